This design comes from an exercise in tuning for small area, a short achievable clock period and few clock cycles per item on the open sky130 flow, not from production work.
The RTL was checked by simulation tests, not by an equivalence proof against the original design.
Runs are listed by start time; runs that overlapped did not see each other's results, and the first one shown may already differ from the original design.
The series may have gaps, and a smaller design here may also do less where the tests do not look.
Power figures rest on the tool's default switching activity, not on a simulated workload.

==> design/flow/design.v <==
`timescale 1ns / 1ps
`default_nettype none
package irt_pkg;
  localparam int TableDepth = 64;
  localparam int KeyBits    = 32;
  localparam int ValueBits  = 8;
  localparam int CountBits  = $clog2(TableDepth + 1);
  localparam int PassBits   = $clog2(TableDepth);
  localparam int StatusBits = 2;
  typedef logic [KeyBits-1:0]   key_t;
  typedef logic [ValueBits-1:0] value_t;
  typedef logic [CountBits-1:0] count_t;
  typedef enum logic {
    CMD_ASSIGN = 1'b0,
    CMD_LOOKUP = 1'b1
  } cmd_t;
  typedef enum logic [StatusBits-1:0] {
    STATUS_DONE  = 2'd0,
    STATUS_EMPTY = 2'd1,
    STATUS_FULL  = 2'd2
  } status_t;
  typedef struct packed {
    logic   valid;
    key_t   key;
    value_t value;
  } entry_t;
  typedef struct packed {
    logic   shift;
    logic   clear;
    value_t seed_value;
  } ring_ctl_t;
endpackage
`default_nettype wire
`timescale 1ns / 1ps
`default_nettype none
module irt_cell (
  input  logic      clk,
  input  logic      rst,
  input  irt_pkg::ring_ctl_t ctl,
  input  logic      seed,
  input  irt_pkg::entry_t    d,
  output irt_pkg::entry_t    q
);
  always_ff @(posedge clk) begin
    if (rst) begin
      q <= {seed, irt_pkg::KeyBits'(0), irt_pkg::ValueBits'(0)};
    end else if (ctl.clear) begin
      q <= {seed, irt_pkg::KeyBits'(0), ctl.seed_value};
    end else if (ctl.shift) begin
      q <= d;
    end
  end
endmodule
`default_nettype wire
`timescale 1ns / 1ps
`default_nettype none
module irt_ctrl (
  input  logic      clk,
  input  logic      rst,
  input  logic                  req_valid,
  output logic                  req_ready,
  input  logic                  req_command,
  input  irt_pkg::key_t                  req_key_begin,
  input  irt_pkg::key_t                  req_key_end,
  input  irt_pkg::value_t                req_new_value,
  input  irt_pkg::key_t                  req_query_key,
  output logic                  rsp_valid,
  input  logic                  rsp_ready,
  output irt_pkg::value_t                rsp_found_value,
  output logic [irt_pkg::StatusBits-1:0] rsp_status,
  output irt_pkg::count_t                rsp_entries_used,
  input  logic                  cfg_valid,
  output logic                  cfg_ready,
  input  irt_pkg::value_t                cfg_initial_value,
  input  irt_pkg::entry_t    ring_out,
  output irt_pkg::entry_t    ring_in,
  output irt_pkg::ring_ctl_t ctl
);
  typedef enum logic [3:0] {
    ST_IDLE   = 4'b0001,
    ST_SCAN   = 4'b0010,
    ST_WRITE  = 4'b0100,
    ST_FINISH = 4'b1000
  } state_t;
  state_t                state;
  logic [irt_pkg::PassBits-1:0]   pass_idx;
  irt_pkg::cmd_t                  op;
  irt_pkg::key_t                  key_b;
  irt_pkg::key_t                  key_e;
  irt_pkg::value_t                new_val;
  irt_pkg::key_t                  best_key;
  irt_pkg::value_t                best_value;
  logic                  best_found;
  irt_pkg::count_t                seen;
  irt_pkg::count_t                removed;
  irt_pkg::count_t                need;
  irt_pkg::count_t                entry_count;
  logic                  pend_b;
  logic                  pend_e;
  irt_pkg::value_t                res_value;
  irt_pkg::status_t               res_status;
  logic                  out_valid;
  irt_pkg::value_t                out_value;
  irt_pkg::status_t               out_status;
  irt_pkg::count_t                out_count;
  logic                  pass_last;
  logic                  le_lim;
  logic                  take;
  logic                  in_range;
  logic                  keep;
  logic                  tail;
  irt_pkg::count_t                seen_next;
  irt_pkg::count_t                removed_next;
  logic [irt_pkg::CountBits:0]    need_sum;
  logic                  full;
  logic                  cfg_write;
  assign pass_last = (pass_idx == irt_pkg::PassBits'(irt_pkg::TableDepth - 1));
  assign le_lim    = (ring_out.key <= key_e);
  assign take      = ring_out.valid && le_lim && (!best_found || (ring_out.key > best_key));
  assign in_range  = ring_out.valid && le_lim && (ring_out.key >= key_b);
  assign keep      = ring_out.valid && !in_range;
  assign tail      = (key_e != '1);
  assign seen_next    = seen + irt_pkg::count_t'(ring_out.valid);
  assign removed_next = removed + irt_pkg::count_t'(in_range);
  assign need_sum     = {1'b0, seen_next} + (irt_pkg::CountBits + 1)'(1)
                        + (irt_pkg::CountBits + 1)'(tail) - {1'b0, removed_next};
  assign full         = (need_sum > (irt_pkg::CountBits + 1)'(irt_pkg::TableDepth));
  assign cfg_write = cfg_valid && cfg_ready;
  assign cfg_ready = 1'b1;
  assign ctl.shift      = (state == ST_SCAN) || (state == ST_WRITE);
  assign ctl.clear      = cfg_write;
  assign ctl.seed_value = cfg_initial_value;
  assign req_ready        = (state == ST_IDLE);
  assign rsp_valid        = out_valid;
  assign rsp_found_value  = out_value;
  assign rsp_status       = out_status;
  assign rsp_entries_used = out_count;
  always_comb begin
    ring_in = ring_out;
    if (state == ST_WRITE && !keep) begin
      if (pend_b) begin
        ring_in = {1'b1, key_b, new_val};
      end else if (pend_e) begin
        ring_in = {1'b1, key_e, best_value};
      end else begin
        ring_in = '0;
      end
    end
  end
  always_ff @(posedge clk) begin
    if (rst) begin
      state       <= ST_IDLE;
      pass_idx    <= '0;
      pend_b      <= 1'b0;
      pend_e      <= 1'b0;
      entry_count <= irt_pkg::count_t'(1);
      out_valid   <= 1'b0;
    end else begin
      if (rsp_valid && rsp_ready) begin
        out_valid <= 1'b0;
      end
      case (state)
        ST_IDLE: begin
          if (req_valid && req_ready) begin
            op         <= irt_pkg::cmd_t'(req_command);
            key_b      <= req_key_begin;
            key_e      <= (irt_pkg::cmd_t'(req_command) == irt_pkg::CMD_LOOKUP) ? req_query_key : req_key_end;
            new_val    <= req_new_value;
            pass_idx   <= '0;
            seen       <= '0;
            removed    <= '0;
            best_found <= 1'b0;
            best_key   <= '0;
            res_value  <= '0;
            if (irt_pkg::cmd_t'(req_command) == irt_pkg::CMD_ASSIGN && !(req_key_begin < req_key_end)) begin
              res_status <= irt_pkg::STATUS_EMPTY;
              state      <= ST_FINISH;
            end else begin
              state <= ST_SCAN;
            end
          end
        end
        ST_SCAN: begin
          pass_idx <= pass_last ? '0 : pass_idx + irt_pkg::PassBits'(1);
          seen     <= seen_next;
          removed  <= removed_next;
          if (take) begin
            best_found <= 1'b1;
            best_key   <= ring_out.key;
            best_value <= ring_out.value;
          end
          if (pass_last) begin
            if (op == irt_pkg::CMD_LOOKUP) begin
              res_value  <= take ? ring_out.value : best_value;
              res_status <= irt_pkg::STATUS_DONE;
              state      <= ST_FINISH;
            end else if (full) begin
              res_status <= irt_pkg::STATUS_FULL;
              state      <= ST_FINISH;
            end else begin
              need   <= need_sum[irt_pkg::CountBits-1:0];
              pend_b <= 1'b1;
              pend_e <= tail;
              state  <= ST_WRITE;
            end
          end
        end
        ST_WRITE: begin
          pass_idx <= pass_last ? '0 : pass_idx + irt_pkg::PassBits'(1);
          if (!keep) begin
            if (pend_b) begin
              pend_b <= 1'b0;
            end else if (pend_e) begin
              pend_e <= 1'b0;
            end
          end
          if (pass_last) begin
            entry_count <= need;
            res_status  <= irt_pkg::STATUS_DONE;
            state       <= ST_FINISH;
          end
        end
        ST_FINISH: begin
          if (!out_valid || rsp_ready) begin
            out_valid  <= 1'b1;
            out_value  <= res_value;
            out_status <= res_status;
            out_count  <= entry_count;
            state      <= ST_IDLE;
          end
        end
        default: begin
          state <= ST_IDLE;
        end
      endcase
      if (cfg_write) begin
        entry_count <= irt_pkg::count_t'(1);
      end
    end
  end
endmodule
`default_nettype wire
`timescale 1ns / 1ps
`default_nettype none
module interval_range_table (
  input  logic                  clk,
  input  logic                  rst,
  input  logic                  cfg_valid,
  output logic                  cfg_ready,
  input  logic [irt_pkg::ValueBits-1:0]  cfg_initial_value,
  input  logic                  req_valid,
  output logic                  req_ready,
  input  logic                  req_command,
  input  logic [irt_pkg::KeyBits-1:0]    req_key_begin,
  input  logic [irt_pkg::KeyBits-1:0]    req_key_end,
  input  logic [irt_pkg::ValueBits-1:0]  req_new_value,
  input  logic [irt_pkg::KeyBits-1:0]    req_query_key,
  output logic                  rsp_valid,
  input  logic                  rsp_ready,
  output logic [irt_pkg::ValueBits-1:0]  rsp_found_value,
  output logic [irt_pkg::StatusBits-1:0] rsp_status,
  output logic [irt_pkg::CountBits-1:0]  rsp_entries_used
);
  localparam int EntryBits = 1 + irt_pkg::KeyBits + irt_pkg::ValueBits;
  logic [EntryBits*(irt_pkg::TableDepth+1)-1:0] link;
  irt_pkg::ring_ctl_t             ring_ctl;
  irt_ctrl u_ctrl (
    .clk               (clk),
    .rst               (rst),
    .req_valid         (req_valid),
    .req_ready         (req_ready),
    .req_command       (req_command),
    .req_key_begin     (req_key_begin),
    .req_key_end       (req_key_end),
    .req_new_value     (req_new_value),
    .req_query_key     (req_query_key),
    .rsp_valid         (rsp_valid),
    .rsp_ready         (rsp_ready),
    .rsp_found_value   (rsp_found_value),
    .rsp_status        (rsp_status),
    .rsp_entries_used  (rsp_entries_used),
    .cfg_valid         (cfg_valid),
    .cfg_ready         (cfg_ready),
    .cfg_initial_value (cfg_initial_value),
    .ring_out          (link[irt_pkg::TableDepth*EntryBits +: EntryBits]),
    .ring_in           (link[0 +: EntryBits]),
    .ctl               (ring_ctl)
  );
  for (genvar i = 0; i < irt_pkg::TableDepth; i++) begin : g_cell
    irt_cell u_cell (
      .clk  (clk),
      .rst  (rst),
      .ctl  (ring_ctl),
      .seed ((i == 0) ? 1'b1 : 1'b0),
      .d    (link[i*EntryBits +: EntryBits]),
      .q    (link[(i+1)*EntryBits +: EntryBits])
    );
  end
endmodule
`default_nettype wire
==> design/flow/run.sh <==
#!/bin/bash
# synth_recipe.tcl (not shown) runs the flow's synth.tcl, then flattens the netlist and writes it again
# the make line also repeats each setting of config.mk as NAME=value (left out here)
make -C /OpenROAD-flow-scripts/flow DESIGN_CONFIG=/design/flow/config.mk WORK_HOME=/design/flow/orfs CLKGATE_MAP_FILE= SYNTH_SCRIPT=/design/flow/synth_recipe.tcl finish
==> design/flow/config.mk <==
export PLATFORM = sky130hd
export DESIGN_NAME = interval_range_table
export DESIGN_NICKNAME = interval_range_table
export VERILOG_FILES = /design/flow/design.v
export SDC_FILE = /design/flow/constraint.sdc
export NUM_CORES = 4
export LEC_CHECK = 0
export CAP_MARGIN = 20
export CORE_MARGIN = 2
export CORE_UTILIZATION = 40
export SLEW_MARGIN = 20
==> design/flow/constraint.sdc <==
create_clock -name core_clock -period 8.0 [get_ports {clk}]
set_input_delay 1.6000 -clock core_clock [delete_from_list [all_inputs] [get_ports {clk}]]
set_output_delay 1.6000 -clock core_clock [all_outputs]
set_load 0.01 [all_outputs]
==> reports/summary.json, run 1 <==
{
  "avgSynthCellArea_um2": 8.08,
  "setup.worst_path.start_class": "flop",
  "post-route-period-util_pct": 84.9,
  "grt_ovf": 0,
  "clock_input_transition_at_the_sequential_cells_of_the_worst_setup_and_hold_paths_ns": 0.06,
  "max_clock_freq_mhz": 147,
  "slowest_stage_cell_cp": "nor4_1",
  "max_cap_violations": 0,
  "initial_antenna_violation_count": 2,
  "floorplan.io_pins": 138,
  "buffer_type_at_the_clock_tree_root": "clkbuf_16",
  "critPathRequiredTime_ns": 8.49,
  "largest_net_degree_at_the_start_of_global_routing": 253,
  "timing_hold_violations_final": 0,
  "setup_tns_ns": 0,
  "worst-path-buf-inv": 2,
  "n_fill_cell": 24600,
  "reg2reg_setup_slack_ns": 1.20,
  "dieHeight_um": 505,
  "p_int_mw": 22.8,
  "total_switching_power_mw": 6.35,
  "report.final.slew_viol_count": 0,
  "min_path_type": "flop to flop",
  "synthArstFlopShare_pct": 0,
  "grt_pass1_wl_mm": 379,
  "yosysWarningCount": 2,
  "crit_path_cell_trace": "inv_1, ha_1, nand4_1, nor4_1, o21ai_0, a41oi_1, nor2_1, nor3_1, ha_1, ha_1, ha_1, inv_1, ha_1, fa_1, a21o_1, a21oi_1, xnor2_1, or4_1, a211oi_1, and2_1, nand2_1, nor2_1",
  "synth_ff_type": "dfxtp_1",
  "cts_htree_levels": 5,
  "commonest_cells_after_routing_fill_and_taps_aside": "nand2_1 (5230), dfxtp_1 (2644), a21oi_1 (2127)",
  "synthesis.area_mm2": 0.101,
  "peakVddDrop_uv": 222,
  "timing.critical_path.slowest_cell_delay_ns": 0.56,
  "placeableCoreArea_mm2": 0.251,
  "post-cts-setup-buffers": 0,
  "crit_fanout": 7,
  "cts-hold-fix-buffers": 0,
  "std_cell_rows": 184,
  "floorplan.die_area_mm2": 0.255,
  "drt_first_pass_iters": 6,
  "finalWirelength_mm": 230,
  "cp_arrival_ns": 7.29,
  "synthDistinctLibCells": 64,
  "final_layout_size_suffix_gt1_share_pct": 4.52,
  "syn2layout_area_growth_pct": 12.6,
  "period_minus_slack_ns": 6.80,
  "post-route-drc-count": 0,
  "final_wtd_congestion": 0.837,
  "tritoncts_num_sinks": 2806,
  "grt_setup_unrepaired": "no",
  "finish.net_count": 12300,
  "seq_area_mm2": 0.0578,
  "synth_enable_flop_cells": 162,
  "flip_flop_and_latch_count_after_synthesis": 2806,
  "layout.cells.most_common": "nand2_1",
  "powerDensity_mw_per_mm2": 257,
  "final-instance-count-excl-fill": 15600,
  "io_buffer_count": 136,
  "total_leakage_power_nw": 36.3,
  "seq_power_share_pct": 49.7,
  "path_common_cell": "ha_1",
  "power_frac_comb_pct": 3.7,
  "timing.max_slew.rel_slack_pct": 16.7,
  "tritoncts.num_buffers": 297,
  "timing_worst_slew_pin_value_ns": 1.25,
  "clock_power_share_pct": 46.6,
  "multi_input_comb_area_mm2": 0.0386,
  "first_global_vias": 75200,
  "setup_viol": 0,
  "clk-insertion-delay-late_ns": 0.93,
  "cp_top_family": "simple AND/OR/NAND/NOR gates",
  "end_kind": "flop",
  "drt-vias-per-instance": 5.07,
  "layout.core_utilization_pct": 45.2,
  "dr_total_vias": 78800,
  "die_width_um": 505,
  "path_class": "flop to flop",
  "initial_utilization_pct": 40.1,
  "numPlacedInstances": 15000,
  "routedWlPerCell_um": 14.8,
  "ctsResizeCount": 0,
  "ant_nets": 0,
  "detailed_placement_wirelength_estimate_mm": 132,
  "ys_seq_area_share_pct": 57.5,
  "timing.clock.skew_ns": 0.0811,
  "global_route.usage.total_pct": 17.3,
  "final.hold.worst_slack_ns": 0.389,
  "cts_max_path_buffers": 4,
  "detailedRoute.firstIterationViolations": 6151,
  "syn_inst": 12400,
  "tritoncts": "built",
  "run_status": "finished clean",
  "sw_frac_of_total_pct": 21.8,
  "synth.net_count": 12700
}
==> per-layer routing <==
layer  track usage [%]  wire (um)  vias to the layer above
li1                  -          -                    39800
met4              5.26       6140                        0
met1              21.8     102000                    37800
met3              2.39       6490                      398
met5                 0          0                        -
met2              30.6     115000                      873
==> cells by family after synthesis <==
logic type,share of synthesized area [%]
and+or+nand+nor,20.6
AOI/OAI and AO/OA,15.5
DFF,57.5
buffers and inverters,4.25
adders and majority gates,1.83
muxes,0.260
xor gates and xnor gates,0.113
other,0.00373
==> cell type report <==
cell class                 instances  area share, %
clock inverter                    67          0.740
inverter                         175          0.593
clock buffer                     433           7.71
antenna                            1        0.00221
sequential                      2806           51.0
timing repair buffer             216           2.12
multi-input combinational       8505           34.1
tap                             3348           3.70
==> synth_stat cells (all sizes together) (17+ instances only) <==
cell type  number  share of area (%)
a21oi        2128                 11
a221oi         34               0.30
a211oi         17               0.14
nand2        5230                 20
buf            44               0.19
a31oi         506                3.1
a22oi          33               0.25
ha            144                1.8
nand3          18              0.090
nor2           94               0.35
edfxtp        162                4.8
dfxtp        2644                 53
o21ai          84               0.42
inv           174               0.65
nand4          33               0.21
clkbuf        914                3.4
==> power by group through the flow <==
stage / Clock, mW / Combinational, mW / Sequential, mW
6_report: 13.6 / 1.09 / 14.5
5_1_grt: 14.5 / 1.22 / 14.5
4_1_cts: 13.9 / 1.10 / 14.5
3_5_place_dp: 0 / 1.09 / 14.8
3_3_place_gp: 0 / 1.08 / 14.8
2_1_floorplan: 0 / 0.773 / 14.7
==> per-stage QoR <==
stage / area [um^2] / worst slack (ns) / total power [mW]
floorplan: 101000 / 2.52 / 15.5
global placement: 104000 / 1.12 / 15.9
detailed placement: 104000 / 1.13 / 15.9
CTS: 113000 / 1.10 / 29.5
global route: 113000 / 0.761 / 30.2
finish: 113000 / 1.20 / 29.1
==> final timing paths <==
check                                           start             endpoint  cells after the start
worst min register to register  u_ctrl.entry_count[3]  u_ctrl.out_count[3]                      0
worst min-delay path            u_ctrl.entry_count[3]  u_ctrl.out_count[3]                      0
worst max register to register       u_ctrl.key_b[31]       u_ctrl.need[0]                     22
worst max-delay path                 u_ctrl.key_b[31]       u_ctrl.need[0]                     22
==> state kept, by name, indices dropped and copies added (netlist names) <==
register and flops:
u_ctrl.new_val 8, u_ctrl.best_key 32, u_ctrl.best_value 8, u_ctrl.out_valid 1, u_ctrl.out_count 7, u_ctrl.res_value 8
u_ctrl.state 4, u_ctrl.pass_idx 6, u_ctrl.op 1, u_ctrl.removed 7, u_ctrl.res_status 2, u_ctrl.pend_e 1
u_ctrl.key_b 32, u_ctrl.best_found 1, u_ctrl.out_status 2, u_ctrl.key_e 32, g_cell.u_cell.q 2624, u_ctrl.out_value 8
u_ctrl.pend_b 1, u_ctrl.seen 7, u_ctrl.need 7, u_ctrl.entry_count 7
Testbench counts, summed over its fixed seeds: cycles 290,120, ops 3,200.
==> inputs of run 2 (changes only) <==
==> design/flow/design.v (replaced) <==
`timescale 1ns / 1ps
`default_nettype none
package irt_pkg;
  localparam int TableDepth = 64;
  localparam int KeyBits    = 32;
  localparam int ValueBits  = 8;
  localparam int CountBits  = $clog2(TableDepth + 1);
  localparam int PassBits   = $clog2(TableDepth);
  localparam int StatusBits = 2;
  typedef logic [KeyBits-1:0]   key_t;
  typedef logic [ValueBits-1:0] value_t;
  typedef logic [CountBits-1:0] count_t;
  typedef enum logic {
    CMD_ASSIGN = 1'b0,
    CMD_LOOKUP = 1'b1
  } cmd_t;
  typedef enum logic [StatusBits-1:0] {
    STATUS_DONE  = 2'd0,
    STATUS_EMPTY = 2'd1,
    STATUS_FULL  = 2'd2
  } status_t;
  typedef struct packed {
    logic   valid;
    key_t   key;
    value_t value;
  } entry_t;
  typedef struct packed {
    logic   shift;
    logic   clear;
    value_t seed_value;
  } ring_ctl_t;
endpackage
`default_nettype wire
`timescale 1ns / 1ps
`default_nettype none
module irt_cell (
  input  logic [31:0] a,
  input  logic [31:0] b,
  output logic        lt,
  output logic        gt
);
  logic [31:0] l0, g0;
  logic [15:0] l1, g1;
  logic [7:0]  l2, g2;
  logic [3:0]  l3, g3;
  logic [1:0]  l4, g4;
  always_comb begin
    l0 = ~a & b;
    g0 = a & ~b;
    for (int k = 0; k < 16; k++) begin
      l1[k] = l0[2*k+1] | (~g0[2*k+1] & l0[2*k]);
      g1[k] = g0[2*k+1] | (~l0[2*k+1] & g0[2*k]);
    end
    for (int k = 0; k < 8; k++) begin
      l2[k] = l1[2*k+1] | (~g1[2*k+1] & l1[2*k]);
      g2[k] = g1[2*k+1] | (~l1[2*k+1] & g1[2*k]);
    end
    for (int k = 0; k < 4; k++) begin
      l3[k] = l2[2*k+1] | (~g2[2*k+1] & l2[2*k]);
      g3[k] = g2[2*k+1] | (~l2[2*k+1] & g2[2*k]);
    end
    for (int k = 0; k < 2; k++) begin
      l4[k] = l3[2*k+1] | (~g3[2*k+1] & l3[2*k]);
      g4[k] = g3[2*k+1] | (~l3[2*k+1] & g3[2*k]);
    end
    lt = l4[1] | (~g4[1] & l4[0]);
    gt = g4[1] | (~l4[1] & g4[0]);
  end
endmodule
`default_nettype wire
`timescale 1ns / 1ps
`default_nettype none
module interval_range_table (
  input  logic                  clk,
  input  logic                  rst,
  input  logic                  cfg_valid,
  output logic                  cfg_ready,
  input  logic [irt_pkg::ValueBits-1:0]  cfg_initial_value,
  input  logic                  req_valid,
  output logic                  req_ready,
  input  logic                  req_command,
  input  logic [irt_pkg::KeyBits-1:0]    req_key_begin,
  input  logic [irt_pkg::KeyBits-1:0]    req_key_end,
  input  logic [irt_pkg::ValueBits-1:0]  req_new_value,
  input  logic [irt_pkg::KeyBits-1:0]    req_query_key,
  output logic                  rsp_valid,
  input  logic                  rsp_ready,
  output logic [irt_pkg::ValueBits-1:0]  rsp_found_value,
  output logic [irt_pkg::StatusBits-1:0] rsp_status,
  output logic [irt_pkg::CountBits-1:0]  rsp_entries_used
);
  localparam int N  = irt_pkg::TableDepth;
  localparam int KB = irt_pkg::KeyBits;
  localparam int VB = irt_pkg::ValueBits;
  localparam int CB = irt_pkg::CountBits;
  localparam int QB = 3 + 2 * KB + VB;    
  function automatic logic [N-1:0] incl_up(input logic [N-1:0] x);
    logic [N-1:0] y;
    y = x;
    for (int s = 1; s < N; s = s * 2) y = y | (y << s);
    incl_up = y;
  endfunction
  function automatic logic [N-1:0] incl_dn(input logic [N-1:0] x);
    logic [N-1:0] y;
    y = x;
    for (int s = 1; s < N; s = s * 2) y = y | (y >> s);
    incl_dn = y;
  endfunction
  function automatic logic [1:0] any_two(input logic [N-1:0] x);
    logic [N-1:0] a;
    logic [N-1:0] t;
    a = x;
    t = '0;
    for (int w = N / 2; w >= 1; w = w / 2) begin
      for (int k = 0; k < w; k++) begin
        t[k] = t[2*k] | t[2*k+1] | (a[2*k] & a[2*k+1]);
        a[k] = a[2*k] | a[2*k+1];
      end
    end
    any_two = {t[0], a[0]};
  endfunction
  function automatic int tzc(input int i);
    int k;
    k = 0;
    for (int j = 1; j < 6; j++) begin
      if (i % (1 << j) == 0) k = j;
    end
    tzc = (i == 0) ? 6 : k;
  endfunction
  function automatic logic [N-1:0] aligned(input logic [N-1:0] x);
    logic [6:0]   lvl;
    logic [6:0]   top;
    logic [N-1:0] y;
    lvl = '0;
    for (int i = 0; i < N; i++) begin
      for (int k = 0; k < 7; k++) begin
        if (tzc(i) == k) lvl[k] = lvl[k] | x[i];
      end
    end
    for (int k = 0; k < 7; k++) begin
      top[k] = lvl[k];
      for (int j = k + 1; j < 7; j++) top[k] = top[k] & !lvl[j];
    end
    for (int i = 0; i < N; i++) begin
      y[i] = x[i] & top[tzc(i)];
    end
    aligned = y;
  endfunction
  function automatic logic [CB-1:0] popcount(input logic [N-1:0] x);
    logic [CB-1:0] c;
    c = '0;
    for (int i = 0; i < N; i++) c = c + CB'(x[i]);
    popcount = c;
  endfunction
  logic          s_v;
  logic [QB-1:0] s_q;
  logic          a_v;
  logic [QB-1:0] a_q;
  logic          b_v;
  logic [QB-1:0] b_q;
  logic [QB-1:0] in_q;
  logic          a_lookup, a_empty, a_tail;
  logic [KB-1:0] a_b, a_x;
  logic [VB-1:0] a_nv;
  logic          r_lookup, r_empty, r_tail;
  logic [KB-1:0] r_b, r_x;
  logic [VB-1:0] r_nv;
  assign in_q = {req_command,
                 !req_command && !(req_key_begin < req_key_end),
                 req_key_end != '1,
                 req_key_begin,
                 req_command ? req_query_key : req_key_end,
                 req_new_value};
  assign {a_lookup, a_empty, a_tail, a_b, a_x, a_nv} = a_q;
  assign {r_lookup, r_empty, r_tail, r_b, r_x, r_nv} = b_q;
  logic [N-1:0]  v;
  logic [KB-1:0] key [N];
  logic [VB-1:0] val [N];
  logic [N-1:0]  tb;
  logic [N-1:0]  tx;
  logic          y_v;
  logic [VB-1:0] y_value;
  logic [1:0]    y_status;
  logic          out_valid;
  logic [VB-1:0] out_value;
  logic [1:0]    out_status;
  logic [CB-1:0] out_count;
  logic out_free;
  logic y_move;
  logic y_free;
  logic exec;
  logic consume;
  logic a_move;
  logic a_free;
  logic cfg_write;
  assign out_free  = !out_valid || rsp_ready;
  assign y_move    = y_v && out_free;
  assign y_free    = !y_v || y_move;
  assign exec      = b_v && y_free && !rst;
  assign a_move    = a_v && (!b_v || consume);
  assign a_free    = !a_v || a_move;
  assign req_ready = !s_v;
  assign cfg_ready = 1'b1;
  assign cfg_write = cfg_valid;
  assign rsp_valid        = out_valid;
  assign rsp_found_value  = out_value;
  assign rsp_status       = out_status;
  assign rsp_entries_used = out_count;
  logic [N-1:0] a_tb;
  logic [N-1:0] a_tx;
  logic         bb_lt, ee_lt, bb_le, ee_le;    
  localparam int BW = 8;
  localparam int NB = N / BW;
  logic [NB:0]   hb, hx;           
  logic [NB-1:0] jb, jx;           
  logic [KB-1:0] kb_blk [BW];
  logic [KB-1:0] kx_blk [BW];
  logic [BW-1:0] lb, lx;           
  assign hb[0]  = (a_b != '0);
  assign hx[0]  = 1'b1;
  assign hb[NB] = 1'b0;
  assign hx[NB] = 1'b0;
  for (genvar j = 1; j < NB; j++) begin : g_head
    logic lt_b, gt_b, lt_x, gt_x;
    irt_cell u_cmp_b (.a(key[BW*j]), .b(a_b), .lt(lt_b), .gt(gt_b));
    irt_cell u_cmp_x (.a(key[BW*j]), .b(a_x), .lt(lt_x), .gt(gt_x));
    assign hb[j] = lt_b;
    assign hx[j] = !gt_x;
  end
  assign jb = hb[NB-1:0] & ~hb[NB:1];
  assign jx = hx[NB-1:0] & ~hx[NB:1];
  always_comb begin
    for (int m = 0; m < BW; m++) begin
      kb_blk[m] = '0;
      kx_blk[m] = '0;
      for (int j = 0; j < NB; j++) begin
        kb_blk[m] = kb_blk[m] | ({KB{jb[j]}} & key[BW*j+m]);
        kx_blk[m] = kx_blk[m] | ({KB{jx[j]}} & key[BW*j+m]);
      end
    end
  end
  assign lb[0] = 1'b1;
  assign lx[0] = 1'b1;
  for (genvar m = 1; m < BW; m++) begin : g_blk
    logic lt_b, gt_b, lt_x, gt_x;
    irt_cell u_cmp_b (.a(kb_blk[m]), .b(a_b), .lt(lt_b), .gt(gt_b));
    irt_cell u_cmp_x (.a(kx_blk[m]), .b(a_x), .lt(lt_x), .gt(gt_x));
    assign lb[m] = lt_b;
    assign lx[m] = !gt_x;
  end
  for (genvar i = 0; i < N; i++) begin : g_cmp
    assign a_tb[i] = hb[i/BW+1] || (jb[i/BW] && lb[i%BW]);
    assign a_tx[i] = hx[i/BW+1] || (jx[i/BW] && lx[i%BW]);
  end
  assign bb_lt = (r_b <  a_b);
  assign ee_lt = (r_x <  a_b);
  assign bb_le = (r_b <= a_x);
  assign ee_le = (r_x <= a_x);
  logic [N-1:0] lt;       
  logic [N-1:0] le;       
  logic [N-1:0] gt;       
  logic [N-1:0] in_rng;
  assign lt     = v & tb;
  assign le     = v & tx;
  assign gt     = v & ~tx;
  assign in_rng = le & ~lt;
  logic [N-1:0] le_above;
  logic [N-1:0] hit;
  logic [VB-1:0] found;
  assign le_above = tx >> 1;
  assign hit      = tx & ~le_above;
  always_comb begin
    found = '0;
    for (int i = 0; i < N; i++) found = found | ({VB{hit[i]}} & val[i]);
  end
  logic [N-1:0] at_p;      
  logic [N-1:0] at_s;      
  logic [N-1:0] rgn;       
  logic [N-1:0] p_slot;
  logic [N-1:0] s_slot;
  logic [N-1:0] hole_up;   
  logic [N-1:0] hole_dn;   
  logic [N-1:0] sh_up;     
  logic [N-1:0] sh_dn;     
  logic [N-1:0] fill;      
  logic [N-1:0] fill_lo;
  logic [N-1:0] fill_hi;
  logic [1:0]   rgn_n;
  logic [1:0]   free_n;
  logic         has_up;
  logic         has_dn;
  logic         full;
  logic         short1;
  logic         short2;
  logic         act;
  logic         do_up;
  logic         do_dn;
  logic         stall;
  logic         ins;
  assign at_p    = incl_dn(lt);
  assign at_s    = incl_up(gt);
  assign rgn     = ~at_p & ~at_s;
  assign p_slot  = at_p & ~(at_p >> 1);
  assign s_slot  = at_s & ~(at_s << 1);
  assign hole_up = ~v & at_s;
  assign hole_dn = ~v & at_p;
  assign sh_up   = (at_s << 1) & ~(incl_up(hole_up) << 1);
  assign sh_dn   = (at_p >> 1) & ~(incl_dn(hole_dn) >> 1);
  assign has_up  = |hole_up;
  assign has_dn  = |hole_dn;
  assign rgn_n  = any_two(rgn);
  assign free_n = any_two(~v | in_rng);
  assign full   = !free_n[0] || (r_tail && !free_n[1]);
  assign short1 = r_tail ? (rgn_n[0] && !rgn_n[1]) : !rgn_n[0];
  assign short2 = r_tail && !rgn_n[0];
  assign act     = exec && !r_lookup && !r_empty && !full;
  assign do_up   = act && (short1 || short2) && has_up;
  assign do_dn   = act && ((short1 && !has_up) || short2) && has_dn;
  assign stall   = act && short2 && !(has_up && has_dn);
  assign ins     = act && !stall;
  assign consume = exec && !stall;
  logic         short_any;
  logic [N-1:0] cand;
  logic [N-1:0] pick;
  logic [N-1:0] e_up;      
  logic [N-1:0] b_set;     
  logic [N-1:0] e_set;     
  logic [N-1:0] b_dat;     
  logic [N-1:0] e_dat;     
  assign fill      = rgn | (do_dn ? p_slot : '0) | (do_up ? s_slot : '0);
  assign fill_lo   = fill & ~(fill << 1);
  assign fill_hi   = fill & ~(fill >> 1);
  assign short_any = short1 || short2;
  assign cand      = r_tail ? (rgn & (rgn << 1)) : rgn;
  assign pick      = aligned(cand);
  assign e_up      = r_tail ? (incl_up(pick) & rgn) : '0;
  assign b_set = short_any ? fill_lo : (r_tail ? (pick >> 1) : pick);
  assign e_set = r_tail ? (short_any ? fill_hi : pick) : '0;
  assign e_dat = short_any ? e_set : e_up;
  assign b_dat = fill & ~e_dat;
  always_ff @(posedge clk) begin
    if (rst) begin
      s_v       <= 1'b0;
      a_v       <= 1'b0;
      b_v       <= 1'b0;
      y_v       <= 1'b0;
      out_valid <= 1'b0;
    end else begin
      if (req_valid && req_ready) begin
        if (a_free) begin
          a_v <= 1'b1;
        end else begin
          s_v <= 1'b1;
        end
      end else if (s_v && a_free) begin
        a_v <= 1'b1;
        s_v <= 1'b0;
      end else if (a_move) begin
        a_v <= 1'b0;
      end
      if (a_move) begin
        b_v <= 1'b1;
      end else if (consume) begin
        b_v <= 1'b0;
      end
      if (consume) begin
        y_v <= 1'b1;
      end else if (y_move) begin
        y_v <= 1'b0;
      end
      if (y_move) begin
        out_valid <= 1'b1;
      end else if (rsp_ready) begin
        out_valid <= 1'b0;
      end
    end
  end
  always_ff @(posedge clk) begin
    if (!s_v) begin
      s_q <= in_q;
    end
    if (a_free) begin
      a_q <= s_v ? s_q : in_q;
    end
    if (a_move) begin
      b_q <= a_q;
    end
    if (consume) begin
      y_value  <= r_lookup ? found : '0;
      y_status <= r_lookup ? irt_pkg::STATUS_DONE
                : r_empty  ? irt_pkg::STATUS_EMPTY
                : full     ? irt_pkg::STATUS_FULL
                :            irt_pkg::STATUS_DONE;
    end
    if (y_move) begin
      out_value  <= y_value;
      out_status <= y_status;
      out_count  <= popcount(v);
    end
  end
  logic          clr_all;
  logic [KB-1:0] bus_key;
  logic [VB-1:0] bus_val;
  assign clr_all = rst || cfg_write;
  assign bus_key = clr_all ? '0 : r_b;
  assign bus_val = rst ? '0 : cfg_write ? cfg_initial_value : r_nv;
  for (genvar i = 0; i < N; i++) begin : g_slot
    logic wb, we, mv_up, mv_dn, clr;
    logic [KB-1:0] key_up, key_dn;
    logic [VB-1:0] val_up, val_dn;
    logic          a_tb_up, a_tb_dn, a_tx_up, a_tx_dn;
    logic          tb_up, tb_dn, tx_up, tx_dn;
    assign we    = ins && e_dat[i];
    assign wb    = ins && b_dat[i];
    assign mv_up = do_up && sh_up[i];
    assign mv_dn = do_dn && sh_dn[i];
    assign clr   = act && (in_rng[i] || (do_up && s_slot[i]) || (do_dn && p_slot[i]));
    if (i == 0) begin : g_first
      assign key_up  = '0;
      assign val_up  = '0;
      assign a_tb_up = 1'b0;
      assign a_tx_up = 1'b0;
      assign tb_up   = 1'b0;
      assign tx_up   = 1'b0;
    end else begin : g_up
      assign key_up  = key[i-1];
      assign val_up  = val[i-1];
      assign a_tb_up = a_tb[i-1];
      assign a_tx_up = a_tx[i-1];
      assign tb_up   = tb[i-1];
      assign tx_up   = tx[i-1];
    end
    if (i == N - 1) begin : g_last
      assign key_dn  = '0;
      assign val_dn  = '0;
      assign a_tb_dn = 1'b0;
      assign a_tx_dn = 1'b0;
      assign tb_dn   = 1'b0;
      assign tx_dn   = 1'b0;
    end else begin : g_dn
      assign key_dn  = key[i+1];
      assign val_dn  = val[i+1];
      assign a_tb_dn = a_tb[i+1];
      assign a_tx_dn = a_tx[i+1];
      assign tb_dn   = tb[i+1];
      assign tx_dn   = tx[i+1];
    end
    always_ff @(posedge clk) begin
      if (rst || cfg_write) begin
        v[i] <= (i == 0);
      end else if (ins && fill[i]) begin
        v[i] <= b_set[i] || e_set[i];
      end else if (mv_up || mv_dn) begin
        v[i] <= 1'b1;
      end else if (clr) begin
        v[i] <= 1'b0;
      end
    end
    always_ff @(posedge clk) begin
      if (a_move) begin
        if (wb) begin
          tb[i] <= bb_lt;
          tx[i] <= bb_le;
        end else if (we) begin
          tb[i] <= ee_lt;
          tx[i] <= ee_le;
        end else if (mv_up) begin
          tb[i] <= a_tb_up;
          tx[i] <= a_tx_up;
        end else if (mv_dn) begin
          tb[i] <= a_tb_dn;
          tx[i] <= a_tx_dn;
        end else begin
          tb[i] <= a_tb[i];
          tx[i] <= a_tx[i];
        end
      end else if (mv_up) begin
        tb[i] <= tb_up;
        tx[i] <= tx_up;
      end else if (mv_dn) begin
        tb[i] <= tb_dn;
        tx[i] <= tx_dn;
      end
    end
    logic sb, hold;
    assign sb   = wb || clr_all;
    assign hold = !(sb || we || mv_up || mv_dn);
    always_ff @(posedge clk) begin
      key[i] <= ({KB{sb}} & bus_key) | ({KB{we}} & r_x) | ({KB{mv_up}} & key_up)
              | ({KB{mv_dn}} & key_dn) | ({KB{hold}} & key[i]);
      val[i] <= ({VB{sb}} & bus_val) | ({VB{we}} & found) | ({VB{mv_up}} & val_up)
              | ({VB{mv_dn}} & val_dn) | ({VB{hold}} & val[i]);
    end
  end
endmodule
`default_nettype wire
==> run 2 against run 1 <==
Net effect:
- the run now fails in global routing (5_1_grt)
- synthesized cell count up 110%
- area after synthesis rose by 100%
==> reports/summary.json, run 2 <==
{
  "failed_stage": "global routing (5_1_grt)",
  "netlist.area_leader.share": {"value": 26.4, "unit": "%", "change": "-26 points"},
  "synthArstFlopShare": {"value": 0, "unit": "%", "change": "unchanged"},
  "cts_htree_levels": {"value": 5, "change": "unchanged"},
  "floorplan.io_pins": {"value": 138, "change": "unchanged"},
  "std_cell_rows": {"value": 263, "change": "+43%"},
  "synthDominantAreaCellType": "dfxtp_1",
  "tritoncts_num_sinks": {"value": 3009, "change": "+7.2%"},
  "buffer_type_at_the_clock_tree_root": "clkbuf_16",
  "global_route.usage.total_pct": 97.7,
  "synthesis.area": {"value": 0.205, "unit": "mm^2", "change": "+100%"},
  "run_status": "stopped before the end",
  "synth_enable_flop_cells": {"value": 305, "change": "+88%"},
  "cts_max_path_buffers": {"value": 4, "change": "unchanged"},
  "numPlacedInstances": {"value": 34900, "change": "+130%"},
  "synthDistinctLibCells": {"value": 129, "change": "+100%"},
  "first_global_vias": 337000,
  "io_buffer_count": {"value": 136, "change": "unchanged"},
  "tritoncts.num_buffers": {"value": 370, "change": "+25%"},
  "synth.net_count": {"value": 26400, "change": "+110%"},
  "synth_ff_type": "dfxtp_1",
  "ys_seq_area_share": {"value": 30.8, "unit": "%", "change": "-27 points"},
  "grt_pass1_wl_mm": 3570,
  "avgSynthCellArea": {"value": 7.89, "unit": "um^2", "change": "-2.4%"},
  "yosysWarningCount": {"value": 10, "change": "+8"},
  "synth.top_cells.by_count": "nand2_1 (4237), dfxtp_1 (2704), clkbuf_1 (2321), a222oi_1 (1730), a22oi_1 (1514)",
  "dieHeight": {"value": 720, "unit": "um", "change": "+43%"},
  "synth_most_common_cell": "nand2_1",
  "initial_utilization": {"value": 40.1, "unit": "%", "change": "about the same"},
  "final_wtd_congestion": {"value": 1.41, "change": "+69%"},
  "grt_ovf": 11700,
  "die_width": {"value": 720, "unit": "um", "change": "+43%"},
  "run.stop_error": "[ERROR GRT-0116] Global routing finished with congestion. Check the congestion regions in the DRC Viewer.",
  "flip_flop_and_latch_count_after_synthesis": {"value": 3009, "change": "+7.2%"},
  "setup_slack_at_placement": {"value": -2.16, "unit": "ns", "change": "-3.28 ns"},
  "largest_net_degree_at_the_start_of_global_routing": 73,
  "yosys-top-cells-area": "dfxtp_1 (26%), a222oi_1 (8.4%), nand2_1 (7.7%), a22oi_1 (5.5%), edfxtp_1 (4.5%)",
  "detailed_placement_wirelength_estimate": {"value": 1790, "unit": "mm", "change": "+1300%"},
  "syn_inst": {"value": 26000, "change": "+110%"}
}
run 2: worst max path at each step:
stage / slack, ns / depth (start not counted) / end
after CTS: 0.0005 / 32 / tb[16]
after detailed placement: -2.16 / 29 / tb[10]
after global placement: -2.52 / 30 / tx[12]
after floorplan: 1.04 / 19 / tb[62]
run 2: repair_timing:
action	4_1_cts
pin swaps	38
gates resized for setup	182
endpoints found under the setup margin	321
hold buffers	0
setup buffers	62
run 2: logic make-up after synthesis:
logic type                 after synthesis  synth area share (%)
buffers and inverters                 3501                  6.75
and+or+nand+nor                       8784                  20.1
xor gates and xnor gates                 4                0.0171
other                                    1               0.00183
DFF                                   3009                  30.8
AOI/OAI and AO/OA                     9846                  37.5
adders and majority gates              626                  3.53
muxes                                  241                  1.22
run 2: per-layer routing:
layer | overflow | global-route usage (%)
met1 | 1653 | 96.7
met5 | 199 | 86.0
met4 | 2752 | 97.4
met2 | 5186 | 103
met3 | 1876 | 94.6
run 2: power by group through the flow:
stage / sequential, mW / clock (mW) / combinational [mW]
floorplan: 16.3 / 0 / 2.64
global placement: 16.8 / 0 / 6.93
detailed placement: 16.8 / 0 / 6.97
CTS: 16.4 / 18.6 / 7.05
run 2: per-stage QoR:
stage | TNS, ns | cell area (um^2)
4_1_cts | 0 | 274000
2_1_floorplan | 0 | 205000
3_5_place_dp | -156.65 | 259000
3_3_place_gp | -223.43 | 259000
Testbench counts for the RTL of run 2, summed over its fixed seeds: cycles 3,232, ops 3,200.
==> inputs of run 3 (changes only) <==
--- a/design/flow/design.v
+++ b/design/flow/design.v
@@ -94,6 +94,7 @@
   localparam int VB = irt_pkg::ValueBits;
   localparam int CB = irt_pkg::CountBits;
   localparam int QB = 3 + 2 * KB + VB;    
+  localparam int RB = VB + 2 + CB;        
   function automatic logic [N-1:0] incl_up(input logic [N-1:0] x);
     logic [N-1:0] y;
     y = x;
@@ -178,101 +179,64 @@
   logic [VB-1:0] val [N];
   logic [N-1:0]  tb;
   logic [N-1:0]  tx;
-  logic          y_v;
-  logic [VB-1:0] y_value;
-  logic [1:0]    y_status;
-  logic          out_valid;
-  logic [VB-1:0] out_value;
-  logic [1:0]    out_status;
-  logic [CB-1:0] out_count;
-  logic out_free;
-  logic y_move;
-  logic y_free;
+  logic          w_act;      
+  logic          w_res;      
+  logic [N-1:0]  w_wb, w_we, w_mu, w_md, w_hit;
+  logic [KB-1:0] w_b, w_x;
+  logic [VB-1:0] w_nv;
+  logic          w_lookup;
+  logic [1:0]    w_status;
+  logic [1:0]    q_n;
+  logic [RB-1:0] q0, q1, q2;
+  logic [RB-1:0] w_result;
+  logic pop;
+  logic room;
   logic exec;
   logic consume;
   logic a_move;
   logic a_free;
   logic cfg_write;
-  assign out_free  = !out_valid || rsp_ready;
-  assign y_move    = y_v && out_free;
-  assign y_free    = !y_v || y_move;
-  assign exec      = b_v && y_free && !rst;
+  assign pop       = (q_n != 2'd0) && rsp_ready;
+  assign room      = (q_n == 2'd0) || (q_n == 2'd1) || (q_n == 2'd2 && !w_res);
+  assign exec      = b_v && room;
   assign a_move    = a_v && (!b_v || consume);
   assign a_free    = !a_v || a_move;
   assign req_ready = !s_v;
   assign cfg_ready = 1'b1;
   assign cfg_write = cfg_valid;
-  assign rsp_valid        = out_valid;
-  assign rsp_found_value  = out_value;
-  assign rsp_status       = out_status;
-  assign rsp_entries_used = out_count;
+  assign rsp_valid = (q_n != 2'd0);
+  assign {rsp_found_value, rsp_status, rsp_entries_used} = q0;
   logic [N-1:0] a_tb;
   logic [N-1:0] a_tx;
-  logic         bb_lt, ee_lt, bb_le, ee_le;    
-  localparam int BW = 8;
-  localparam int NB = N / BW;
-  logic [NB:0]   hb, hx;           
-  logic [NB-1:0] jb, jx;           
-  logic [KB-1:0] kb_blk [BW];
-  logic [KB-1:0] kx_blk [BW];
-  logic [BW-1:0] lb, lx;           
-  assign hb[0]  = (a_b != '0);
-  assign hx[0]  = 1'b1;
-  assign hb[NB] = 1'b0;
-  assign hx[NB] = 1'b0;
-  for (genvar j = 1; j < NB; j++) begin : g_head
-    logic lt_b, gt_b, lt_x, gt_x;
-    irt_cell u_cmp_b (.a(key[BW*j]), .b(a_b), .lt(lt_b), .gt(gt_b));
-    irt_cell u_cmp_x (.a(key[BW*j]), .b(a_x), .lt(lt_x), .gt(gt_x));
-    assign hb[j] = lt_b;
-    assign hx[j] = !gt_x;
-  end
-  assign jb = hb[NB-1:0] & ~hb[NB:1];
-  assign jx = hx[NB-1:0] & ~hx[NB:1];
-  always_comb begin
-    for (int m = 0; m < BW; m++) begin
-      kb_blk[m] = '0;
-      kx_blk[m] = '0;
-      for (int j = 0; j < NB; j++) begin
-        kb_blk[m] = kb_blk[m] | ({KB{jb[j]}} & key[BW*j+m]);
-        kx_blk[m] = kx_blk[m] | ({KB{jx[j]}} & key[BW*j+m]);
-      end
-    end
-  end
-  assign lb[0] = 1'b1;
-  assign lx[0] = 1'b1;
-  for (genvar m = 1; m < BW; m++) begin : g_blk
-    logic lt_b, gt_b, lt_x, gt_x;
-    irt_cell u_cmp_b (.a(kb_blk[m]), .b(a_b), .lt(lt_b), .gt(gt_b));
-    irt_cell u_cmp_x (.a(kx_blk[m]), .b(a_x), .lt(lt_x), .gt(gt_x));
-    assign lb[m] = lt_b;
-    assign lx[m] = !gt_x;
-  end
+  logic [N-1:0] c_tb;      
+  logic [N-1:0] c_tx;
+  logic         wb_lt, we_lt, wb_le, we_le;
+  logic         bb_lt, be_lt, bb_le, be_le;
   for (genvar i = 0; i < N; i++) begin : g_cmp
-    assign a_tb[i] = hb[i/BW+1] || (jb[i/BW] && lb[i%BW]);
-    assign a_tx[i] = hx[i/BW+1] || (jx[i/BW] && lx[i%BW]);
+    logic lt_b, gt_b, lt_x, gt_x;
+    irt_cell u_cmp_b (.a(key[i]), .b(a_b), .lt(lt_b), .gt(gt_b));
+    irt_cell u_cmp_x (.a(key[i]), .b(a_x), .lt(lt_x), .gt(gt_x));
+    assign a_tb[i] = lt_b;
+    assign a_tx[i] = !gt_x;
   end
+  assign wb_lt = (w_b <  a_b);
+  assign we_lt = (w_x <  a_b);
+  assign wb_le = (w_b <= a_x);
+  assign we_le = (w_x <= a_x);
   assign bb_lt = (r_b <  a_b);
-  assign ee_lt = (r_x <  a_b);
+  assign be_lt = (r_x <  a_b);
   assign bb_le = (r_b <= a_x);
-  assign ee_le = (r_x <= a_x);
+  assign be_le = (r_x <= a_x);
   logic [N-1:0] lt;       
   logic [N-1:0] le;       
   logic [N-1:0] gt;       
   logic [N-1:0] in_rng;
+  logic [N-1:0] hit;
   assign lt     = v & tb;
   assign le     = v & tx;
   assign gt     = v & ~tx;
   assign in_rng = le & ~lt;
-  logic [N-1:0] le_above;
-  logic [N-1:0] hit;
-  logic [VB-1:0] found;
-  assign le_above = tx >> 1;
-  assign hit      = tx & ~le_above;
-  always_comb begin
-    found = '0;
-    for (int i = 0; i < N; i++) found = found | ({VB{hit[i]}} & val[i]);
-  end
+  assign hit    = le & ~(incl_dn(le) >> 1);
   logic [N-1:0] at_p;      
   logic [N-1:0] at_s;      
   logic [N-1:0] rgn;       
@@ -308,7 +272,7 @@
   assign sh_dn   = (at_p >> 1) & ~(incl_dn(hole_dn) >> 1);
   assign has_up  = |hole_up;
   assign has_dn  = |hole_dn;
-  assign rgn_n  = any_two(rgn);
+  assign rgn_n  = {|(rgn & (rgn >> 1)), |rgn};
   assign free_n = any_two(~v | in_rng);
   assign full   = !free_n[0] || (r_tail && !free_n[1]);
   assign short1 = r_tail ? (rgn_n[0] && !rgn_n[1]) : !rgn_n[0];
@@ -319,32 +283,33 @@
   assign stall   = act && short2 && !(has_up && has_dn);
   assign ins     = act && !stall;
   assign consume = exec && !stall;
+  assign fill    = rgn | (do_dn ? p_slot : '0) | (do_up ? s_slot : '0);
   logic         short_any;
   logic [N-1:0] cand;
   logic [N-1:0] pick;
-  logic [N-1:0] e_up;      
-  logic [N-1:0] b_set;     
-  logic [N-1:0] e_set;     
-  logic [N-1:0] b_dat;     
-  logic [N-1:0] e_dat;     
-  assign fill      = rgn | (do_dn ? p_slot : '0) | (do_up ? s_slot : '0);
-  assign fill_lo   = fill & ~(fill << 1);
-  assign fill_hi   = fill & ~(fill >> 1);
+  logic [N-1:0] b_set;
+  logic [N-1:0] e_set;
+  logic [N-1:0] wb, we, mv_up, mv_dn, clr;
   assign short_any = short1 || short2;
   assign cand      = r_tail ? (rgn & (rgn << 1)) : rgn;
   assign pick      = aligned(cand);
-  assign e_up      = r_tail ? (incl_up(pick) & rgn) : '0;
-  assign b_set = short_any ? fill_lo : (r_tail ? (pick >> 1) : pick);
-  assign e_set = r_tail ? (short_any ? fill_hi : pick) : '0;
-  assign e_dat = short_any ? e_set : e_up;
-  assign b_dat = fill & ~e_dat;
+  assign fill_lo   = fill & ~(fill << 1);
+  assign fill_hi   = fill & ~(fill >> 1);
+  assign b_set     = short_any ? fill_lo : (r_tail ? (pick >> 1) : pick);
+  assign e_set     = r_tail ? (short_any ? fill_hi : pick) : '0;
+  assign wb    = ins ? b_set : '0;
+  assign we    = ins ? e_set : '0;
+  assign mv_up = do_up ? sh_up : '0;
+  assign mv_dn = do_dn ? sh_dn : '0;
+  assign clr   = act ? (in_rng | (do_up ? s_slot : '0) | (do_dn ? p_slot : '0)) : '0;
   always_ff @(posedge clk) begin
     if (rst) begin
-      s_v       <= 1'b0;
-      a_v       <= 1'b0;
-      b_v       <= 1'b0;
-      y_v       <= 1'b0;
-      out_valid <= 1'b0;
+      s_v   <= 1'b0;
+      a_v   <= 1'b0;
+      b_v   <= 1'b0;
+      w_act <= 1'b0;
+      w_res <= 1'b0;
+      q_n   <= 2'd0;
     end else begin
       if (req_valid && req_ready) begin
         if (a_free) begin
@@ -363,16 +328,9 @@
       end else if (consume) begin
         b_v <= 1'b0;
       end
-      if (consume) begin
-        y_v <= 1'b1;
-      end else if (y_move) begin
-        y_v <= 1'b0;
-      end
-      if (y_move) begin
-        out_valid <= 1'b1;
-      end else if (rsp_ready) begin
-        out_valid <= 1'b0;
-      end
+      w_act <= exec;
+      w_res <= consume;
+      q_n   <= q_n + {1'b0, w_res} - {1'b0, pop};
     end
   end
   always_ff @(posedge clk) begin
@@ -385,111 +343,119 @@
     if (a_move) begin
       b_q <= a_q;
     end
-    if (consume) begin
-      y_value  <= r_lookup ? found : '0;
-      y_status <= r_lookup ? irt_pkg::STATUS_DONE
+    w_wb  <= rst ? '0 : wb;
+    w_we  <= rst ? '0 : we;
+    w_mu  <= rst ? '0 : mv_up;
+    w_md  <= rst ? '0 : mv_dn;
+    if (exec) begin
+      w_hit    <= hit;
+      w_b      <= r_b;
+      w_x      <= r_x;
+      w_nv     <= r_nv;
+      w_lookup <= r_lookup;
+      w_status <= r_lookup ? irt_pkg::STATUS_DONE
                 : r_empty  ? irt_pkg::STATUS_EMPTY
                 : full     ? irt_pkg::STATUS_FULL
                 :            irt_pkg::STATUS_DONE;
     end
-    if (y_move) begin
-      out_value  <= y_value;
-      out_status <= y_status;
-      out_count  <= popcount(v);
+  end
+  logic [VB-1:0] found;
+  always_comb begin
+    found = '0;
+    for (int i = 0; i < N; i++) found = found | ({VB{w_hit[i]}} & val[i]);
+  end
+  assign w_result = {w_lookup ? found : VB'(0), w_status, popcount(v)};
+  always_ff @(posedge clk) begin
+    if (pop) begin
+      q0 <= (q_n == 2'd1) ? w_result : q1;
+      q1 <= (q_n == 2'd2) ? w_result : q2;
+      q2 <= w_result;
+    end else if (w_res) begin
+      if (q_n == 2'd0) q0 <= w_result;
+      if (q_n == 2'd1) q1 <= w_result;
+      if (q_n == 2'd2) q2 <= w_result;
     end
   end
   logic          clr_all;
   logic [KB-1:0] bus_key;
   logic [VB-1:0] bus_val;
   assign clr_all = rst || cfg_write;
-  assign bus_key = clr_all ? '0 : r_b;
-  assign bus_val = rst ? '0 : cfg_write ? cfg_initial_value : r_nv;
+  assign bus_key = clr_all ? '0 : w_b;
+  assign bus_val = rst ? '0 : cfg_write ? cfg_initial_value : w_nv;
   for (genvar i = 0; i < N; i++) begin : g_slot
-    logic wb, we, mv_up, mv_dn, clr;
     logic [KB-1:0] key_up, key_dn;
     logic [VB-1:0] val_up, val_dn;
-    logic          a_tb_up, a_tb_dn, a_tx_up, a_tx_dn;
-    logic          tb_up, tb_dn, tx_up, tx_dn;
-    assign we    = ins && e_dat[i];
-    assign wb    = ins && b_dat[i];
-    assign mv_up = do_up && sh_up[i];
-    assign mv_dn = do_dn && sh_dn[i];
-    assign clr   = act && (in_rng[i] || (do_up && s_slot[i]) || (do_dn && p_slot[i]));
     if (i == 0) begin : g_first
       assign key_up  = '0;
       assign val_up  = '0;
-      assign a_tb_up = 1'b0;
-      assign a_tx_up = 1'b0;
-      assign tb_up   = 1'b0;
-      assign tx_up   = 1'b0;
     end else begin : g_up
       assign key_up  = key[i-1];
       assign val_up  = val[i-1];
-      assign a_tb_up = a_tb[i-1];
-      assign a_tx_up = a_tx[i-1];
-      assign tb_up   = tb[i-1];
-      assign tx_up   = tx[i-1];
     end
     if (i == N - 1) begin : g_last
       assign key_dn  = '0;
       assign val_dn  = '0;
-      assign a_tb_dn = 1'b0;
-      assign a_tx_dn = 1'b0;
-      assign tb_dn   = 1'b0;
-      assign tx_dn   = 1'b0;
     end else begin : g_dn
       assign key_dn  = key[i+1];
       assign val_dn  = val[i+1];
-      assign a_tb_dn = a_tb[i+1];
-      assign a_tx_dn = a_tx[i+1];
-      assign tb_dn   = tb[i+1];
-      assign tx_dn   = tx[i+1];
     end
+    logic a_tb_up, a_tx_up, a_tb_dn, a_tx_dn;
+    assign a_tb_up = (i == 0) ? 1'b0 : a_tb[(i+N-1)%N];
+    assign a_tx_up = (i == 0) ? 1'b0 : a_tx[(i+N-1)%N];
+    assign a_tb_dn = (i == N - 1) ? 1'b0 : a_tb[(i+1)%N];
+    assign a_tx_dn = (i == N - 1) ? 1'b0 : a_tx[(i+1)%N];
+    assign c_tb[i] = w_wb[i] ? wb_lt : w_we[i] ? we_lt : w_mu[i] ? a_tb_up : w_md[i] ? a_tb_dn : a_tb[i];
+    assign c_tx[i] = w_wb[i] ? wb_le : w_we[i] ? we_le : w_mu[i] ? a_tx_up : w_md[i] ? a_tx_dn : a_tx[i];
     always_ff @(posedge clk) begin
       if (rst || cfg_write) begin
         v[i] <= (i == 0);
-      end else if (ins && fill[i]) begin
-        v[i] <= b_set[i] || e_set[i];
-      end else if (mv_up || mv_dn) begin
+      end else if (wb[i] || we[i] || mv_up[i] || mv_dn[i]) begin
         v[i] <= 1'b1;
-      end else if (clr) begin
+      end else if (clr[i]) begin
         v[i] <= 1'b0;
       end
     end
     always_ff @(posedge clk) begin
       if (a_move) begin
-        if (wb) begin
+        if (wb[i]) begin
           tb[i] <= bb_lt;
           tx[i] <= bb_le;
-        end else if (we) begin
-          tb[i] <= ee_lt;
-          tx[i] <= ee_le;
-        end else if (mv_up) begin
-          tb[i] <= a_tb_up;
-          tx[i] <= a_tx_up;
-        end else if (mv_dn) begin
-          tb[i] <= a_tb_dn;
-          tx[i] <= a_tx_dn;
+        end else if (we[i]) begin
+          tb[i] <= be_lt;
+          tx[i] <= be_le;
+        end else if (mv_up[i]) begin
+          tb[i] <= (i == 0) ? 1'b0 : c_tb[(i+N-1)%N];
+          tx[i] <= (i == 0) ? 1'b0 : c_tx[(i+N-1)%N];
+        end else if (mv_dn[i]) begin
+          tb[i] <= (i == N - 1) ? 1'b0 : c_tb[(i+1)%N];
+          tx[i] <= (i == N - 1) ? 1'b0 : c_tx[(i+1)%N];
         end else begin
-          tb[i] <= a_tb[i];
-          tx[i] <= a_tx[i];
+          tb[i] <= c_tb[i];
+          tx[i] <= c_tx[i];
         end
-      end else if (mv_up) begin
-        tb[i] <= tb_up;
-        tx[i] <= tx_up;
-      end else if (mv_dn) begin
-        tb[i] <= tb_dn;
-        tx[i] <= tx_dn;
+      end else if (mv_up[i]) begin
+        tb[i] <= (i == 0) ? 1'b0 : tb[(i+N-1)%N];
+        tx[i] <= (i == 0) ? 1'b0 : tx[(i+N-1)%N];
+      end else if (mv_dn[i]) begin
+        tb[i] <= (i == N - 1) ? 1'b0 : tb[(i+1)%N];
+        tx[i] <= (i == N - 1) ? 1'b0 : tx[(i+1)%N];
       end
     end
-    logic sb, hold;
-    assign sb   = wb || clr_all;
-    assign hold = !(sb || we || mv_up || mv_dn);
+    logic sb, se, su, sd, hold;
+    logic [KB-1:0] bk;
+    logic [VB-1:0] bv;
+    assign sb   = w_wb[i] || ((i == 0) && clr_all);
+    assign se   = w_we[i] && !((i == 0) && clr_all);
+    assign su   = w_mu[i] && !((i == 0) && clr_all);
+    assign sd   = w_md[i] && !((i == 0) && clr_all);
+    assign hold = !(sb || se || su || sd);
+    assign bk   = (i == 0) ? bus_key : w_b;
+    assign bv   = (i == 0) ? bus_val : w_nv;
     always_ff @(posedge clk) begin
-      key[i] <= ({KB{sb}} & bus_key) | ({KB{we}} & r_x) | ({KB{mv_up}} & key_up)
-              | ({KB{mv_dn}} & key_dn) | ({KB{hold}} & key[i]);
-      val[i] <= ({VB{sb}} & bus_val) | ({VB{we}} & found) | ({VB{mv_up}} & val_up)
-              | ({VB{mv_dn}} & val_dn) | ({VB{hold}} & val[i]);
+      key[i] <= ({KB{sb}} & bk) | ({KB{se}} & w_x) | ({KB{su}} & key_up)
+              | ({KB{sd}} & key_dn) | ({KB{hold}} & key[i]);
+      val[i] <= ({VB{sb}} & bv) | ({VB{se}} & found) | ({VB{su}} & val_up)
+              | ({VB{sd}} & val_dn) | ({VB{hold}} & val[i]);
     end
   end
 endmodule
--- a/design/flow/config.mk
+++ b/design/flow/config.mk
@@ -7,5 +7,7 @@
 export LEC_CHECK = 0
 export CAP_MARGIN = 20
 export CORE_MARGIN = 2
-export CORE_UTILIZATION = 40
+export CORE_UTILIZATION = 25
+export MIN_ROUTING_LAYER = met2
+export PLACE_DENSITY = 0.35
 export SLEW_MARGIN = 20
==> run 3 against run 2 <==
Net effect:
- area after synthesis grew 27%
- synthesized cell count grew 34%
- the run again fails in global routing (5_1_grt)
==> reports/summary.json, run 3 <==
{
  "run_status": "stopped before the end",
  "failed_stage": "global routing (5_1_grt)",
  "detailed_placement_wirelength_estimate": {"value": 2000, "unit": "mm", "change": "+12%"},
  "synthesis.area": {"value": 0.261, "unit": "mm^2", "change": "+27%"},
  "io_buffer_count": {"value": 136, "change": "unchanged"},
  "synthArstFlopShare": {"value": 0, "unit": "%", "change": "unchanged"},
  "synth_enable_flop_cells": {"value": 468, "change": "+53%"},
  "synth_most_common_cell": "nand2_1",
  "grt_pass1_wl_mm": 3880,
  "initial_utilization": {"value": 25.1, "unit": "%", "change": "-15 points"},
  "buffer_type_at_the_clock_tree_root": "clkbuf_16",
  "yosys-top-cells-area": "dfxtp_1 (23%), maj3_1 (8.7%), a22oi_1 (8.1%), nand2_1 (7.7%), edfxtp_1 (5.4%)",
  "synth.top_cells.by_count": "nand2_1 (5332), clkbuf_1 (3346), dfxtp_1 (2959), a22oi_1 (2810), maj3_1 (2271)",
  "cts_max_path_buffers": {"value": 5, "change": "+1"},
  "tritoncts.num_buffers": {"value": 531, "change": "+44%"},
  "synth.net_count": {"value": 35300, "change": "+34%"},
  "run.stop_error": "[ERROR GRT-0116] Global routing finished with congestion. Check the congestion regions in the DRC Viewer.",
  "synthDistinctLibCells": {"value": 122, "change": "-5.4%"},
  "final_wtd_congestion": {"value": 1.21, "change": "-14%"},
  "flip_flop_and_latch_count_after_synthesis": {"value": 3427, "change": "+14%"},
  "first_global_vias": 499000,
  "cts-hold-fix-buffers": {"value": 0, "change": "unchanged"},
  "dpl_cell_area": {"value": 0.295, "unit": "mm^2", "change": "+14%"},
  "cts_htree_levels": {"value": 6, "change": "+1"},
  "ctsResizeCount": {"value": 0, "change": "-100%"},
  "avgSynthCellArea": {"value": 7.49, "unit": "um^2", "change": "-5.1%"},
  "global_route.usage.total_pct": 81.9,
  "ys_seq_area_share": {"value": 28.1, "unit": "%", "change": "-2.7 points"},
  "floorplan.io_pins": {"value": 138, "change": "unchanged"},
  "tritoncts_num_sinks": {"value": 3427, "change": "+14%"},
  "synth_ff_type": "dfxtp_1",
  "synthDominantAreaCellType": "dfxtp_1",
  "std_cell_rows": {"value": 375, "change": "+43%"},
  "numPlacedInstances": {"value": 48100, "change": "+38%"},
  "die_width": {"value": 1.03, "unit": "mm", "change": "+42%"},
  "dieHeight": {"value": 1.03, "unit": "mm", "change": "+42%"},
  "yosysWarningCount": {"value": 6, "change": "-4"},
  "post-cts-setup-buffers": {"value": 0, "change": "-100%"},
  "largest_net_degree_at_the_start_of_global_routing": 70,
  "syn_inst": {"value": 34800, "change": "+34%"},
  "grt_ovf": 2747,
  "netlist.area_leader.share": {"value": 22.7, "unit": "%", "change": "-3.7 points"}
}
run 3: changes by cell type after synthesis, sizes merged, moves of 833 or more:
| cell | before | now |
|---|---|---|
| maj3 | 400 | 2271 |
| a22oi | 1514 | 2811 |
| nand2 | 4245 | 5333 |
| clkbuf | 2324 | 3380 |
| nand3 | 1329 | 2194 |
| a21oi | 783 | 1616 |
run 3: kinds of logic after synthesis:
logic type	synth area share, %
mux	1.11
flops	28.1
simple gates	20.9
compound gates	31.9
xor+xnor	0.0202
buf+inv	7.35
other cells	0.00144
fa+ha+maj	10.6
run 3: how the worst min path moves through the flow:
| stage | from | endpoint | slack [ns] |
|---|---|---|---|
| floorplan | a_q[0] | b_q[0] | 0.40 |
| global placement | a_q[74] | b_q[74] | 0.40 |
| detailed placement | a_q[7] | b_q[7] | 0.41 |
| CTS | a_q[74] | b_q[74] | 0.41 |
run 3: power by group through the flow:
stage	Clock (mW)	Sequential, mW	Combinational (mW)
after floorplan	0	19.6	5.41
after global placement	0	21.0	12.9
after detailed placement	0	21.0	12.9
after CTS	25.4	20.7	12.9
run 3: per-layer routing:
layer	global-route usage (%)	GRT overflow
met1	-	-
met5	75.8	344
met4	64.8	63
met2	84.3	105
met3	90.0	2235
run 3: stage by stage:
step | setup slack [ns] | hold slack, ns
3_3_place_gp | -0.118 | 0.402
4_1_cts | 0.325 | 0.408
2_1_floorplan | 1.15 | 0.400
3_5_place_dp | 0.417 | 0.406
Testbench counts for the RTL of run 3, summed over its fixed seeds: cycles 3,232, ops 3,200.
==> inputs of run 4 (changes only) <==
--- a/design/flow/design.v
+++ b/design/flow/design.v
@@ -223,6 +223,8 @@
   assign we_lt = (w_x <  a_b);
   assign wb_le = (w_b <= a_x);
   assign we_le = (w_x <= a_x);
+  logic a_xmax;
+  assign a_xmax = (a_x == '1);
   assign bb_lt = (r_b <  a_b);
   assign be_lt = (r_x <  a_b);
   assign bb_le = (r_b <= a_x);
@@ -232,11 +234,8 @@
   logic [N-1:0] gt;       
   logic [N-1:0] in_rng;
   logic [N-1:0] hit;
-  assign lt     = v & tb;
-  assign le     = v & tx;
-  assign gt     = v & ~tx;
-  assign in_rng = le & ~lt;
-  assign hit    = le & ~(incl_dn(le) >> 1);
+  assign in_rng = v & ~tb & tx;
+  assign hit    = tx & ~(tx >> 1);
   logic [N-1:0] at_p;      
   logic [N-1:0] at_s;      
   logic [N-1:0] rgn;       
@@ -261,15 +260,18 @@
   logic         do_dn;
   logic         stall;
   logic         ins;
-  assign at_p    = incl_dn(lt);
-  assign at_s    = incl_up(gt);
+  logic [N-1:0] p0, s0;
+  assign p0      = tb & ~(tb >> 1);
+  assign s0      = ~tx & (tx << 1);
+  assign at_p    = tb & ~(p0 & ~v);
+  assign at_s    = ~tx & ~(s0 & ~v);
   assign rgn     = ~at_p & ~at_s;
   assign p_slot  = at_p & ~(at_p >> 1);
   assign s_slot  = at_s & ~(at_s << 1);
   assign hole_up = ~v & at_s;
   assign hole_dn = ~v & at_p;
-  assign sh_up   = (at_s << 1) & ~(incl_up(hole_up) << 1);
-  assign sh_dn   = (at_p >> 1) & ~(incl_dn(hole_dn) >> 1);
+  assign sh_up   = at_s & ~(incl_up(hole_up) << 1);
+  assign sh_dn   = at_p & ~(incl_dn(hole_dn) >> 1);
   assign has_up  = |hole_up;
   assign has_dn  = |hole_dn;
   assign rgn_n  = {|(rgn & (rgn >> 1)), |rgn};
@@ -297,11 +299,15 @@
   assign fill_hi   = fill & ~(fill >> 1);
   assign b_set     = short_any ? fill_lo : (r_tail ? (pick >> 1) : pick);
   assign e_set     = r_tail ? (short_any ? fill_hi : pick) : '0;
-  assign wb    = ins ? b_set : '0;
-  assign we    = ins ? e_set : '0;
-  assign mv_up = do_up ? sh_up : '0;
-  assign mv_dn = do_dn ? sh_dn : '0;
+  logic [N-1:0] e_dat;
+  assign e_dat     = r_tail ? (short_any ? fill_hi : (incl_up(pick) & fill)) : '0;
+  assign wb    = ins ? (fill & ~e_dat) : '0;
+  assign we    = ins ? e_dat : '0;
+  assign mv_up = do_up ? (sh_up & ~wb & ~we) : '0;
+  assign mv_dn = do_dn ? (sh_dn & ~wb & ~we) : '0;
   assign clr   = act ? (in_rng | (do_up ? s_slot : '0) | (do_dn ? p_slot : '0)) : '0;
+  logic [N-1:0] setv;
+  assign setv  = ins ? (b_set | e_set) : '0;
   always_ff @(posedge clk) begin
     if (rst) begin
       s_v   <= 1'b0;
@@ -393,8 +399,8 @@
       assign val_up  = val[i-1];
     end
     if (i == N - 1) begin : g_last
-      assign key_dn  = '0;
-      assign val_dn  = '0;
+      assign key_dn  = '1;
+      assign val_dn  = val[i];
     end else begin : g_dn
       assign key_dn  = key[i+1];
       assign val_dn  = val[i+1];
@@ -403,14 +409,18 @@
     assign a_tb_up = (i == 0) ? 1'b0 : a_tb[(i+N-1)%N];
     assign a_tx_up = (i == 0) ? 1'b0 : a_tx[(i+N-1)%N];
     assign a_tb_dn = (i == N - 1) ? 1'b0 : a_tb[(i+1)%N];
-    assign a_tx_dn = (i == N - 1) ? 1'b0 : a_tx[(i+1)%N];
+    assign a_tx_dn = (i == N - 1) ? a_xmax : a_tx[(i+1)%N];
     assign c_tb[i] = w_wb[i] ? wb_lt : w_we[i] ? we_lt : w_mu[i] ? a_tb_up : w_md[i] ? a_tb_dn : a_tb[i];
     assign c_tx[i] = w_wb[i] ? wb_le : w_we[i] ? we_le : w_mu[i] ? a_tx_up : w_md[i] ? a_tx_dn : a_tx[i];
     always_ff @(posedge clk) begin
       if (rst || cfg_write) begin
         v[i] <= (i == 0);
-      end else if (wb[i] || we[i] || mv_up[i] || mv_dn[i]) begin
-        v[i] <= 1'b1;
+      end else if (wb[i] || we[i]) begin
+        v[i] <= setv[i];
+      end else if (mv_up[i]) begin
+        v[i] <= !s_slot[i];
+      end else if (mv_dn[i]) begin
+        v[i] <= !p_slot[i];
       end else if (clr[i]) begin
         v[i] <= 1'b0;
       end
@@ -428,7 +438,7 @@
           tx[i] <= (i == 0) ? 1'b0 : c_tx[(i+N-1)%N];
         end else if (mv_dn[i]) begin
           tb[i] <= (i == N - 1) ? 1'b0 : c_tb[(i+1)%N];
-          tx[i] <= (i == N - 1) ? 1'b0 : c_tx[(i+1)%N];
+          tx[i] <= (i == N - 1) ? a_xmax : c_tx[(i+1)%N];
         end else begin
           tb[i] <= c_tb[i];
           tx[i] <= c_tx[i];
@@ -438,19 +448,19 @@
         tx[i] <= (i == 0) ? 1'b0 : tx[(i+N-1)%N];
       end else if (mv_dn[i]) begin
         tb[i] <= (i == N - 1) ? 1'b0 : tb[(i+1)%N];
-        tx[i] <= (i == N - 1) ? 1'b0 : tx[(i+1)%N];
+        tx[i] <= (i == N - 1) ? !r_tail : tx[(i+1)%N];
       end
     end
     logic sb, se, su, sd, hold;
     logic [KB-1:0] bk;
     logic [VB-1:0] bv;
-    assign sb   = w_wb[i] || ((i == 0) && clr_all);
-    assign se   = w_we[i] && !((i == 0) && clr_all);
-    assign su   = w_mu[i] && !((i == 0) && clr_all);
-    assign sd   = w_md[i] && !((i == 0) && clr_all);
+    assign sb   = w_wb[i] || clr_all;
+    assign se   = w_we[i] && !clr_all;
+    assign su   = w_mu[i] && !clr_all;
+    assign sd   = w_md[i] && !clr_all;
     assign hold = !(sb || se || su || sd);
-    assign bk   = (i == 0) ? bus_key : w_b;
-    assign bv   = (i == 0) ? bus_val : w_nv;
+    assign bk   = bus_key;
+    assign bv   = bus_val;
     always_ff @(posedge clk) begin
       key[i] <= ({KB{sb}} & bk) | ({KB{se}} & w_x) | ({KB{su}} & key_up)
               | ({KB{sd}} & key_dn) | ({KB{hold}} & key[i]);
==> design/flow/flow/run.sh (new file) <==
#!/bin/bash
# The standard layout, with global routing told to leave more room on met1 and met2 so
# that detailed routing of this wire-heavy design has space for pin access.
set -e
HERE=$(pwd)
export FASTROUTE_TCL="$HERE/flow/fastroute.tcl"
echo "export FASTROUTE_TCL = $HERE/flow/fastroute.tcl" >> config.mk
bash standard.sh > "$HERE/standard_flow.log" 2>&1
==> design/flow/flow/fastroute.tcl (new file) <==
# Layer capacity adjustments for global routing (fraction of each layer held back).
set_global_routing_layer_adjustment met1 0.5
set_global_routing_layer_adjustment met2 0.35
set_global_routing_layer_adjustment met3 0.15
set_global_routing_layer_adjustment met4 0.15
set_global_routing_layer_adjustment met5 0.15

set_routing_layers -clock $::env(MIN_CLK_ROUTING_LAYER)-$::env(MAX_ROUTING_LAYER)
set_routing_layers -signal $::env(MIN_ROUTING_LAYER)-$::env(MAX_ROUTING_LAYER)
==> design/flow/standard.sh (new file) <==
#!/bin/bash
# synth_recipe.tcl (not shown) runs the flow's synth.tcl, then flattens the netlist and writes it again
# the make line also repeats each setting of config.mk as NAME=value (left out here)
make -C /OpenROAD-flow-scripts/flow DESIGN_CONFIG=/design/flow/config.mk WORK_HOME=/design/flow/orfs CLKGATE_MAP_FILE= SYNTH_SCRIPT=/design/flow/synth_recipe.tcl "${@:-finish}"
--- a/design/flow/config.mk
+++ b/design/flow/config.mk
@@ -7,7 +7,7 @@
 export LEC_CHECK = 0
 export CAP_MARGIN = 20
 export CORE_MARGIN = 2
-export CORE_UTILIZATION = 25
-export MIN_ROUTING_LAYER = met2
-export PLACE_DENSITY = 0.35
+export CORE_UTILIZATION = 22
+export PLACE_DENSITY = 0.32
 export SLEW_MARGIN = 20
+export FASTROUTE_TCL = /design/flow/flow/fastroute.tcl
removed: design/flow/run.sh
==> run 4 against run 3 <==
Net effect:
- now fails the layout checks on setup timing
- area after synthesis increased by 2.4%
- synthesized cell count up 2.5%
==> reports/summary.json, run 4 <==
{
  "std_cell_rows": {"value": 404, "change": "+7.7%"},
  "tritoncts": "built",
  "synth_enable_flop_cells": {"value": 468, "change": "unchanged"},
  "path_class": "flop to flop",
  "largest_register_ffs": 2048,
  "tritoncts.num_buffers": {"value": 542, "change": "+2.1%"},
  "timing.clock.skew_ns": 0.103,
  "cts-hold-fix-buffers": {"value": 0, "change": "unchanged"},
  "syn_inst": {"value": 35700, "change": "+2.5%"},
  "ctsResizeCount": {"value": 0, "change": "unchanged"},
  "detailedRoute.firstIterationViolations": 29200,
  "endpoint": "tb[0]",
  "largest-register": "key",
  "drt_first_pass_iters": 10,
  "tritoncts_num_sinks": {"value": 3429, "change": "+0.058%"},
  "total_leakage_power_nw": 113,
  "grt_pass1_wl_mm": 3600,
  "post-cts-setup-buffers": {"value": 0, "change": "unchanged"},
  "detailed_placement_wirelength_estimate": {"value": 2240, "unit": "mm", "change": "+12%"},
  "cts_max_path_buffers": {"value": 5, "change": "unchanged"},
  "cts_htree_levels": {"value": 6, "change": "unchanged"},
  "synth_ff_type": "dfxtp_1",
  "setup_viol": 1,
  "setup_tns_ns": -0.00228,
  "worst-r2r-cell-count": 19,
  "critPathRequiredTime_ns": 9.04,
  "worst_setup_path_startpoint": "a_q[40]",
  "layout.cells.most_common": "a22oi_1",
  "floorplan.io_pins": {"value": 138, "change": "unchanged"},
  "ant_nets": 0,
  "largest_net_degree_at_the_start_of_global_routing": 101,
  "syn2layout_area_growth_pct": 22.0,
  "yosysWarningCount": {"value": 6, "change": "unchanged"},
  "floorplan.die_area_mm2": 1.22,
  "final_layout_size_suffix_gt1_share_pct": 13.9,
  "period_minus_slack_ns": 8.00,
  "end_kind": "flop",
  "grt_ovf": 0,
  "clk-insertion-delay-late_ns": 1.24,
  "n_fill_cell": 132000,
  "buffer_type_at_the_clock_tree_root": "clkbuf_16",
  "min_path_type": "flop to flop",
  "power_mw": 60.0,
  "reg.largest.list": "key: 2048 flops, val: 512 flops",
  "dieHeight": {"value": 1.11, "unit": "mm", "change": "+7.8%"},
  "fin_ws_ns": -0.00228,
  "synthDominantAreaCellType": "dfxtp_1",
  "commonest_cells_after_routing_fill_and_taps_aside": "a22oi_1 (4729), nand2_1 (3797), dfxtp_1 (2899)",
  "critical_path.reg2reg.startpoint": "a_q[40]",
  "check-failures": "setup timing",
  "synth.net_count": {"value": 36100, "change": "+2.4%"},
  "max_cap_violations": 0,
  "synth.top_cells.by_count": "a22oi_1 (4735), nand2_1 (3809), clkbuf_1 (3165), dfxtp_1 (2961), nand3_1 (2364)",
  "cp_arrival_ns": 9.04,
  "synthDistinctLibCells": {"value": 116, "change": "-4.9%"},
  "placeableCoreArea_mm2": 1.21,
  "synthesis.area": {"value": 0.267, "unit": "mm^2", "change": "+2.4%"},
  "dr_total_vias": 334000,
  "netlist.area_leader.share": {"value": 22.2, "unit": "%", "change": "-0.52 points"},
  "post-route-drc-count": 0,
  "io_buffer_count": {"value": 136, "change": "unchanged"},
  "report.final.slew_viol_count": 0,
  "crit_fanout": 30,
  "worstHoldStart": "b_q[2]",
  "grt_setup_unrepaired": "no",
  "initial_utilization": {"value": 22.1, "unit": "%", "change": "-3.0 points"},
  "finalWirelength_mm": 2840,
  "post-route-period-util_pct": 100,
  "drt-vias-per-instance": 6.30,
  "avgSynthCellArea": {"value": 7.49, "unit": "um^2", "change": "about the same"},
  "setup.worst_path.start_class": "flop",
  "die_width": {"value": 1.11, "unit": "mm", "change": "+7.8%"},
  "clock_input_transition_at_the_sequential_cells_of_the_worst_setup_and_hold_paths_ns": 0.06,
  "initial_antenna_violation_count": 589,
  "max_clock_freq_mhz": 125,
  "routedWlPerCell_um": 53.5,
  "synthArstFlopShare": {"value": 0, "unit": "%", "change": "unchanged"},
  "yosys-top-cells-area": "dfxtp_1 (22%), a22oi_1 (13%), maj3_1 (7.5%), nand2_1 (5.4%), edfxtp_1 (5.3%)",
  "timing_hold_violations_final": 0,
  "first_global_vias": 330000,
  "ys_seq_area_share": {"value": 27.5, "unit": "%", "change": "-0.64 points"},
  "finish.net_count": 36200,
  "flip_flop_and_latch_count_after_synthesis": {"value": 3429, "change": "+0.058%"},
  "timing_worst_slew_pin_value_ns": 1.33,
  "timing.rr.end": "tb[0]",
  "final_wtd_congestion": {"value": 1.04, "change": "-13%"},
  "run_status": "finished with violations",
  "global_route.usage.total_pct": 54.0,
  "powerDensity_mw_per_mm2": 184,
  "timing.max_slew.rel_slack_pct": 10.7,
  "synth_most_common_cell": "a22oi_1",
  "peakVddDrop_uv": 176,
  "reg2reg_setup_slack_ns": -0.002
}
run 4: cell types whose count changed after synthesis, moves of 187 or more:
cell      delta
a22oi_1   +1925
buf_1      +226
nor2_1     +187
a221o_1    +553
nand2_1   -1523
maj3_1     -257
o21ai_0    +507
o211ai_1   -410
a222oi_1  -1255
a21oi_1    +307
run 4: cell families (layout without fill, tap and decap cells):
group | count (synthesis) | count (layout) | share of synthesized area (%)
multiplexers | 346 | 346 | 1.35
AO/OA/AOI/OAI | 13300 | 13300 | 34.8
adder cells (fa/ha/maj) | 2369 | 2369 | 9.36
buffers and inverters | 5073 | 5563 | 7.19
flip-flops | 3429 | 3429 | 27.5
XOR/XNOR | 6 | 6 | 0.0197
other | 1 | 846 | 0.00140
AND/OR/NAND/NOR | 11200 | 11200 | 19.9
run 4: worst min-delay path by stage:
stage	endpoint	slack [ns]	cells after the start
floorplan	b_q[0]	0.40	0
global placement	b_q[2]	0.40	0
detailed placement	w_nv[1]	0.40	0
CTS	w_nv[2]	0.41	0
global route	b_q[6]	0.43	0
finish	w_nv[2]	0.41	0
run 4: critical path, stage by stage, from the launching register on:
cell	delay, ns
edfxtp_1	0.55
buf_12	0.25
nand2_1	0.63
nor2_1	0.26
a2bb2oi_1	0.23
o2bb2ai_1	0.10
a221oi_1	0.47
a2111oi_0	0.14
a2111oi_0	0.83
buf_4	0.23
a31oi_1	0.29
o221ai_1	0.69
maj3_1	0.77
nor2_1	0.12
a2111oi_2	0.44
buf_4	0.19
a2bb2oi_2	0.65
buf_4	0.28
mux2i_1	0.08
a31oi_1	0.23
run 4: through the flow:
step | hold slack (ns) | cells | setup slack, ns | area, um^2 | util [%]
final | 0.412 | 53000 | -0.00228 | 326000 | 26.9
after floorplan | 0.400 | 35700 | 1.58 | 267000 | -
after CTS | 0.414 | 52200 | 0.283 | 324000 | 26.7
after global routing | 0.427 | 52500 | 0.0381 | 325000 | 26.8
after detailed placement | 0.405 | 51200 | 0.317 | 306000 | 25.3
after global placement | 0.401 | 51200 | -0.0428 | 305000 | 25.2
run 4: routing by layer:
metal | track usage [%] | share of wire, % | wire length (um)
met5 | 7.59 | 0.39 | 11100
met4 | 47.5 | 12 | 331000
met3 | 37.7 | 16 | 447000
met2 | 68.9 | 38 | 1070000
met1 | 65.2 | 35 | 982000
run 4: final cells by class:
class | instances | area, um^2 | share of cell area (%)
inverters | 1210 | 4890 | 1.50
repair buffers | 3382 | 30300 | 9.30
multi-input cells | 27200 | 177000 | 54.4
diodes | 845 | 2110 | 0.649
clock inverters | 165 | 1960 | 0.600
flip-flops and latches | 3429 | 73400 | 22.5
clock buffers | 806 | 16000 | 4.90
well taps | 16000 | 20100 | 6.16
run 4: where the power goes:
part           total [mW]  internal (mW)  switching, mW
combinational        14.7           3.28           11.4
clock                25.8           14.7           11.1
sequential           19.5           18.1           1.39
total                60.0           36.1           23.9
Testbench counts for the RTL of run 4, summed over its fixed seeds: cycles 3,263, ops 3,200.
==> inputs of run 5 (changes only) <==
--- a/design/flow/config.mk
+++ b/design/flow/config.mk
@@ -9,5 +9,6 @@
 export CORE_MARGIN = 2
 export CORE_UTILIZATION = 22
 export PLACE_DENSITY = 0.32
+export SETUP_SLACK_MARGIN = 1.5
 export SLEW_MARGIN = 20
 export FASTROUTE_TCL = /design/flow/flow/fastroute.tcl
==> run 5 against run 4 <==
Net effect:
- the run now finishes clean
- largest cell class unchanged
- global-route usage about the same
- critical path type unchanged
- largest power group unchanged
- sequential cell count unchanged
- total power about the same
==> reports/summary.json, run 5 <==
{
  "critPathRequiredTime": {"value": 9.03, "unit": "ns", "change": "about the same"},
  "end_kind": "flop",
  "finish.net_count": {"value": 36300, "change": "+0.13%"},
  "run_status": "finished clean",
  "buffer_type_at_the_clock_tree_root": "clkbuf_16",
  "timing.clock.skew": {"value": 0.0984, "unit": "ns", "change": "-0.00440 ns"},
  "cts-hold-fix-buffers": {"value": 0, "change": "unchanged"},
  "post-route-cell-area": {"value": 0.327, "unit": "mm^2", "change": "+0.37%"},
  "std_cell_rows": {"value": 404, "change": "unchanged"},
  "tritoncts": "built",
  "commonest_cells_after_routing_fill_and_taps_aside": "a22oi_1 (4722), nand2_1 (3794), dfxtp_1 (2892)",
  "initial_utilization": {"value": 22.1, "unit": "%", "change": "unchanged"},
  "reg2reg_setup_slack": {"value": 1.0, "unit": "ns", "change": "+1.00 ns"},
  "period_minus_slack": {"value": 7.00, "unit": "ns", "change": "-0.998 ns"},
  "synth_mux_area_share": {"value": 1.35, "unit": "%", "change": "unchanged"},
  "dr_total_vias": {"value": 333000, "change": "-0.44%"},
  "timing_hold_violations_final": {"value": 0, "change": "unchanged"},
  "yosysWarningCount": {"value": 6, "change": "unchanged"},
  "final_layout_size_suffix_gt1_share": {"value": 14.4, "unit": "%", "change": "+0.46 points"},
  "n_fill_cell": {"value": 132000, "change": "-0.084%"},
  "multi_input_comb_area": {"value": 0.178, "unit": "mm^2", "change": "+0.34%"},
  "synth.net_count": {"value": 36100, "change": "unchanged"},
  "grt_ovf": {"value": 0, "change": "unchanged"},
  "clock_power_share": {"value": 42.9, "unit": "%", "change": "about the same"},
  "synthDominantAreaCellType": "dfxtp_1",
  "dpl_cell_area": {"value": 0.306, "unit": "mm^2", "change": "unchanged"},
  "netlist.area_leader.share": {"value": 22.2, "unit": "%", "change": "unchanged"},
  "seq_area": {"value": 0.0734, "unit": "mm^2", "change": "about the same"},
  "final.hold.worst_slack": {"value": 0.413, "unit": "ns", "change": "+0.000964 ns"},
  "cts_max_path_buffers": {"value": 5, "change": "unchanged"},
  "io_buffer_count": {"value": 136, "change": "unchanged"},
  "drt_first_pass_iters": {"value": 8, "change": "-2"},
  "avgSynthCellArea": {"value": 7.49, "unit": "um^2", "change": "unchanged"},
  "timing.max_slew.rel_slack": {"value": 11.1, "unit": "%", "change": "+0.38 points"},
  "ys_seq_area_share": {"value": 27.5, "unit": "%", "change": "unchanged"},
  "detailed_placement_wirelength_estimate": {"value": 2240, "unit": "mm", "change": "unchanged"},
  "final_wtd_congestion": {"value": 1.04, "change": "unchanged"},
  "max_cap_violations": {"value": 0, "change": "unchanged"},
  "sw_frac_of_total": {"value": 39.8, "unit": "%", "change": "-0.067 points"},
  "drt-vias-per-instance": {"value": 6.27, "change": "-0.53%"},
  "synth.top_cells.by_count": "a22oi_1 (4735), nand2_1 (3809), clkbuf_1 (3165), dfxtp_1 (2961), nand3_1 (2364)",
  "setup_viol": {"value": 0, "change": "-1"},
  "largest_register_ffs": {"value": 2048, "change": "unchanged"},
  "cp_arrival": {"value": 8.04, "unit": "ns", "change": "-1.00 ns"},
  "synth_ff_type": "dfxtp_1",
  "report.final.slew_viol_count": {"value": 0, "change": "unchanged"},
  "flip_flop_and_latch_count_after_synthesis": {"value": 3429, "change": "unchanged"},
  "tritoncts_num_sinks": {"value": 3429, "change": "unchanged"},
  "syn2layout_area_growth_pct": 22.5,
  "powerDensity": {"value": 184, "unit": "mW/mm^2", "change": "-0.29%"},
  "post-route-period-util": {"value": 87.6, "unit": "%", "change": "-12 points"},
  "max_clock_freq": {"value": 143, "unit": "MHz", "change": "+14%"},
  "reg.largest.list": "key: 2048 flops, val: 512 flops",
  "p_int": {"value": 36.1, "unit": "mW", "change": "+0.19%"},
  "floorplan.die_area": {"value": 1.22, "unit": "mm^2", "change": "unchanged"},
  "synthesis.area": {"value": 0.267, "unit": "mm^2", "change": "unchanged"},
  "synth_xor_area_share": {"value": 0.0197, "unit": "%", "change": "unchanged"},
  "layout.cells.most_common": "a22oi_1",
  "floorplan.io_pins": {"value": 138, "change": "unchanged"},
  "yosys-top-cells-area": "dfxtp_1 (22%), a22oi_1 (13%), maj3_1 (7.5%), nand2_1 (5.4%), edfxtp_1 (5.3%)",
  "initial_antenna_violation_count": {"value": 548, "change": "-7.0%"},
  "synth-simple-area-share": {"value": 19.9, "unit": "%", "change": "unchanged"},
  "min_path_type": "flop to flop",
  "clk-insertion-delay-late": {"value": 1.24, "unit": "ns", "change": "about the same"},
  "timing_worst_slew_pin_value": {"value": 1.33, "unit": "ns", "change": "+0.00328 ns"},
  "syn_inst": {"value": 35700, "change": "unchanged"},
  "dieHeight": {"value": 1.11, "unit": "mm", "change": "unchanged"},
  "seq_power_share": {"value": 32.5, "unit": "%", "change": "about the same"},
  "dominant_combinational_cell_family_by_area_after_synthesis": "compound AO/OA/AOI/OAI gates",
  "synthDistinctLibCells": {"value": 116, "change": "unchanged"},
  "synth_most_common_cell": "a22oi_1",
  "finalWirelength": {"value": 2840, "unit": "mm", "change": "about the same"},
  "routedWlPerCell": {"value": 53.4, "unit": "um", "change": "-0.16%"},
  "global_route.usage.total": {"value": 54.0, "unit": "%", "change": "about the same"},
  "post-route-drc-count": {"value": 0, "change": "unchanged"},
  "setup.worst_path.start_class": "flop",
  "total_switching_power": {"value": 23.9, "unit": "mW", "change": "about the same"},
  "largest-register": "key",
  "power_frac_comb": {"value": 24.6, "unit": "%", "change": "about the same"},
  "synthArstFlopShare": {"value": 0, "unit": "%", "change": "unchanged"},
  "peakVddDrop": {"value": 171, "unit": "uV", "change": "-2.7%"},
  "cts_htree_levels": {"value": 6, "change": "unchanged"},
  "first_global_vias": {"value": 330000, "change": "+0.033%"},
  "tritoncts.num_buffers": {"value": 542, "change": "unchanged"},
  "grt_setup_unrepaired": "yes",
  "synth_enable_flop_cells": {"value": 468, "change": "unchanged"},
  "placeableCoreArea": {"value": 1.21, "unit": "mm^2", "change": "unchanged"},
  "die_width": {"value": 1.11, "unit": "mm", "change": "unchanged"},
  "synth_adder_area_share": {"value": 9.36, "unit": "%", "change": "unchanged"},
  "grt_pass1_wl": {"value": 3600, "unit": "mm", "change": "about the same"},
  "total_leakage_power": {"value": 113, "unit": "nW", "change": "+0.39%"},
  "synth_compound_area_share": {"value": 34.8, "unit": "%", "change": "unchanged"},
  "crit_fanout": {"value": 34, "change": "+13%"},
  "clock_input_transition_at_the_sequential_cells_of_the_worst_setup_and_hold_paths": {"value": 0.06, "unit": "ns", "change": "about the same"},
  "largest_net_degree_at_the_start_of_global_routing": {"value": 101, "change": "unchanged"},
  "detailedRoute.firstIterationViolations": {"value": 28900, "change": "-0.78%"},
  "ant_nets": {"value": 0, "change": "unchanged"},
  "path_class": "flop to flop"
}
[run 5: changes by cell type in the layout (fill, tap and decap cells not counted), moves of 8 or more]
cell | previous run | this run
a2111oi_0 | 94 | 86
o21ai_0 | 2213 | 2195
a21oi_1 | 1909 | 1895
a21oi_2 | 11 | 24
inv_1 | 1144 | 1132
buf_12 | 363 | 377
buf_6 | 3 | 20
buf_4 | 2869 | 2886
o21ai_1 | 39 | 49
inv_2 | 1 | 13
fa_1 | 54 | 40
o21ai_2 | 11 | 19
fa_2 | 0 | 14
[run 5: per-layer routing]
| layer | vias up | GRT usage (%) | share of wire [%] |
|---|---|---|---|
| met4 | 383 | 47.5 | 12 |
| met1 | 164000 | 65.0 | 34 |
| li1 | 136000 | - | - |
| met3 | 8467 | 37.9 | 16 |
| met5 | - | 7.88 | 0.42 |
| met2 | 23700 | 68.9 | 37 |
[run 5: cell type report]
class                   instances  area share, %
clock inverters               165          0.598
repair buffers               3428           9.45
multi-input cells           27200           54.3
inverters                    1210           1.50
well taps                   16000           6.13
clock buffers                 806           4.88
diodes                        845          0.646
flip-flops and latches       3429           22.5
[run 5: stage by stage]
step	setup slack (ns)	total power, mW	util, %	setup TNS (ns)	instances
floorplan	1.58	23.8	-	0	35700
CTS	0.979	59.5	26.8	0	52200
global route	0.975	60.8	26.9	0	52600
finish	0.996	60.1	27.0	0	53100
detailed placement	0.317	33.7	25.3	0	51200
global placement	-0.0428	33.8	25.2	-0.0428	51200
[run 5: worst max-delay path: stages (launching register included)]
cell	delay, ns
edfxtp_1	0.37
buf_12	0.37
inv_8	0.23
buf_4	0.52
maj3_1	0.37
maj3_1	0.37
maj3_1	0.50
maj3_1	0.39
a221o_1	0.33
nand3b_1	0.10
o211ai_1	0.27
maj3_1	0.73
a21oi_1	0.26
nand2_1	0.12
a22oi_2	0.59
buf_4	0.31
or2_2	0.13
nand3_1	0.08
a31oi_1	0.18
[run 5: path summary, 6_finish.rpt]
path,from,to,cells past startpoint
max reg2reg,a_q[29],tx[1],18
max,a_q[29],tx[1],18
min,b_q[2],w_nv[2],0
min reg2reg,b_q[2],w_nv[2],0
[run 5: repair_timing]
action,4_1_cts,5_1_grt
setup endpoints to repair,111,277
setup buffers,22,26
endpoints found under the hold margin,0,0
resized for setup,98,109
pin swaps,28,30
[run 5: cell families (layout without fill, tap and decap cells)]
kind of cell	count (synthesis)	count (layout)
AO/OA/AOI/OAI	13300	13300
AND/OR/NAND/NOR	11200	11200
buffers and inverters	5073	5609
flip-flops	3429	3429
adder cells (fa/ha/maj)	2369	2369
multiplexers	346	346
XOR/XNOR	6	6
other	1	846
[run 5: power groups by stage]
| stage | clock network [mW] | logic (mW) | registers (mW) |
|---|---|---|---|
| 6_report | 25.8 | 14.8 | 19.5 |
| 4_1_cts | 26.0 | 14.0 | 19.5 |
| 3_3_place_gp | 0 | 13.9 | 19.9 |
| 3_5_place_dp | 0 | 13.9 | 19.8 |
| 2_1_floorplan | 0 | 4.90 | 18.9 |
| 5_1_grt | 26.5 | 14.8 | 19.5 |
==> inputs of run 6 (changes only) <==
--- a/design/flow/config.mk
+++ b/design/flow/config.mk
@@ -9,6 +9,6 @@
 export CORE_MARGIN = 2
 export CORE_UTILIZATION = 22
 export PLACE_DENSITY = 0.32
-export SETUP_SLACK_MARGIN = 1.5
+export SETUP_SLACK_MARGIN = 2.0
 export SLEW_MARGIN = 20
 export FASTROUTE_TCL = /design/flow/flow/fastroute.tcl
==> run 6 against run 5 <==
Net effect:
- still clean
- via count shrank 0.10%
- critical path depth grew 5
- wire length shrank 2.3%
- utilization grew 0.055 points
- clock power is essentially flat
- largest cell class unchanged
- largest power group unchanged
==> reports/summary.json, run 6 <==
{
  "netlist.area_leader.share": {"value": 22.2, "unit": "%", "change": "unchanged"},
  "cp_arrival": {"value": 7.91, "unit": "ns", "change": "-0.13 ns"},
  "synth_compound_area_share": {"value": 34.8, "unit": "%", "change": "unchanged"},
  "first_global_vias": {"value": 327000, "change": "-0.89%"},
  "end_kind": "flop",
  "path_class": "flop to flop",
  "multi_input_comb_area": {"value": 0.179, "unit": "mm^2", "change": "+0.48%"},
  "io_buffer_count": {"value": 136, "change": "unchanged"},
  "post-route-drc-count": {"value": 0, "change": "unchanged"},
  "synth_xor_area_share": {"value": 0.0197, "unit": "%", "change": "unchanged"},
  "cts-hold-fix-buffers": {"value": 0, "change": "unchanged"},
  "synthArstFlopShare": {"value": 0, "unit": "%", "change": "unchanged"},
  "setup_slack_at_placement": {"value": 0.566, "unit": "ns", "change": "+0.249 ns"},
  "tritoncts_num_sinks": {"value": 3429, "change": "unchanged"},
  "floorplan.die_area": {"value": 1.22, "unit": "mm^2", "change": "unchanged"},
  "layout.cells.most_common": "a22oi_1",
  "global_route.usage.total": {"value": 52.7, "unit": "%", "change": "-1.3 points"},
  "largest-register": "key",
  "dieHeight": {"value": 1.11, "unit": "mm", "change": "unchanged"},
  "synth_adder_area_share": {"value": 9.36, "unit": "%", "change": "unchanged"},
  "avgSynthCellArea": {"value": 7.49, "unit": "um^2", "change": "unchanged"},
  "timing_worst_slew_pin_value": {"value": 1.38, "unit": "ns", "change": "+0.0493 ns"},
  "detailed_placement_wirelength_estimate": {"value": 2170, "unit": "mm", "change": "-3.2%"},
  "report.final.slew_viol_count": {"value": 0, "change": "unchanged"},
  "drt_first_pass_iters": {"value": 9, "change": "+1"},
  "reg.largest.list": "key: 2048 flops, val: 512 flops",
  "total_leakage_power": {"value": 113, "unit": "nW", "change": "-0.11%"},
  "cts_htree_levels": {"value": 6, "change": "unchanged"},
  "die_width": {"value": 1.11, "unit": "mm", "change": "unchanged"},
  "syn_inst": {"value": 35700, "change": "unchanged"},
  "cts_max_path_buffers": {"value": 5, "change": "unchanged"},
  "largest_register_ffs": {"value": 2048, "change": "unchanged"},
  "fin_ws": {"value": 0.972, "unit": "ns", "change": "-0.0235 ns"},
  "synth.net_count": {"value": 36100, "change": "unchanged"},
  "synthDistinctLibCells": {"value": 116, "change": "unchanged"},
  "grt_ovf": {"value": 0, "change": "unchanged"},
  "timing_hold_violations_final": {"value": 0, "change": "unchanged"},
  "detailedRoute.firstIterationViolations": {"value": 28900, "change": "-0.11%"},
  "clk-insertion-delay-late": {"value": 1.21, "unit": "ns", "change": "-0.03 ns"},
  "tritoncts.num_buffers": {"value": 546, "change": "+0.74%"},
  "finalWirelength": {"value": 2770, "unit": "mm", "change": "-2.3%"},
  "placeableCoreArea": {"value": 1.21, "unit": "mm^2", "change": "unchanged"},
  "grt_pass1_wl": {"value": 3530, "unit": "mm", "change": "-2.1%"},
  "use_met1": {"value": 62.8, "unit": "%", "change": "-2.2 points"},
  "dominant_combinational_cell_family_by_area_after_synthesis": "compound AO/OA/AOI/OAI gates",
  "final-instance-count-excl-fill": {"value": 53000, "change": "-0.16%"},
  "synth_most_common_cell": "a22oi_1",
  "n_fill_cell": {"value": 132000, "change": "-0.0030%"},
  "gr-usage-met2": {"value": 67.5, "unit": "%", "change": "-1.4 points"},
  "max_clock_freq": {"value": 142, "unit": "MHz", "change": "-0.33%"},
  "synth.top_cells.by_count": "a22oi_1 (4735), nand2_1 (3809), clkbuf_1 (3165), dfxtp_1 (2961), nand3_1 (2364)",
  "largest_net_degree_at_the_start_of_global_routing": {"value": 65, "change": "-36%"},
  "setup_tns": {"value": 0, "unit": "ns", "change": "unchanged"},
  "run_status": "finished clean",
  "timing.max_slew.rel_slack": {"value": 7.82, "unit": "%", "change": "-3.3 points"},
  "floorplan.io_pins": {"value": 138, "change": "unchanged"},
  "initial_antenna_violation_count": {"value": 558, "change": "+1.8%"},
  "routedWlPerCell": {"value": 52.3, "unit": "um", "change": "-2.1%"},
  "peakVddDrop": {"value": 154, "unit": "uV", "change": "-9.9%"},
  "tritoncts": "built",
  "finish.net_count": {"value": 36100, "change": "-0.31%"},
  "buffer_type_at_the_clock_tree_root": "clkbuf_16",
  "commonest_cells_after_routing_fill_and_taps_aside": "a22oi_1 (4720), nand2_1 (3787), dfxtp_1 (2884)",
  "globalRouteMet3Util": {"value": 37.4, "unit": "%", "change": "-0.46 points"},
  "ys_seq_area_share": {"value": 27.5, "unit": "%", "change": "unchanged"},
  "final_wtd_congestion": {"value": 1.08, "change": "+3.4%"},
  "final_layout_size_suffix_gt1_share": {"value": 14.5, "unit": "%", "change": "+0.11 points"},
  "synth-simple-area-share": {"value": 19.9, "unit": "%", "change": "unchanged"},
  "grt.busiest_layer": "met2",
  "timing.clock.skew": {"value": 0.0917, "unit": "ns", "change": "-0.00670 ns"},
  "syn2layout_area_growth_pct": 22.7,
  "crit_fanout": {"value": 3, "change": "-91%"},
  "synthDominantAreaCellType": "dfxtp_1",
  "yosysWarningCount": {"value": 6, "change": "unchanged"},
  "seq_area": {"value": 0.0734, "unit": "mm^2", "change": "about the same"},
  "synth_ff_type": "dfxtp_1",
  "grt_setup_unrepaired": "yes",
  "synthesis.area": {"value": 0.267, "unit": "mm^2", "change": "unchanged"},
  "synth_enable_flop_cells": {"value": 468, "change": "unchanged"},
  "clock_input_transition_at_the_sequential_cells_of_the_worst_setup_and_hold_paths": {"value": 0.06, "unit": "ns", "change": "about the same"},
  "synth_mux_area_share": {"value": 1.35, "unit": "%", "change": "unchanged"},
  "powerDensity": {"value": 183, "unit": "mW/mm^2", "change": "-0.19%"},
  "ant_nets": {"value": 0, "change": "unchanged"},
  "yosys-top-cells-area": "dfxtp_1 (22%), a22oi_1 (13%), maj3_1 (7.5%), nand2_1 (5.4%), edfxtp_1 (5.3%)",
  "setup_viol": {"value": 0, "change": "unchanged"},
  "numPlacedInstances": {"value": 50900, "change": "-0.63%"},
  "period_minus_slack": {"value": 7.03, "unit": "ns", "change": "+0.0235 ns"},
  "initial_utilization": {"value": 22.1, "unit": "%", "change": "unchanged"},
  "post-route-period-util": {"value": 87.8, "unit": "%", "change": "+0.29 points"},
  "min_path_type": "flop to flop",
  "std_cell_rows": {"value": 404, "change": "unchanged"},
  "dr_total_vias": {"value": 333000, "change": "-0.10%"},
  "flip_flop_and_latch_count_after_synthesis": {"value": 3429, "change": "unchanged"},
  "setup.worst_path.start_class": "flop",
  "drt-vias-per-instance": {"value": 6.27, "change": "about the same"},
  "critPathRequiredTime": {"value": 8.88, "unit": "ns", "change": "-0.15 ns"},
  "max_cap_violations": {"value": 0, "change": "unchanged"}
}
## run 6: metrics by stage
stage	util, %	area (um^2)	total power, mW	hold slack (ns)
floorplan	-	267000	23.8	0.400
global placement	25.0	302000	33.4	0.401
detailed placement	25.0	303000	33.4	0.405
CTS	26.7	323000	59.4	0.417
global route	27.0	327000	60.9	0.422
finish	27.1	328000	60.1	0.416
## run 6: per-layer routing
metal | part of all wire, % | vias to the layer above | routed length, um
li1 | - | 136000 | -
met1 | 34 | 164000 | 945000
met2 | 38 | 23400 | 1050000
met3 | 16 | 8332 | 446000
met4 | 12 | 391 | 322000
met5 | 0.43 | - | 12100
## run 6: final timing paths
kind	cells past startpoint	to	from	slack (ns)
worst min-delay path	0	w_nv[7]	b_q[7]	0.42
worst min register to register	0	w_nv[7]	b_q[7]	0.42
worst max-delay path	23	q1[4]	v[7]	0.97
worst max register to register	23	q1[4]	v[7]	0.97
## run 6: timing repair
action / 4_1_cts / 5_1_grt
setup buffers: 143 / 98
pin swaps: 56 / 59
gates resized for setup: 232 / 275
endpoints found under the setup margin: 449 / 217
hold endpoints to repair: 0 / 0
gates cloned: 1 / 2
## run 6: kinds of logic after synthesis
| group | after synthesis |
|---|---|
| compound gates | 13300 |
| simple gates | 11200 |
| buf+inv | 5073 |
| flops | 3429 |
| fa+ha+maj | 2369 |
| mux | 346 |
| xor+xnor | 6 |
| other cells | 1 |
## run 6: layout make-up
class,count,share of cell area [%]
clock buffers,821,4.96
inverters,1210,1.54
well taps,16000,6.12
flip-flops and latches,3429,22.4
multi-input cells,27200,54.5
diodes,871,0.665
clock inverters,155,0.532
repair buffers,3312,9.28
## run 6: worst max-delay path, cell delays in order (launching register included)
cell and delay [ns]:
dfxtp_2 0.34, inv_2 0.06, fa_2 0.74, fa_2 0.58
buf_6 0.17, fa_2 0.56, fa_1 0.46, fa_2 0.57
fa_2 0.45, fa_2 0.55, fa_2 0.44, inv_2 0.08
ha_4 0.14, inv_2 0.04, fa_2 0.34, inv_2 0.07
a21oi_2 0.05, o21bai_2 0.19, buf_4 0.15, xnor2_2 0.11
buf_4 0.15, buf_6 0.11, a31oi_4 0.06, o221a_2 0.26
## run 6: report_power, final
| group | internal, mW | leakage, nW | switching (mW) | total, mW |
|---|---|---|---|---|
| clock network | 14.8 | 8.86 | 11.0 | 25.8 |
| logic | 3.39 | 75.8 | 11.4 | 14.8 |
| registers | 18.1 | 28.5 | 1.31 | 19.4 |

## what the ideal ports hide
In the flow no input, the clock included, has a driving cell. The finished layouts below were timed again as built, in two steps.
Step 1, drivers: a clkbuf_16 drives clk and a buf_2 each remaining input, both assumed.
Step 2 adds t to the input delays and takes it off the output delays; t is the mean of the earliest and latest rising clock arrival at the registers after step 1. Input paths then give back, and output paths get back, about the clock's delay inside the block.
Three values: no drivers, after step 1, after step 2; two values: the first two.
run	shift t [ns]	setup WS [ns]	latest minus earliest clock arrival (ns)
run 1	0.993	1.205 / 1.205 / 1.205	0.086 / 0.087
run 4	1.391	-0.002 / -0.002 / -0.002	0.108 / 0.109
run 5	1.364	0.996 / 0.996 / 0.996	0.104 / 0.104
run 6	1.338	0.972 / 0.972 / 0.972	0.092 / 0.092
